Source: an optimization exercise on an open RTL-to-GDS flow (aim: small area and a short achievable clock period). Production flows keep margins and buffers that such runs may drop.
The RTL was checked by simulation tests, not by an equivalence proof against the original design.
Order is by start time. A run may have started before the one above it ended, and the first run may already hold edits.
Not every run is shown, and edits may drop behaviour that the tests do not exercise.
No activity file was given, so power comes from the tool's default toggle rates.

==> design/flow/config.mk <==
export PLATFORM = sky130hd
export DESIGN_NAME = stream_fifo
export DESIGN_NICKNAME = stream_fifo
export VERILOG_FILES = /design/flow/design.v
export SDC_FILE = /design/flow/constraint.sdc
export NUM_CORES = 4
export LEC_CHECK = 0
export CAP_MARGIN = 20
export CORE_MARGIN = 2
export CORE_UTILIZATION = 40
export SLEW_MARGIN = 20
==> design/flow/constraint.sdc <==
create_clock -name core_clock -period 5.0 [get_ports {clk}]
set_input_delay 1.0000 -clock core_clock [delete_from_list [all_inputs] [get_ports {clk}]]
set_output_delay 1.0000 -clock core_clock [all_outputs]
set_load 0.01 [all_outputs]
==> design/flow/design.v <==
package fifo_pkg;
  localparam int DEF_AE_THRESH = 1;
  localparam int DEF_AF_MARGIN = 2;
  function automatic integer fill_width(input integer lgflen);
    fill_width = lgflen + 1;
  endfunction
  function automatic integer def_af_thresh(input integer lgflen);
    integer depth;
    depth = 1 << lgflen;
    def_af_thresh = (depth > DEF_AF_MARGIN) ? depth - DEF_AF_MARGIN : depth;
  endfunction
endpackage
module fifo_mem #(
  parameter int W  = 16,
  parameter int AW = 7
) (
  input  logic          clk,
  input  logic          rst_n,
  input  logic          wr_en,
  input  logic [AW-1:0] wr_addr,
  input  logic [W-1:0]  wr_data,
  input  logic          rd_en,
  input  logic [AW-1:0] rd_addr,
  output logic [W-1:0]  rd_data
);
  logic [W-1:0] mem [2**AW];
  always_ff @(posedge clk) begin
    if (wr_en) begin
      mem[wr_addr] <= wr_data;
    end
  end
  always_ff @(posedge clk or negedge rst_n) begin
    if (!rst_n) begin
      rd_data <= '0;
    end else if (rd_en) begin
      rd_data <= (wr_en && (wr_addr == rd_addr)) ? wr_data : mem[rd_addr];
    end
  end
endmodule
module stream_fifo #(
  parameter int W         = 16,
  parameter int LGFLEN    = 7,
  parameter int AF_THRESH = fifo_pkg::def_af_thresh(LGFLEN),
  parameter int AE_THRESH = fifo_pkg::DEF_AE_THRESH
) (
  input  logic                          clk,
  input  logic                          rst_n,
  input  logic                          flush,
  input  logic [W-1:0]                  s_data,
  input  logic                          s_valid,
  output logic                          s_ready,
  output logic [W-1:0]                  m_data,
  output logic                          m_valid,
  input  logic                          m_ready,
  output logic [fifo_pkg::fill_width(LGFLEN)-1:0] fill,
  output logic                          almost_full,
  output logic                          almost_empty
);
  localparam int DEPTH = 2 ** LGFLEN;
  localparam int FW    = fifo_pkg::fill_width(LGFLEN);
  localparam logic [FW-1:0]     DEPTH_F  = FW'(DEPTH);
  localparam logic [FW-1:0]     AF_F     = FW'(AF_THRESH);
  localparam logic [FW-1:0]     AE_F     = FW'(AE_THRESH);
  localparam logic [FW-1:0]     FILL_ONE = FW'(1);
  localparam logic [LGFLEN-1:0] PTR_ONE  = LGFLEN'(1);
  if (W < 1) begin : g_bad_w
    $error("stream_fifo: W must be >= 1");
  end
  if (LGFLEN < 1) begin : g_bad_lgflen
    $error("stream_fifo: LGFLEN must be >= 1");
  end
  if (AF_THRESH < 1 || AF_THRESH > DEPTH) begin : g_bad_af
    $error("stream_fifo: AF_THRESH must be within 1..DEPTH");
  end
  if (AE_THRESH < 0 || AE_THRESH > DEPTH - 1) begin : g_bad_ae
    $error("stream_fifo: AE_THRESH must be within 0..DEPTH-1");
  end
  logic [LGFLEN-1:0] wr_ptr;
  logic [LGFLEN-1:0] rd_ptr;
  logic [LGFLEN-1:0] rd_ptr_next;
  logic [FW-1:0]     fill_next;
  logic              do_write;
  logic              do_read;
  logic              mem_wr_en;
  logic              mem_rd_en;
  always_comb begin
    do_write    = s_valid && s_ready;
    do_read     = m_valid && m_ready;
    rd_ptr_next = do_read ? rd_ptr + PTR_ONE : rd_ptr;
    fill_next   = fill;
    if (flush) begin
      fill_next = '0;
    end else if (do_write && !do_read) begin
      fill_next = fill + FILL_ONE;
    end else if (!do_write && do_read) begin
      fill_next = fill - FILL_ONE;
    end
  end
  assign mem_wr_en = do_write && !flush;
  assign mem_rd_en = !flush && (fill_next != '0);
  fifo_mem #(
    .W  (W),
    .AW (LGFLEN)
  ) u_mem (
    .clk     (clk),
    .rst_n   (rst_n),
    .wr_en   (mem_wr_en),
    .wr_addr (wr_ptr),
    .wr_data (s_data),
    .rd_en   (mem_rd_en),
    .rd_addr (rd_ptr_next),
    .rd_data (m_data)
  );
  always_ff @(posedge clk or negedge rst_n) begin
    if (!rst_n) begin
      wr_ptr <= '0;
      rd_ptr <= '0;
    end else if (flush) begin
      wr_ptr <= '0;
      rd_ptr <= '0;
    end else begin
      if (do_write) begin
        wr_ptr <= wr_ptr + PTR_ONE;
      end
      rd_ptr <= rd_ptr_next;
    end
  end
  always_ff @(posedge clk or negedge rst_n) begin
    if (!rst_n) begin
      fill         <= '0;
      m_valid      <= 1'b0;
      s_ready      <= 1'b1;
      almost_full  <= 1'b0;
      almost_empty <= 1'b1;
    end else begin
      fill         <= fill_next;
      m_valid      <= (fill_next != '0);
      s_ready      <= (fill_next < DEPTH_F);
      almost_full  <= (fill_next >= AF_F);
      almost_empty <= (fill_next <= AE_F);
    end
  end
endmodule
==> design/flow/run.sh <==
#!/bin/bash
# synth_recipe.tcl (not shown) runs the flow's synth.tcl, then flattens the netlist and writes it again
# the make line also repeats each setting of config.mk as NAME=value (left out here)
make -C /OpenROAD-flow-scripts/flow DESIGN_CONFIG=/design/flow/config.mk WORK_HOME=/design/flow/orfs CLKGATE_MAP_FILE= SYNTH_SCRIPT=/design/flow/synth_recipe.tcl finish
==> flow_summary.ini, run 1 <==
[run_status]
outcome = timing/DRC/antenna clean

[global_routing]
grt_max_degree = 85
antenna_found_initial = 12
grt_pass1_vias = 54700
grt_pass1_wl_um = 410000
track_usage_pct = 25.4
grt-ovfl-total = 0

[setup_path]
cpPeakStageDelay_ns = 0.88
critPathSlowestCell = dfrtp_1
start_kind = flip-flop
worstPathMaxFanout = 16
worstPathCellList = nand3_2 -> xor2_4 -> buf_12 -> buf_4 -> buf_4 -> a211oi_1 -> o311ai_0 -> a32oi_1 -> o311ai_0 -> nor3b_1 -> o21ai_0
critPathKind = reg2reg
crit_required_ns = 5.72
worstPathArrival_ns = 5.34
endpoint_kind = flip-flop

[timing]
rsz0062_at_grt = no
fin_ws_ns = 0.377
slew_viol_final = 0
period_share_pct = 92.5
fmax_ghz = 0.216
finalSetupViolations = 0
max_slew_margin_pct = 22.1
skew_ns = 0.0345
worst_slew_pin_slew_ns = 1.17
layout_min_cycle_time_ns = 4.62
finalHoldViolCount = 0

[logic_synthesis]
syn_avg_cell_area_sq_um = 14.9
synth_seq_cells = 2090
synth_edf_count = 2048
syn_area_sq_mm = 0.0888
ys_warn_count = 2
synthCells = 5956
async_flop_share_pct = 2.01
syn-num-nets = 5981
ys_types = 83
synth_ff_type = edfxtp_1
yosysSeqAreaShare_pct = 70.5

[final_layout]
nets = 6265
drive_gt1_share_pct = 16.0
regArea_sq_mm = 0.0626
area_delta_synth_final_pct = 15.1
final_cells = 9379
num-fill-cells = 18900
multi_input_area_sq_mm = 0.0242

[drt]
ant_nets = 0
wl_per_cell_um = 31.1
via_per_inst = 6.12
drtIter0Drc = 7772
via_count = 57400
finalWirelength_um = 292000
firstDrtPassIters = 8
drc = 0

[die]
die_w_um = 475
start_util_pct = 40.3
fp-row-count = 172
die_h_um = 475
dieArea_sq_mm = 0.226
io_pins = 49
core_sq_mm = 0.220

[job]
max_cap_viol_count = 0

[clock_network]
clk_pin_slew_ns = 0.06
postCtsSetupRepairBufs = 0
numCtsBuffers = 213
cts.repair.resized = 0
clockRootBuffer = clkbuf_16
hold_buffers = 0
cts.sinks = 2090
cts_tree = done
clock_latency_ns = 0.86
htreeDepth = 4
clk_path_buf_depth = 3

[power]
seqPwrFrac_pct = 42.6
p_leak_uw = 0.0334
switching_power_uw = 14000
max-vdd-ir-drop_mv = 0.331
total_power_uw = 46200
power-per-cell-area_mw_per_mm2 = 452
comb_power_share_pct = 23.6
switching_share_pct = 30.2
p_int_uw = 32300
pwr-share-clk_pct = 33.9

[place]
place_congestion = 0.934
hpwlAfterDp_um = 182000
io_buffers = 48
dp.cells = 8983
pre_cts_ws_ns = -0.159

[min_path]
hold_class = in2async
[placed cells by master (no fill, tap or decap), types with 13 or more instances in the layout]
cell type,netlist,routed
and3_1,191,191
nand4_1,27,27
nor3_1,70,70
a21oi_1,112,112
clkbuf_16,0,215
clkinv_2,0,28
a31oi_1,103,103
o22ai_1,119,119
o311ai_0,14,14
o211ai_1,27,27
nor2_1,204,173
clkinv_1,0,43
a32oi_1,31,30
bufinv_16,0,17
clkdlybuf4s50_1,0,31
mux2_2,14,14
xnor2_1,16,15
clkbuf_1,150,60
buf_12,2,71
o21ai_0,120,119
nor2b_1,42,42
dfrtp_1,40,38
nor2_2,0,29
nand2_1,840,837
a221oi_1,17,17
buf_4,44,429
a22oi_1,34,34
a311o_1,13,13
nand3_1,146,146
mux4_2,141,141
mux2i_1,568,566
a211oi_1,207,207
a311oi_1,120,120
nor4_1,37,31
edfxtp_1,2048,2048
[registers in the layout (all words and copies together), names as in the netlist]
name and cells:
u_mem.rd_data 16, s_ready 1, almost_empty 1, u_mem.mem 2048
rd_ptr 7, m_valid 1, fill 8, wr_ptr 7
almost_full 1
[area by class of cell]
type	count	area share, %
sequential	2090	61.2
multi-input combinational	3397	23.6
clock buffer	280	5.55
timing repair buffer	532	4.85
tap	2958	3.62
clock inverter	111	1.08
inverter	6	0.0269
antenna	5	0.0122
[power by group through the flow]
stage / sequential (uW) / combinational, uW / clock, uW
after floorplan: 19900 / 6610 / 0
after global placement: 20000 / 10700 / 0
after detailed placement: 20000 / 10800 / 0
after CTS: 19700 / 10800 / 15800
after global routing: 19700 / 11500 / 16500
final: 19700 / 10900 / 15700
[kinds of logic (layout without fill, tap and decap cells)]
family,Yosys count,count (layout),synth area share (%)
DFF,2090,2090,70.5
and+or+nand+nor,1612,1612,8.20
AOI/OAI and AO/OA,1030,1030,8.21
muxes,723,723,10.2
buffers and inverters,469,929,2.62
xor gates and xnor gates,28,28,0.293
adders and majority gates,4,4,0.0564
other,0,5,0
[metal layers]
metal	share of wire [%]	track usage [%]	vias up	routed length, um
li1	-	-	24000	-
met1	39	34.7	29300	114000
met2	46	39.5	3370	133000
met3	10	4.95	609	29900
met4	4.8	11.2	10	14200
met5	0.020	0	-	57
[cells in the mapped netlist, types with 27 or more instances]
| cell type | instances | area share [%] |
|---|---|---|
| a211oi_1 | 207 | 1.8 |
| a21oi_1 | 112 | 0.63 |
| a22oi_1 | 34 | 0.29 |
| a311oi_1 | 120 | 1.2 |
| a31oi_1 | 103 | 0.73 |
| a32oi_1 | 31 | 0.31 |
| and3_1 | 191 | 1.3 |
| buf_1 | 49 | 0.21 |
| buf_2 | 202 | 1.1 |
| buf_4 | 44 | 0.37 |
| clkbuf_1 | 150 | 0.63 |
| dfrtp_1 | 40 | 1.1 |
| edfxtp_1 | 2048 | 69 |
| mux2i_1 | 568 | 6.4 |
| mux4_2 | 141 | 3.6 |
| nand2_1 | 840 | 3.6 |
| nand3_1 | 146 | 0.82 |
| nand4_1 | 27 | 0.19 |
| nor2_1 | 204 | 0.86 |
| nor2b_1 | 42 | 0.30 |
| nor3_1 | 70 | 0.39 |
| nor4_1 | 37 | 0.26 |
| o211ai_1 | 27 | 0.23 |
| o21ai_0 | 120 | 0.68 |
| o22ai_1 | 119 | 0.84 |
[worst paths after layout]
check                           from           endpoint  slack (ns)  cells after the start
setup / recovery             m_valid  u_mem.rd_data[15]        0.38                     11
hold / removal                 rst_n        almost_full        0.27                      2
setup reg to reg             m_valid  u_mem.rd_data[15]        0.38                     11
hold reg to reg              fill[7]            fill[7]        0.67                      3
max in group asynchronous      rst_n          rd_ptr[0]        4.15                      2
min in group core_clock    s_data[1]   u_mem.mem[31][1]        0.60                      1
[worst max-delay path, delay by kind of cell, from the launching register on]
kind            cells  cell delay, ns
compound gates      5            1.88
flops               1            0.88
buf+inv             3            0.77
simple gates        2            0.67
xor+xnor            1            0.27
[metrics by stage]
stage	TNS [ns]	util (%)	cell area, sq um	hold slack (ns)
after global routing	0	46.4	102000	0.273
final	0	46.4	102000	0.266
after global placement	-0.0948	43.3	95400	0.628
after CTS	0	46.4	102000	0.244
after floorplan	0	-	88800	0.514
after detailed placement	-0.159	43.3	95400	0.640
==> run 2: changes to the inputs <==
==> design/flow/design.v (replaced) <==
package fifo_pkg;
  localparam int DEF_AE_THRESH = 1;
  localparam int DEF_AF_MARGIN = 2;
  function automatic integer fill_width(input integer lgflen);
    fill_width = lgflen + 1;
  endfunction
  function automatic integer def_af_thresh(input integer lgflen);
    integer depth;
    depth = 1 << lgflen;
    def_af_thresh = (depth > DEF_AF_MARGIN) ? depth - DEF_AF_MARGIN : depth;
  endfunction
endpackage
module fifo_mem #(
  parameter int W  = 16,
  parameter int AW = 7
) (
  input  logic          clk,
  input  logic [AW-1:0] wr_addr,
  input  logic [W-1:0]  wr_data,
  input  logic [AW-1:0] rd_addr,
  output logic [W-1:0]  rd_data
);
  localparam int DEPTH = 2 ** AW;
  logic [W-1:0] mem [DEPTH];
  always_ff @(posedge clk) begin
    mem[wr_addr] <= wr_data;
  end
  logic [DEPTH-1:0] rd_sel;
  always_comb begin
    rd_sel = '0;
    rd_sel[rd_addr] = 1'b1;
    rd_data = '0;
    for (int i = 0; i < DEPTH; i++) begin
      rd_data = rd_data | (mem[i] & {W{rd_sel[i]}});
    end
  end
endmodule
module stream_fifo #(
  parameter int W         = 16,
  parameter int LGFLEN    = 7,
  parameter int AF_THRESH = fifo_pkg::def_af_thresh(LGFLEN),
  parameter int AE_THRESH = fifo_pkg::DEF_AE_THRESH
) (
  input  logic                          clk,
  input  logic                          rst_n,
  input  logic                          flush,
  input  logic [W-1:0]                  s_data,
  input  logic                          s_valid,
  output logic                          s_ready,
  output logic [W-1:0]                  m_data,
  output logic                          m_valid,
  input  logic                          m_ready,
  output logic [fifo_pkg::fill_width(LGFLEN)-1:0] fill,
  output logic                          almost_full,
  output logic                          almost_empty
);
  localparam int DEPTH = 2 ** LGFLEN;
  localparam int FW    = fifo_pkg::fill_width(LGFLEN);
  if (W < 1) begin : g_bad_w
    $error("stream_fifo: W must be >= 1");
  end
  if (LGFLEN < 1) begin : g_bad_lgflen
    $error("stream_fifo: LGFLEN must be >= 1");
  end
  if (AF_THRESH < 1 || AF_THRESH > DEPTH) begin : g_bad_af
    $error("stream_fifo: AF_THRESH must be within 1..DEPTH");
  end
  if (AE_THRESH < 0 || AE_THRESH > DEPTH - 1) begin : g_bad_ae
    $error("stream_fifo: AE_THRESH must be within 0..DEPTH-1");
  end
  logic [LGFLEN-1:0] wr_ptr;    
  logic [LGFLEN-1:0] rd_nxt;    
  logic [W-1:0]      mem_rd;
  logic              do_write, do_read, up, dn;
  logic              one;       
  assign do_write = s_valid && s_ready;
  assign do_read  = m_ready && m_valid;
  assign up       = !flush && do_write && !do_read;
  assign dn       = !flush && do_read && !do_write;
  assign one      = m_valid && (fill <= FW'(1));
  fifo_mem #(
    .W  (W),
    .AW (LGFLEN)
  ) u_mem (
    .clk     (clk),
    .wr_addr (wr_ptr),
    .wr_data (s_data),
    .rd_addr (rd_nxt),
    .rd_data (mem_rd)
  );
  always_ff @(posedge clk or negedge rst_n) begin
    if (!rst_n) begin
      wr_ptr <= '0;
      rd_nxt <= LGFLEN'(1);
    end else if (flush) begin
      wr_ptr <= '0;
      rd_nxt <= LGFLEN'(1);
    end else begin
      if (do_write) wr_ptr <= wr_ptr + LGFLEN'(1);
      if (do_read)  rd_nxt <= rd_nxt + LGFLEN'(1);
    end
  end
  always_ff @(posedge clk) begin
    if (!m_valid || (one && m_ready)) begin
      m_data <= s_data;
    end else if (m_ready) begin
      m_data <= mem_rd;
    end
  end
  always_ff @(posedge clk or negedge rst_n) begin
    if (!rst_n) begin
      fill         <= '0;
      m_valid      <= 1'b0;
      s_ready      <= 1'b1;
      almost_full  <= 1'b0;
      almost_empty <= 1'b1;
    end else if (flush) begin
      fill         <= '0;
      m_valid      <= 1'b0;
      s_ready      <= 1'b1;
      almost_full  <= 1'b0;
      almost_empty <= 1'b1;
    end else if (up) begin
      fill         <= fill + FW'(1);
      m_valid      <= 1'b1;
      s_ready      <= (fill < FW'(DEPTH - 1));
      almost_full  <= (fill >= FW'(AF_THRESH - 1));
      almost_empty <= (fill < FW'(AE_THRESH));
    end else if (dn) begin
      fill         <= fill - FW'(1);
      m_valid      <= (fill > FW'(1));
      s_ready      <= 1'b1;
      almost_full  <= (fill > FW'(AF_THRESH));
      almost_empty <= (fill <= FW'(AE_THRESH + 1));
    end
  end
endmodule
==> run 2 against run 1 <==
  * The layout now fails its checks (negative setup slack)
  * Largest cell class unchanged
  * Clock skew rose by 0.065 ns
  * Largest power group unchanged
  * Combinational power fell by 75%
  * Sequential cell count did not move
  * Routed wire length rose by 38%
==> flow_summary.ini, run 2 <==
[die]
io_pins = 49
die_w_um = 447
core_sq_mm = 0.195
fp-row-count = 162
dieArea_sq_mm = 0.200
die_h_um = 447
start_util_pct = 40.3

[drt]
via_count = 57100
firstDrtPassIters = 8
drtIter0Drc = 13800
ant_nets = 0
via_per_inst = 7.09
wl_per_cell_um = 50.0
drc = 0
finalWirelength_um = 402000

[logic_synthesis]
ys_warn_count = 2
synth_common_cells = 2064 x edfxtp_1, 501 x a22oi_1, 288 x nor2_1
synth_ff_type = edfxtp_1
synth_edf_count = 2064
yosysMostFrequentCell = edfxtp_1
syn_avg_cell_area_sq_um = 17.0
synth_seq_cells = 2090
yosysSeqAreaShare_pct = 79.8
syn-num-nets = 4649
async_flop_share_pct = 1.24
ys_types = 89
synthCells = 4618
synth_area_leaders = edfxtp_1 79%, a22oi_1 4.8%, a22o_1 1.5%, nor2_1 1.4%, a221oi_1 1.3%
syn_area_sq_mm = 0.0785
synth_top_area_share_pct = 78.9
synth_largest_area_cell = edfxtp_1

[clock_network]
htreeDepth = 4
clk_path_buf_depth = 3
cts_tree = done
clk_pin_slew_ns = 0.07
clockRootBuffer = clkbuf_16
clock_latency_ns = 0.91
numCtsBuffers = 207
hold_buffers = 0
cts.sinks = 2090

[setup_path]
crit_required_ns = 5.62
endpoint_kind = flip-flop
ff2ff_path_depth = 14
critPathSlowestCell = a222oi_1
worstPathMaxFanout = 21
cpPeakStageDelay_ns = 1.09
worstPathArrival_ns = 5.79
start_kind = flip-flop
worstPathCellList = inv_1 -> ha_1 -> xnor2_2 -> buf_8 -> a211oi_1 -> buf_4 -> nand2_1 -> nor2_1 -> buf_12 -> a222oi_1 -> nand3_1 -> a211o_4 -> a2111oi_1 -> a41oi_1
critPathKind = reg2reg

[final_layout]
nets = 5262
largest_reg_flops = 2048
layout.cells.most_common = edfxtp_1
largest-register = u_mem.mem
area_delta_synth_final_pct = 20.4
drive_gt1_share_pct = 22.0
reg_top3 = u_mem.mem (2048), m_data (16), fill (8)
final_cell_mix = 2064 x edfxtp_1, 562 x buf_4, 500 x a22oi_1, 209 x clkbuf_16, 207 x nand2_1

[global_routing]
grt-ovfl-total = 0
grt_pass1_vias = 50500
track_usage_pct = 39.7
grt_pass1_wl_um = 513000
grt_max_degree = 130
antenna_found_initial = 40

[min_path]
whs_path_depth = 2
hold_class = reg2reg

[timing]
layout_min_cycle_time_ns = 5.17
fin_ws_ns = -0.174
slew_viol_final = 0
setup_tns_ns = -0.429
fmax_ghz = 0.193
rsz0062_at_grt = yes
max_slew_margin_pct = 9.53
worst_slew_pin_slew_ns = 1.36
skew_ns = 0.0993
finalSetupViolations = 5
period_share_pct = 103
finalHoldViolCount = 0

[run_status]
violations = negative setup slack
outcome = finished with violations

[power]
p_leak_uw = 0.0297
power-per-cell-area_mw_per_mm2 = 405
total_power_uw = 38300
max-vdd-ir-drop_mv = 0.400

[place]
hpwlAfterDp_um = 266000
io_buffers = 48
place_congestion = 1.04

[job]
max_cap_viol_count = 0
==> run 2: what timing repair did <==
action                                  4_1_cts  5_1_grt
pin swaps                                     0        4
setup buffers                                 0        0
gates resized for setup                       2       12
gates cloned                                  0        0
endpoints found under the setup margin        2        7
==> run 2: worst paths after layout <==
| kind | start | endpoint | slack (ns) |
|---|---|---|---|
| worst max-delay path | rd_nxt[0] | m_data[11] | -0.17 |
| worst min-delay path | almost_full | almost_full | 0.53 |
| worst max register to register | rd_nxt[0] | m_data[11] | -0.17 |
| worst min register to register | almost_full | almost_full | 0.53 |
| max in group asynchronous | rst_n | rd_nxt[0] | 4.13 |
| min in group asynchronous | rst_n | fill[6] | 0.55 |
==> run 2: final cells by class <==
| cell class | instances | area, sq um |
|---|---|---|
| Antenna cell | 29 | 72.6 |
| Clock buffer | 237 | 5350 |
| Clock inverter | 143 | 1520 |
| Fill cell | 16600 | 100000 |
| Inverter | 7 | 26.3 |
| Multi-Input combinational cell | 2276 | 16000 |
| Sequential cell | 2090 | 62600 |
| Tap cell | 2624 | 3280 |
| Timing Repair Buffer | 649 | 5640 |
==> run 2: critical path, delay by kind of cell, from the launching register on <==
kind,cells,cell delay (ns)
AOI/OAI and AO/OA,5,2.31
xor gates and xnor gates,1,0.33
adders and majority gates,1,0.24
buffers and inverters,4,0.81
DFF,1,0.53
and+or+nand+nor,3,0.73
==> run 2: per-layer routing <==
layer  global-route usage (%)  vias up  routed length (um)
met4                     25.8       20               33000
met2                     56.2     6318              167000
met3                     15.2     1217               65800
li1                         -    20500                   -
met5                        0        -                 299
met1                     50.7    29000              137000
==> run 2: kinds of logic (layout without fill, tap and decap cells) <==
logic type,count (synthesis),count (layout),synth area share (%)
compound gates,1186,1186,11.6
mux,37,37,0.484
other cells,0,29,0
simple gates,1021,1021,6.40
xor+xnor,22,22,0.245
flops,2090,2090,79.8
buf+inv,252,1036,1.33
fa+ha+maj,10,10,0.159
==> run 2: where the power goes <==
group / total (uW) / internal [uW] / switching, uW
logic: 2700 / 665 / 2040
registers: 19500 / 19400 / 145
clock network: 16100 / 8940 / 7130
total: 38300 / 29000 / 9310
==> run 2: stage by stage <==
| stage | std cells | instance area (sq um) | util (%) | setup slack [ns] | hold slack (ns) |
|---|---|---|---|---|---|
| after floorplan | 4618 | 78500 | - | 1.22 | 0.553 |
| after detailed placement | 7645 | 87500 | 44.9 | -0.328 | 0.522 |
| after global placement | 7639 | 87300 | 44.8 | -0.952 | 0.522 |
| after CTS | 8025 | 94400 | 48.4 | 0.0636 | 0.527 |
| final | 8055 | 94500 | 48.5 | -0.174 | 0.530 |
| after global routing | 8027 | 94400 | 48.4 | -0.117 | 0.582 |
==> run 3: changes to the inputs <==
--- a/design/flow/design.v
+++ b/design/flow/design.v
@@ -14,21 +14,18 @@
   parameter int W  = 16,
   parameter int AW = 7
 ) (
-  input  logic          clk,
-  input  logic [AW-1:0] wr_addr,
-  input  logic [W-1:0]  wr_data,
-  input  logic [AW-1:0] rd_addr,
-  output logic [W-1:0]  rd_data
+  input  logic              clk,
+  input  logic [AW-1:0]     wr_addr,
+  input  logic [W-1:0]      wr_data,
+  input  logic [2**AW-1:0]  rd_sel,
+  output logic [W-1:0]      rd_data
 );
   localparam int DEPTH = 2 ** AW;
   logic [W-1:0] mem [DEPTH];
   always_ff @(posedge clk) begin
     mem[wr_addr] <= wr_data;
   end
-  logic [DEPTH-1:0] rd_sel;
   always_comb begin
-    rd_sel = '0;
-    rd_sel[rd_addr] = 1'b1;
     rd_data = '0;
     for (int i = 0; i < DEPTH; i++) begin
       rd_data = rd_data | (mem[i] & {W{rd_sel[i]}});
@@ -69,7 +66,7 @@
     $error("stream_fifo: AE_THRESH must be within 0..DEPTH-1");
   end
   logic [LGFLEN-1:0] wr_ptr;    
-  logic [LGFLEN-1:0] rd_nxt;    
+  logic [DEPTH-1:0]  rd_sel;    
   logic [W-1:0]      mem_rd;
   logic              do_write, do_read, up, dn;
   logic              one;       
@@ -85,23 +82,25 @@
     .clk     (clk),
     .wr_addr (wr_ptr),
     .wr_data (s_data),
-    .rd_addr (rd_nxt),
+    .rd_sel  (rd_sel),
     .rd_data (mem_rd)
   );
   always_ff @(posedge clk or negedge rst_n) begin
     if (!rst_n) begin
       wr_ptr <= '0;
-      rd_nxt <= LGFLEN'(1);
+      rd_sel <= DEPTH'(2);
     end else if (flush) begin
       wr_ptr <= '0;
-      rd_nxt <= LGFLEN'(1);
+      rd_sel <= DEPTH'(2);
     end else begin
       if (do_write) wr_ptr <= wr_ptr + LGFLEN'(1);
-      if (do_read)  rd_nxt <= rd_nxt + LGFLEN'(1);
+      if (do_read)  rd_sel <= {rd_sel[DEPTH-2:0], rd_sel[DEPTH-1]};
     end
   end
-  always_ff @(posedge clk) begin
-    if (!m_valid || (one && m_ready)) begin
+  always_ff @(posedge clk or negedge rst_n) begin
+    if (!rst_n) begin
+      m_data <= '0;
+    end else if (!m_valid || (one && m_ready)) begin
       m_data <= s_data;
     end else if (m_ready) begin
       m_data <= mem_rd;
--- a/design/flow/config.mk
+++ b/design/flow/config.mk
@@ -7,5 +7,6 @@
 export LEC_CHECK = 0
 export CAP_MARGIN = 20
 export CORE_MARGIN = 2
-export CORE_UTILIZATION = 40
+export CORE_UTILIZATION = 50
+export SETUP_SLACK_MARGIN = 2.5
 export SLEW_MARGIN = 20
==> run 3 against run 2 <==
  * Design area grew 2.9%
  * Power is essentially flat
  * Clock power grew 2%
  * Cell count shrank 9.0%
  * Global-route usage grew 13 points
  * Now clean on timing, DRC and antenna
  * Sequential power grew 5%
  * Worst hold slack lost 0.27 ns
  * Combinational power shrank 52%
==> flow_summary.ini, run 3 <==
[run_status]
outcome = timing/DRC/antenna clean

[clock_network]
clockRootBuffer = clkbuf_16
clk_pin_slew_ns = 0.06
numCtsBuffers = 217
hold_buffers = 0
clock_latency_ns = 0.90
htreeDepth = 4
clk_path_buf_depth = 3
cts.sinks = 2211
cts_tree = done

[logic_synthesis]
syn_area_sq_mm = 0.0799
synth_largest_area_cell = edfxtp_1
synth_top_area_share_pct = 77.0
yosysSeqAreaShare_pct = 82.1
synth_seq_cells = 2211
yosysMostFrequentCell = edfxtp_1
synth_common_cells = 2048 x edfxtp_1, 352 x a22o_1, 351 x a221oi_1
synthCells = 4469
synth_edf_count = 2048
syn_avg_cell_area_sq_um = 17.9
async_flop_share_pct = 7.37
synth_ff_type = edfxtp_1
ys_warn_count = 2
synth_area_leaders = edfxtp_1 77%, dfrtp_1 5.0%, a22o_1 3.9%, a221oi_1 3.8%, a22oi_1 3.0%
syn-num-nets = 4495
ys_types = 46

[setup_path]
worstPathMaxFanout = 6
ff2ff_path_depth = 7
cpPeakStageDelay_ns = 0.74
critPathSlowestCell = a221oi_4
crit_required_ns = 5.74
worstPathArrival_ns = 3.76
endpoint_kind = flip-flop
start_kind = flip-flop
critPathKind = reg2reg
worstPathCellList = buf_12 -> a22o_4 -> a221oi_4 -> nand4_1 -> nor4_4 -> buf_4 -> a21oi_2

[die]
start_util_pct = 50.4
io_pins = 49
die_h_um = 404
fp-row-count = 146
die_w_um = 404
dieArea_sq_mm = 0.163
core_sq_mm = 0.159

[final_layout]
final_cell_mix = 2048 x edfxtp_1, 479 x buf_4, 340 x a22o_1, 299 x a22oi_1, 271 x nand2_1
final_cells = 7332
area_delta_synth_final_pct = 21.8
postLayoutCoreUtil_pct = 61.3
regArea_sq_mm = 0.0658
drive_gt1_share_pct = 28.0
num-fill-cells = 11500
reg_top3 = u_mem.mem (2048), rd_sel (128), m_data (16)
multi_input_area_sq_mm = 0.0155
nets = 5045
largest-register = u_mem.mem
layout.cells.most_common = edfxtp_1
largest_reg_flops = 2048

[drt]
via_per_inst = 8.05
drc = 0
finalWirelength_um = 430000
firstDrtPassIters = 10
drtIter0Drc = 14600
via_count = 59000
ant_nets = 0
wl_per_cell_um = 58.6

[global_routing]
antenna_found_initial = 47
grt_pass1_vias = 51100
track_usage_pct = 52.3
grt_pass1_wl_um = 538000
grt_max_degree = 130
grt-ovfl-total = 0

[timing]
setup_tns_ns = 0
skew_ns = 0.0450
finalSetupViolations = 0
finalHoldViolCount = 0
holdWs_ns = 0.258
max_slew_margin_pct = 22.0
period_share_pct = 60.3
slew_viol_final = 0
rsz0062_at_grt = yes
layout_min_cycle_time_ns = 3.02
fmax_ghz = 0.331
worst_slew_pin_slew_ns = 1.17

[place]
place_congestion = 1.06
hpwlAfterDp_um = 268000
dp.cells = 6675
io_buffers = 48

[power]
comb_power_share_pct = 3.4
pwr-share-clk_pct = 43.2
seqPwrFrac_pct = 53.4
p_int_uw = 29700
power-per-cell-area_mw_per_mm2 = 394
p_leak_uw = 0.0317
max-vdd-ir-drop_mv = 0.375
switching_power_uw = 8550
switching_share_pct = 22.3

[job]
max_cap_viol_count = 0

[min_path]
hold_class = in2async
-- run 3: changes by cell type in the layout (fill, tap and decap cells not counted), sizes merged, moves of 38 or more --
cell    before  now
nand3      134   45
dfrtp       23  160
o21ai       68    4
clkbuf     238  282
nor2       291  154
a22o       135  352
a21oi      105  143
a22oi      501  319
nor3       103   18
a222oi      46    1
a221oi     121  352
nand2      208  281
-- run 3: layout make-up --
class / count / area share, %
Clock buffer: 281 / 6.09
Antenna cell: 49 / 0.126
Clock inverter: 130 / 1.21
Inverter: 3 / 0.0116
Multi-Input combinational cell: 1931 / 16.0
Sequential cell: 2211 / 67.7
Timing Repair Buffer: 655 / 6.25
Tap cell: 2072 / 2.67
-- run 3: path summary, 6_finish.rpt --
kind | startpoint | to | slack [ns]
worst max-delay path | rd_sel[53] | m_data[13] | 1.98
worst min-delay path | rst_n | rd_sel[108] | 0.26
worst max register to register | rd_sel[53] | m_data[13] | 1.98
worst min register to register | almost_full | almost_full | 0.53
max in group asynchronous | rst_n | rd_sel[56] | 3.40
min in group core_clock | almost_full | almost_full | 0.53
-- run 3: critical path, delay by kind of cell, from the launching register on --
kind	cells	cell delay (ns)
flip-flops	1	0.45
AO/OA/AOI/OAI	3	1.09
AND/OR/NAND/NOR	2	0.95
buffers and inverters	2	0.39
-- run 3: cells by family after synthesis --
group | Yosys count | share of synthesized area, %
AOI/OAI and AO/OA | 1198 | 11.9
xor gates and xnor gates | 13 | 0.143
adders and majority gates | 5 | 0.0783
buffers and inverters | 329 | 1.56
DFF | 2211 | 82.1
and+or+nand+nor | 713 | 4.15
-- run 3: power by group through the flow --
| stage | logic [uW] | registers, uW | clock network (uW) |
|---|---|---|---|
| after floorplan | 291 | 20800 | 0 |
| after global routing | 1290 | 20400 | 17100 |
| after global placement | 1110 | 20800 | 0 |
| after CTS | 1180 | 20400 | 16300 |
| after detailed placement | 1110 | 20800 | 0 |
| final | 1300 | 20400 | 16500 |
-- run 3: metrics by stage --
stage,worst slack [ns],cell area [sq um],power (uW)
after floorplan,2.56,79900,21100
after global routing,2.12,97100,38800
after global placement,1.22,85500,21900
after detailed placement,1.11,85600,21900
final,1.98,97200,38300
after CTS,2.11,95800,38000
-- run 3: metal layers --
layer  up-vias  global-route usage (%)  wire (um)
met1     29500                    61.5     131000
li1      19700                       -          -
met5         -                   0.297        454
met2      7746                    68.7     168000
met4        26                    45.2      47600
met3      2005                    29.0      82400
-- run 3: timing repair --
item / 4_1_cts / 5_1_grt
resized for setup: 537 / 152
setup buffers: 143 / 52
setup endpoints to repair: 913 / 577
pin swaps: 93 / 59
hold endpoints to repair: 0 / 0
gates cloned: 0 / 2
==> run 4: changes to the inputs <==
--- a/design/flow/design.v
+++ b/design/flow/design.v
@@ -12,23 +12,33 @@
 endpackage
 module fifo_mem #(
   parameter int W  = 16,
-  parameter int AW = 7
+  parameter int AW = 7,
+  parameter int LO = 3,
+  parameter int NB = 4
 ) (
-  input  logic              clk,
-  input  logic [AW-1:0]     wr_addr,
-  input  logic [W-1:0]      wr_data,
-  input  logic [2**AW-1:0]  rd_sel,
-  output logic [W-1:0]      rd_data
+  input  logic                  clk,
+  input  logic [2**LO-1:0]      wr_lo,
+  input  logic [2**(AW-LO)-1:0] wr_hi,
+  input  logic [W-1:0]          wr_data,
+  input  logic [2**AW-1:0]      rd_sel,
+  output logic [NB*W-1:0]       rd_data
 );
   localparam int DEPTH = 2 ** AW;
+  localparam int NL    = 2 ** LO;
   logic [W-1:0] mem [DEPTH];
   always_ff @(posedge clk) begin
-    mem[wr_addr] <= wr_data;
+    for (int i = 0; i < DEPTH; i++) begin
+      if (wr_lo[i % NL] && wr_hi[i / NL]) begin
+        mem[i] <= wr_data;
+      end
+    end
   end
   always_comb begin
-    rd_data = '0;
-    for (int i = 0; i < DEPTH; i++) begin
-      rd_data = rd_data | (mem[i] & {W{rd_sel[i]}});
+    for (int b = 0; b < NB; b++) begin
+      rd_data[b*W +: W] = '0;
+      for (int i = b; i < DEPTH; i += NB) begin
+        rd_data[b*W +: W] = rd_data[b*W +: W] | (mem[i] & {W{rd_sel[i]}});
+      end
     end
   end
 endmodule
@@ -53,11 +63,12 @@
 );
   localparam int DEPTH = 2 ** LGFLEN;
   localparam int FW    = fifo_pkg::fill_width(LGFLEN);
+  localparam int NB    = 4;                 
   if (W < 1) begin : g_bad_w
     $error("stream_fifo: W must be >= 1");
   end
-  if (LGFLEN < 1) begin : g_bad_lgflen
-    $error("stream_fifo: LGFLEN must be >= 1");
+  if (LGFLEN < 3) begin : g_bad_lgflen
+    $error("stream_fifo: LGFLEN must be >= 3");
   end
   if (AF_THRESH < 1 || AF_THRESH > DEPTH) begin : g_bad_af
     $error("stream_fifo: AF_THRESH must be within 1..DEPTH");
@@ -65,36 +76,81 @@
   if (AE_THRESH < 0 || AE_THRESH > DEPTH - 1) begin : g_bad_ae
     $error("stream_fifo: AE_THRESH must be within 0..DEPTH-1");
   end
-  logic [LGFLEN-1:0] wr_ptr;    
+  localparam int LO = LGFLEN / 2;
+  localparam int NL = 2 ** LO;
+  localparam int NH = 2 ** (LGFLEN - LO);
+  logic [NL-1:0]     wr_lo;
+  logic [NH-1:0]     wr_hi;
   logic [DEPTH-1:0]  rd_sel;    
-  logic [W-1:0]      mem_rd;
+  logic [NB-1:0]     rd_bank;   
+  logic [NB-1:0]     wr_bank;   
+  logic [NB*W-1:0]   bank_rd;
+  logic [W-1:0]      win [NB];
+  logic [W-1:0]      win_head;
   logic              do_write, do_read, up, dn;
   logic              one;       
+  logic              tail_in_win;
   assign do_write = s_valid && s_ready;
   assign do_read  = m_ready && m_valid;
   assign up       = !flush && do_write && !do_read;
   assign dn       = !flush && do_read && !do_write;
   assign one      = m_valid && (fill <= FW'(1));
+  always_comb begin
+    for (int b = 0; b < NB; b++) begin
+      wr_bank[b] = 1'b0;
+      for (int i = b; i < NL; i += NB) wr_bank[b] = wr_bank[b] | wr_lo[i];
+    end
+  end
+  assign tail_in_win = do_read ? (fill >= FW'(2) && fill <= FW'(NB + 1))
+                               : (fill >= FW'(1) && fill <= FW'(NB));
   fifo_mem #(
     .W  (W),
-    .AW (LGFLEN)
+    .AW (LGFLEN),
+    .LO (LO),
+    .NB (NB)
   ) u_mem (
     .clk     (clk),
-    .wr_addr (wr_ptr),
+    .wr_lo   (wr_lo),
+    .wr_hi   (wr_hi),
     .wr_data (s_data),
     .rd_sel  (rd_sel),
-    .rd_data (mem_rd)
+    .rd_data (bank_rd)
   );
   always_ff @(posedge clk or negedge rst_n) begin
     if (!rst_n) begin
-      wr_ptr <= '0;
-      rd_sel <= DEPTH'(2);
+      wr_lo   <= NL'(1);
+      wr_hi   <= NH'(1);
+      rd_sel  <= DEPTH'(1) << (NB + 1);
+      rd_bank <= NB'(2);
     end else if (flush) begin
-      wr_ptr <= '0;
-      rd_sel <= DEPTH'(2);
+      wr_lo   <= NL'(1);
+      wr_hi   <= NH'(1);
+      rd_sel  <= DEPTH'(1) << (NB + 1);
+      rd_bank <= NB'(2);
     end else begin
-      if (do_write) wr_ptr <= wr_ptr + LGFLEN'(1);
-      if (do_read)  rd_sel <= {rd_sel[DEPTH-2:0], rd_sel[DEPTH-1]};
+      if (do_write) begin
+        wr_lo <= {wr_lo[NL-2:0], wr_lo[NL-1]};
+        if (wr_lo[NL-1]) wr_hi <= {wr_hi[NH-2:0], wr_hi[NH-1]};
+      end
+      if (do_read) begin
+        rd_sel  <= {rd_sel[DEPTH-2:0], rd_sel[DEPTH-1]};
+        rd_bank <= {rd_bank[NB-2:0], rd_bank[NB-1]};
+      end
+    end
+  end
+  always_ff @(posedge clk) begin
+    for (int b = 0; b < NB; b++) begin
+      if (tail_in_win && wr_bank[b]) begin
+        win[b] <= s_data;
+      end else if (do_read && rd_bank[b]) begin
+        win[b] <= bank_rd[b*W +: W];
+      end
+    end
+  end
+  always_comb begin
+    win_head = '0;
+    for (int b = 0; b < NB; b++) begin
+      win_head = win_head | (win[b] & {W{rd_bank[b]}});
     end
   end
   always_ff @(posedge clk or negedge rst_n) begin
@@ -103,7 +159,7 @@
     end else if (!m_valid || (one && m_ready)) begin
       m_data <= s_data;
     end else if (m_ready) begin
-      m_data <= mem_rd;
+      m_data <= win_head;
     end
   end
   always_ff @(posedge clk or negedge rst_n) begin
--- a/design/flow/config.mk
+++ b/design/flow/config.mk
@@ -7,6 +7,6 @@
 export LEC_CHECK = 0
 export CAP_MARGIN = 20
 export CORE_MARGIN = 2
-export CORE_UTILIZATION = 50
-export SETUP_SLACK_MARGIN = 2.5
+export CORE_UTILIZATION = 40
+export SETUP_SLACK_MARGIN = 2.6
 export SLEW_MARGIN = 20
==> run 4 against run 3 <==
  * Still clean on timing, DRC and antenna
  * Sequential cell count grew 85
  * Via count shrank 12%
  * Sequential share of layout area grew 2.9 points
  * Non-clock buffer count shrank 282
  * Clock-buffer cell count grew 4
==> flow_summary.ini, run 4 <==
[run_status]
outcome = timing/DRC/antenna clean

[timing]
slew_viol_final = 0
finalSetupViolations = 0
max_slew_margin_pct = 22.4
setup_tns_ns = 0
layout_min_cycle_time_ns = 2.57
fmax_ghz = 0.390
worst_slew_pin_slew_ns = 1.16
period_share_pct = 51.3
finalHoldViolCount = 0
skew_ns = 0.0258
rsz0062_at_grt = yes

[logic_synthesis]
yosysSeqAreaShare_pct = 81.2
synth_area_leaders = edfxtp_1 76%, a22oi_1 9.4%, dfrtp_1 5.3%, nand4_1 1.9%, nand2_1 1.3%
synth_seq_cells = 2296
syn_avg_cell_area_sq_um = 17.4
async_flop_share_pct = 8.01
synthCells = 4810
synth_edf_count = 2112
syn-num-nets = 4834
synth_common_cells = 2112 x edfxtp_1, 1054 x a22oi_1, 297 x nand2_1
syn_area_sq_mm = 0.0838
ys_warn_count = 4
synth_top_area_share_pct = 75.7
synth_ff_type = edfxtp_1
ys_types = 47
synth_largest_area_cell = edfxtp_1
yosysMostFrequentCell = edfxtp_1

[clock_network]
clk_pin_slew_ns = 0.07
clockRootBuffer = clkbuf_16
numCtsBuffers = 222
clk_path_buf_depth = 3
cts.sinks = 2296
clock_latency_ns = 0.85
htreeDepth = 4
cts_tree = done

[die]
die_h_um = 462
dieArea_sq_mm = 0.213
die_w_um = 462
io_pins = 49
start_util_pct = 40.3
core_sq_mm = 0.208
fp-row-count = 167

[setup_path]
endpoint_kind = flip-flop
critPathKind = reg2reg
rrSetupSlack_ns = 2.43
crit_required_ns = 5.60
worstPathCellList = buf_4 -> a22oi_1 -> nand4_1 -> or4_1 -> mux2_4
worstPathArrival_ns = 3.17
worstPathMaxFanout = 10
ff2ff_path_depth = 5
cpPeakStageDelay_ns = 0.71
critPathBufInv = 1
critPathSlowestCell = or4_1
start_kind = flip-flop
r2r-end = win[0][13]
cp_top_family = simple AND/OR/NAND/NOR gates
r2r_start = rd_sel[52]

[drt]
wl_per_cell_um = 36.8
drtIter0Drc = 9483
drc = 0
firstDrtPassIters = 8
ant_nets = 0
via_per_inst = 6.47
finalWirelength_um = 296000
via_count = 52100

[global_routing]
use_met3_pct = 6.65
grt_pass1_vias = 48300
busiest_layer = met2
track_usage_pct = 27.2
grt-ovfl-total = 0
grt.met2_usage_pct = 41.2
grt_pass1_wl_um = 399000
grt_max_degree = 109
grt_util_met1_pct = 37.8
antenna_found_initial = 12

[place]
dp.cells = 7566
hpwlAfterDp_um = 163000
place_congestion = 0.875
io_buffers = 48

[min_path]
hold_class = in2async

[final_layout]
layout.cells.most_common = edfxtp_1
largest_reg_flops = 2048
postLayoutCoreUtil_pct = 46.5
drive_gt1_share_pct = 16.8
largest-register = u_mem.mem
final_cells = 8051
area_delta_synth_final_pct = 15.2
reg_top3 = u_mem.mem (2048), rd_sel (128), win (64)
nets = 5098
num-fill-cells = 17600
final_cell_mix = 2112 x edfxtp_1, 1051 x a22oi_1, 317 x buf_4, 292 x nand2_1, 256 x nand4_1

[job]
max_cap_viol_count = 0

[power]
p_leak_uw = 0.0309
power-per-cell-area_mw_per_mm2 = 406
max-vdd-ir-drop_mv = 0.403
run 4: cell count changes in the layout (fill, tap and decap cells not counted), moves of 39 or more:
cell / before / now
a22oi_1: 299 / 1051
a22o_1: 340 / 16
a221oi_1: 221 / 1
buf_4: 479 / 317
nand4_1: 152 / 256
and2_1: 1 / 104
a221oi_2: 96 / 0
nor2_2: 75 / 1
dfrtp_1: 50 / 115
edfxtp_1: 2048 / 2112
buf_6: 89 / 34
nor2_4: 55 / 0
buf_12: 58 / 9
diode_2: 49 / 10
run 4: through the flow:
stage          cell area (sq um)  setup slack (ns)  power [uW]  hold WS (ns)
5_1_grt                    96500              2.39       40000         0.159
2_1_floorplan              83800              2.61       22200         0.494
3_5_place_dp               88500              1.43       23000         0.507
6_report                   96500              2.43       39200         0.141
4_1_cts                    96400              2.39       39100         0.130
3_3_place_gp               88500              1.49       23000         0.510
run 4: how the worst max path moves through the flow:
stage                     from          to  slack (ns)  cells past startpoint
floorplan              m_ready  win[0][10]        2.61                      6
global placement       m_ready   win[0][6]        1.49                      6
detailed placement     m_ready  win[0][13]        1.43                      6
CTS                    fill[2]     fill[2]        2.39                      1
global route           fill[4]   win[1][4]        2.39                      8
finish              rd_sel[52]  win[0][13]        2.43                      5
run 4: logic make-up after synthesis:
kind of cell               share of synthesized area, %
xor gates and xnor gates                         0.0523
buffers and inverters                              1.67
muxes                                             0.807
AOI/OAI and AO/OA                                  11.1
DFF                                                81.2
and+or+nand+nor                                    5.09
adders and majority gates                        0.0448
run 4: per-layer routing:
metal,up-vias,wire length [um]
met5,-,27
met4,4,13500
met3,686,40300
met2,4224,133000
met1,27000,110000
li1,20200,-
run 4: worst reg2reg max path: cells and delay by family, from the launching register on:
kind	cells	cell delay (ns)
AOI/OAI and AO/OA	1	0.21
and+or+nand+nor	2	0.99
DFF	1	0.54
muxes	1	0.30
buffers and inverters	1	0.28
run 4: power by group:
group / switching [uW] / leakage [uW] / internal, uW
Sequential: 200 / 0.0214 / 21200
Clock: 7070 / 0.00337 / 9050
Combinational: 1070 / 0.00609 / 594
Total: 8340 / 0.0309 / 30800
run 4: area by class of cell:
class,instances,area [sq um],share of cell area (%)
inverters,18,67.6,0.0700
diodes,10,25.0,0.0259
repair buffers,373,3070,3.18
multi-input cells,2163,14900,15.4
flip-flops and latches,2296,68100,70.6
clock inverters,118,950,0.984
well taps,2788,3490,3.61
clock buffers,285,5910,6.12
run 4: what timing repair did:
item	CTS	global route
resized for setup	255	22
setup buffers	51	6
pin swaps	24	8
setup endpoints to repair	242	252
hold buffers	0	0
cloned	13	1
==> run 5: changes to the inputs <==
--- a/design/flow/design.v
+++ b/design/flow/design.v
@@ -20,7 +20,8 @@
   input  logic [2**LO-1:0]      wr_lo,
   input  logic [2**(AW-LO)-1:0] wr_hi,
   input  logic [W-1:0]          wr_data,
-  input  logic [2**AW-1:0]      rd_sel,
+  input  logic [2**LO-1:0]      rd_lo,
+  input  logic [2**(AW-LO)-1:0] rd_hi,
   output logic [NB*W-1:0]       rd_data
 );
   localparam int DEPTH = 2 ** AW;
@@ -33,7 +34,11 @@
       end
     end
   end
+  logic [DEPTH-1:0] rd_sel;
   always_comb begin
+    for (int i = 0; i < DEPTH; i++) begin
+      rd_sel[i] = rd_lo[i % NL] && rd_hi[i / NL];
+    end
     for (int b = 0; b < NB; b++) begin
       rd_data[b*W +: W] = '0;
       for (int i = b; i < DEPTH; i += NB) begin
@@ -81,7 +86,8 @@
   localparam int NH = 2 ** (LGFLEN - LO);
   logic [NL-1:0]     wr_lo;
   logic [NH-1:0]     wr_hi;
-  logic [DEPTH-1:0]  rd_sel;    
+  logic [NL-1:0]     rd_lo;     
+  logic [NH-1:0]     rd_hi;     
   logic [NB-1:0]     rd_bank;   
   logic [NB-1:0]     wr_bank;   
   logic [NB*W-1:0]   bank_rd;
@@ -113,19 +119,22 @@
     .wr_lo   (wr_lo),
     .wr_hi   (wr_hi),
     .wr_data (s_data),
-    .rd_sel  (rd_sel),
+    .rd_lo   (rd_lo),
+    .rd_hi   (rd_hi),
     .rd_data (bank_rd)
   );
   always_ff @(posedge clk or negedge rst_n) begin
     if (!rst_n) begin
       wr_lo   <= NL'(1);
       wr_hi   <= NH'(1);
-      rd_sel  <= DEPTH'(1) << (NB + 1);
+      rd_lo   <= NL'(1) << ((NB + 1) % NL);
+      rd_hi   <= NH'(1) << ((NB + 1) / NL);
       rd_bank <= NB'(2);
     end else if (flush) begin
       wr_lo   <= NL'(1);
       wr_hi   <= NH'(1);
-      rd_sel  <= DEPTH'(1) << (NB + 1);
+      rd_lo   <= NL'(1) << ((NB + 1) % NL);
+      rd_hi   <= NH'(1) << ((NB + 1) / NL);
       rd_bank <= NB'(2);
     end else begin
       if (do_write) begin
@@ -133,7 +142,8 @@
         if (wr_lo[NL-1]) wr_hi <= {wr_hi[NH-2:0], wr_hi[NH-1]};
       end
       if (do_read) begin
-        rd_sel  <= {rd_sel[DEPTH-2:0], rd_sel[DEPTH-1]};
+        rd_lo   <= {rd_lo[NL-2:0], rd_lo[NL-1]};
+        if (rd_lo[NL-1]) rd_hi <= {rd_hi[NH-2:0], rd_hi[NH-1]};
         rd_bank <= {rd_bank[NB-2:0], rd_bank[NB-1]};
       end
     end
==> run 5 against run 4 <==
  * Clock power is 4% lower
  * Highest routed layer unchanged
  * Via count is 7.7% lower
  * Still clean on timing, DRC and antenna
  * Sequential power is 5% lower
  * Cell count is 6.0% lower
  * Global-route usage is 2.1 points lower
  * Sequential cell count is 104 lower
  * Register-to-register slack better by 0.09 ns
  * Clock skew is 0.011 ns higher
  * Die area is 4.4% lower
==> flow_summary.ini, run 5 <==
[timing]
worst_slew_pin_slew_ns = 1.16
rsz0062_at_grt = yes
layout_min_cycle_time_ns = 2.56
finalSetupViolations = 0
max_slew_margin_pct = 22.4
slew_viol_final = 0
fmax_ghz = 0.391
period_share_pct = 51.2
finalHoldViolCount = 0
skew_ns = 0.0373
setup_tns_ns = 0

[final_layout]
layout.cells.most_common = edfxtp_1
nets = 4755
final_cells = 7567
reg_top3 = u_mem.mem (2048), win (64)
drive_gt1_share_pct = 17.5
area_delta_synth_final_pct = 17.2
stdcell_area_sq_mm = 0.0938
largest_reg_flops = 2048
final_cell_mix = 2112 x edfxtp_1, 532 x a22oi_1, 288 x a22o_1, 268 x buf_4, 230 x a221oi_1
postLayoutCoreUtil_pct = 47.0
largest-register = u_mem.mem

[logic_synthesis]
yosysMostFrequentCell = edfxtp_1
syn-num-nets = 4428
synth_common_cells = 2112 x edfxtp_1, 540 x a22oi_1, 288 x a22o_1
synth_ff_type = edfxtp_1
ys_types = 51
synth_largest_area_cell = edfxtp_1
synth_seq_cells = 2192
synthCells = 4404
syn_avg_cell_area_sq_um = 18.2
syn_area_sq_mm = 0.0801
synth_area_leaders = edfxtp_1 79%, a22oi_1 5.1%, a22o_1 3.2%, a221oi_1 2.8%, dfrtp_1 2.3%
synth_top_area_share_pct = 79.2
synth_edf_count = 2112
async_flop_share_pct = 3.65
yosysSeqAreaShare_pct = 81.7
ys_warn_count = 4

[setup_path]
start_kind = flip-flop
endpoint_kind = output port
critPathBufInv = 1
critPathSlowestCell = dfrtp_2
worstPathMaxFanout = 2
critPathKind = reg2out
worstPathCellList = buf_6
worstPathArrival_ns = 1.56
crit_required_ns = 4.00
cpPeakStageDelay_ns = 0.51
cp_top_family = flip-flops

[die]
core_sq_mm = 0.199
io_pins = 49
fp-row-count = 164
dieArea_sq_mm = 0.204
start_util_pct = 40.1
die_w_um = 451
die_h_um = 451

[global_routing]
grt-ovfl-total = 0
grt_pass1_wl_um = 361000
grt_pass1_vias = 44900
grt_max_degree = 102
antenna_found_initial = 7
track_usage_pct = 25.1

[clock_network]
htreeDepth = 4
clk_pin_slew_ns = 0.06
numCtsBuffers = 207
clockRootBuffer = clkbuf_16
cts_tree = done
clock_latency_ns = 0.87
cts.sinks = 2192
clk_path_buf_depth = 3

[place]
io_buffers = 48
hpwlAfterDp_um = 136000
place_congestion = 0.888
postPlaceCellArea_sq_mm = 0.0847
dp.cells = 7034

[run_status]
outcome = timing/DRC/antenna clean

[drt]
firstDrtPassIters = 7
finalWirelength_um = 264000
ant_nets = 0
drc = 0
via_per_inst = 6.35
via_count = 48100
wl_per_cell_um = 34.9
drtIter0Drc = 7671

[min_path]
hold_class = in2async

[job]
max_cap_viol_count = 0

[power]
power-per-cell-area_mw_per_mm2 = 395
p_leak_uw = 0.0296
max-vdd-ir-drop_mv = 0.429
## run 5: changes by cell type in the layout (fill, tap and decap cells not counted), sizes merged, moves of 160 or more
cell | before | now
nand4 | 256 | 75
a22oi | 1054 | 540
a22o | 16 | 288
nand3 | 5 | 165
a221oi | 1 | 254
nand2 | 300 | 96
## run 5: per-stage QoR
step / power, uW / hold slack (ns) / worst slack (ns)
3_3_place_gp: 21700 / 0.550 / 1.18
5_1_grt: 37900 / 0.209 / 2.43
3_5_place_dp: 21800 / 0.551 / 1.42
6_report: 37100 / 0.166 / 2.44
4_1_cts: 37000 / 0.307 / 2.40
2_1_floorplan: 21100 / 0.553 / 2.52
## run 5: layout make-up
type	instances	area [sq um]
Timing Repair Buffer	399	4110
Clock inverter	118	1090
Sequential cell	2192	65500
Clock buffer	266	5500
Inverter	5	22.5
Tap cell	2656	3320
Multi-Input combinational cell	1926	14300
Fill cell	16600	106000
Antenna cell	5	12.5
## run 5: routing by layer
layer,GRT usage [%],part of all wire (%)
met3,5.38,12
met5,0,0.015
met1,35.3,39
met2,39.2,46
met4,8.08,3.4
## run 5: worst paths after layout
kind                            slack [ns]  cells after the start        from          end
min in group core_clock               0.56                      2    rd_lo[6]     rd_lo[7]
worst min register to register        0.56                      2    rd_lo[6]     rd_lo[7]
max in group asynchronous             4.18                      1       rst_n     rd_hi[1]
worst min-delay path                  0.17                      1       rst_n  almost_full
worst max register to register        2.52                      8     fill[1]    win[2][7]
worst max-delay path                  2.44                      1  m_data[11]   m_data[11]
## run 5: cells by family after synthesis
family | after synthesis | share of synthesized area (%)
AO/OA/AOI/OAI | 1337 | 13.0
XOR/XNOR | 6 | 0.0656
adder cells (fa/ha/maj) | 3 | 0.0469
buffers and inverters | 296 | 1.53
flip-flops | 2192 | 81.7
multiplexers | 1 | 0.0141
AND/OR/NAND/NOR | 569 | 3.68
## run 5: report_power, final
| group | switching, uW | internal [uW] |
|---|---|---|
| clock | 6880 | 8520 |
| combinational | 842 | 401 |
| sequential | 152 | 20300 |
| total | 7870 | 29200 |
## run 5: what timing repair did
action / CTS / global route
cloned: 8 / 10
setup buffers: 107 / 17
endpoints found under the hold margin: 0 / 0
gates resized for setup: 264 / 134
endpoints found under the setup margin: 157 / 189
pin swaps: 21 / 28
hold buffers: 0 / 0
==> run 6: changes to the inputs <==
--- a/design/flow/config.mk
+++ b/design/flow/config.mk
@@ -8,5 +8,7 @@
 export CAP_MARGIN = 20
 export CORE_MARGIN = 2
 export CORE_UTILIZATION = 40
+export CTS_CLUSTER_DIAMETER = 80
+export CTS_CLUSTER_SIZE = 25
 export SETUP_SLACK_MARGIN = 2.6
 export SLEW_MARGIN = 20
==> run 6 against run 5 <==
  * Combinational power shrank 4%
  * Sequential cell count unchanged
  * Area after synthesis is the same
  * Largest cell class unchanged
==> flow_summary.ini, run 6 <==
[logic_synthesis]
synth_top_area_share_pct = 79.2
synthSimpleGateAreaFrac_pct = 3.68
ys_types = 51
syn_avg_cell_area_sq_um = 18.2
async_flop_share_pct = 3.65
synth_seq_cells = 2192
synth_comb_area_leader = compound AO/OA/AOI/OAI gates
synth-adder-area-share_pct = 0.0469
synth_edf_count = 2112
synth_compound_area_share_pct = 13.0
synth_largest_area_cell = edfxtp_1
synth_common_cells = 2112 x edfxtp_1, 540 x a22oi_1, 288 x a22o_1
synth_xor_area_share_pct = 0.0656
syn-num-nets = 4428
yosysMostFrequentCell = edfxtp_1
synth_area_leaders = edfxtp_1 79%, a22oi_1 5.1%, a22o_1 3.2%, a221oi_1 2.8%, dfrtp_1 2.3%
syn_area_sq_mm = 0.0801
synth.area.mux_share_pct = 0.0141
synthCells = 4404
synth_ff_type = edfxtp_1
ys_warn_count = 4
yosysSeqAreaShare_pct = 81.7

[setup_path]
critPathSlowestCell = dfrtp_2
worstPathArrival_ns = 1.50
crit_required_ns = 4.00
critPathKind = reg2out
worstPathCellList = buf_6
ff2ff_path_depth = 7
cpPeakStageDelay_ns = 0.52
crit_cells = 1
worstPathMaxFanout = 2
cp_top_family = flip-flops
critPathBufInv = 1
r2r-end = win[3][9]
r2r_start = rd_hi[11]
endpoint_kind = output port
cp-endpoint = m_data[8]
rrSetupSlack_ns = 2.52
start_kind = flip-flop
critical_path.startpoint = m_data[8]

[place]
io_buffers = 48
place_congestion = 0.888
postPlaceCellArea_sq_mm = 0.0847
hpwlAfterDp_um = 136000
dp.cells = 7034

[clock_network]
clk_path_buf_depth = 3
cts_tree = done
numCtsBuffers = 102
clk_pin_slew_ns = 0.10
clockRootBuffer = clkbuf_16
htreeDepth = 3
clock_latency_ns = 0.81
cts.sinks = 2192
hold_buffers = 0

[die]
die_h_um = 451
dieArea_sq_mm = 0.204
io_pins = 49
die_w_um = 451
start_util_pct = 40.1
core_sq_mm = 0.199
fp-row-count = 164

[global_routing]
use_met3_pct = 4.51
grt_max_degree = 102
grt_pass1_wl_um = 356000
antenna_found_initial = 11
track_usage_pct = 24.8
grt.met2_usage_pct = 38.5
grt-ovfl-total = 0
grt_pass1_vias = 43500
busiest_layer = met2
grt_util_met1_pct = 35.3

[drt]
drtIter0Drc = 8608
via_per_inst = 6.44
firstDrtPassIters = 8
drc = 0
ant_nets = 0
finalWirelength_um = 262000
wl_per_cell_um = 35.7
via_count = 47300

[timing]
skew_ns = 0.0483
layout_min_cycle_time_ns = 2.50
finalSetupViolations = 0
rsz0062_at_grt = yes
worst_slew_pin_slew_ns = 1.21
fmax_ghz = 0.399
setup_tns_ns = 0
slew_viol_final = 0
period_share_pct = 50.1
holdWs_ns = 0.218
max_slew_margin_pct = 19.4
finalHoldViolCount = 0

[final_layout]
stdcell_area_sq_mm = 0.0901
area_delta_synth_final_pct = 12.6
nets = 4653
regArea_sq_mm = 0.0655
reg_top3 = u_mem.mem (2048), win (64)
drive_gt1_share_pct = 14.9
largest-register = u_mem.mem
multi_input_area_sq_mm = 0.0141
largest_reg_flops = 2048
layout.cells.most_common = edfxtp_1
final_cell_mix = 2112 x edfxtp_1, 531 x a22oi_1, 288 x a22o_1, 276 x buf_4, 224 x a221oi_1
postLayoutCoreUtil_pct = 45.2
final_cells = 7343
num-fill-cells = 17000

[power]
max-vdd-ir-drop_mv = 0.301
p_leak_uw = 0.0279
power-per-cell-area_mw_per_mm2 = 348

[min_path]
hold_class = in2async

[job]
max_cap_viol_count = 0

[run_status]
outcome = timing/DRC/antenna clean
-- run 6: cell counts after synthesis --
No cell type changed its count.
-- run 6: what timing repair did --
item	in CTS	in global routing
gates cloned	5	11
setup buffers	111	16
gates resized for setup	251	109
pin swaps	20	25
setup endpoints to repair	174	164
-- run 6: worst min-delay path by stage --
stage	to	slack (ns)	cells past startpoint
floorplan	almost_empty	0.55	2
global placement	almost_full	0.55	2
detailed placement	almost_full	0.55	2
CTS	fill[7]	0.38	1
global route	almost_full	0.29	1
finish	almost_full	0.22	1
-- run 6: routing by layer --
| metal | wire [um] | part of all wire, % |
|---|---|---|
| met5 | 66 | 0.025 |
| met4 | 9120 | 3.5 |
| met3 | 29600 | 11 |
| met2 | 120000 | 46 |
| met1 | 103000 | 39 |
-- run 6: power by group --
part	leakage (uW)	switching, uW	internal [uW]
registers	0.0200	148	20300
clock network	0.00148	5750	4040
logic	0.00644	813	373
-- run 6: kinds of logic after synthesis --
logic type | count (synthesis)
buffers and inverters | 296
DFF | 2192
muxes | 1
adders and majority gates | 3
and+or+nand+nor | 569
AOI/OAI and AO/OA | 1337
xor gates and xnor gates | 6
-- run 6: layout make-up --
| cell class | count | share of cell area, % |
|---|---|---|
| Tap cell | 2656 | 3.69 |
| Antenna cell | 2 | 0.00555 |
| Multi-Input combinational cell | 1921 | 15.6 |
| Clock buffer | 133 | 3.03 |
| Timing Repair Buffer | 407 | 4.61 |
| Clock inverter | 27 | 0.346 |
| Inverter | 5 | 0.0208 |
| Sequential cell | 2192 | 72.7 |
-- run 6: metrics by stage --
stage	power (uW)	setup slack (ns)
floorplan	21100	2.52
global placement	21700	1.18
detailed placement	21800	1.42
CTS	31300	2.47
global route	32100	2.51
finish	31400	2.50
==> run 7: changes to the inputs <==
--- a/design/flow/design.v
+++ b/design/flow/design.v
@@ -96,6 +96,7 @@
   logic              do_write, do_read, up, dn;
   logic              one;       
   logic              tail_in_win;
+  logic              tw0, tw1;    
   assign do_write = s_valid && s_ready;
   assign do_read  = m_ready && m_valid;
   assign up       = !flush && do_write && !do_read;
@@ -107,8 +108,7 @@
       for (int i = b; i < NL; i += NB) wr_bank[b] = wr_bank[b] | wr_lo[i];
     end
   end
-  assign tail_in_win = do_read ? (fill >= FW'(2) && fill <= FW'(NB + 1))
-                               : (fill >= FW'(1) && fill <= FW'(NB));
+  assign tail_in_win = do_read ? tw1 : tw0;
   fifo_mem #(
     .W  (W),
     .AW (LGFLEN),
@@ -179,24 +179,32 @@
       s_ready      <= 1'b1;
       almost_full  <= 1'b0;
       almost_empty <= 1'b1;
+      tw0          <= 1'b0;
+      tw1          <= 1'b0;
     end else if (flush) begin
       fill         <= '0;
       m_valid      <= 1'b0;
       s_ready      <= 1'b1;
       almost_full  <= 1'b0;
       almost_empty <= 1'b1;
+      tw0          <= 1'b0;
+      tw1          <= 1'b0;
     end else if (up) begin
       fill         <= fill + FW'(1);
       m_valid      <= 1'b1;
       s_ready      <= (fill < FW'(DEPTH - 1));
       almost_full  <= (fill >= FW'(AF_THRESH - 1));
       almost_empty <= (fill < FW'(AE_THRESH));
+      tw0          <= (fill <= FW'(NB - 1));
+      tw1          <= (fill >= FW'(1) && fill <= FW'(NB));
     end else if (dn) begin
       fill         <= fill - FW'(1);
       m_valid      <= (fill > FW'(1));
       s_ready      <= 1'b1;
       almost_full  <= (fill > FW'(AF_THRESH));
       almost_empty <= (fill <= FW'(AE_THRESH + 1));
+      tw0          <= (fill >= FW'(2) && fill <= FW'(NB + 1));
+      tw1          <= (fill >= FW'(3) && fill <= FW'(NB + 2));
     end
   end
 endmodule
==> run 7 against run 6 <==
  * Highest routed layer unchanged
  * Power decreased by 0.24%
  * Still clean on timing, DRC and antenna
  * Critical path type unchanged
  * Register-to-register slack improved by 0.03 ns
  * Area after synthesis about the same
  * Combinational power decreased by 32%
  * Global-route usage decreased by 0.089 points
==> flow_summary.ini, run 7 <==
[global_routing]
track_usage_pct = 24.7
grt_pass1_vias = 43900
grt_max_degree = 134
grt-ovfl-total = 0
antenna_found_initial = 7
grt_pass1_wl_um = 356000

[drt]
ant_nets = 0
drc = 0
firstDrtPassIters = 8
via_count = 47200
wl_per_cell_um = 35.4
drtIter0Drc = 8085
via_per_inst = 6.44
finalWirelength_um = 259000

[logic_synthesis]
synthCells = 4454
yosysSeqAreaShare_pct = 81.7
synth_top_area_share_pct = 79.1
syn_avg_cell_area_sq_um = 18.0
synth_common_cells = 2112 x edfxtp_1, 621 x a22oi_1, 241 x a22o_1
synth_largest_area_cell = edfxtp_1
synth_seq_cells = 2194
ys_types = 51
async_flop_share_pct = 3.74
syn_area_sq_mm = 0.0802
synth_edf_count = 2112
yosysMostFrequentCell = edfxtp_1
ys_warn_count = 4
synth_area_leaders = edfxtp_1 79%, a22oi_1 5.8%, a22o_1 2.6%, dfrtp_1 2.3%, a221oi_1 2.2%
synth_ff_type = edfxtp_1
syn-num-nets = 4479

[final_layout]
reg_top3 = u_mem.mem (2048), win (64)
drive_gt1_share_pct = 13.4
area_delta_synth_final_pct = 11.8
layout.cells.most_common = edfxtp_1
largest-register = u_mem.mem
largest_reg_flops = 2048
nets = 4636
final_cell_mix = 2112 x edfxtp_1, 614 x a22oi_1, 241 x a22o_1, 220 x buf_4, 190 x a221oi_1
final_cells = 7330

[timing]
layout_min_cycle_time_ns = 2.53
worst_slew_pin_slew_ns = 1.17
fmax_ghz = 0.395
skew_ns = 0.0430
period_share_pct = 50.6
holdWs_ns = 0.237
rsz0062_at_grt = yes
max_slew_margin_pct = 22.1
setup_tns_ns = 0
slew_viol_final = 0
finalHoldViolCount = 0
finalSetupViolations = 0

[clock_network]
clk_path_buf_depth = 3
clockRootBuffer = clkbuf_16
cts_tree = done
cts.sinks = 2194
htreeDepth = 3
clock_latency_ns = 0.79
clk_pin_slew_ns = 0.10
numCtsBuffers = 106
hold_buffers = 0

[power]
p_leak_uw = 0.0276
switching_share_pct = 20.9
pwr-share-clk_pct = 32.5
p_int_uw = 24800
switching_power_uw = 6550
power-per-cell-area_mw_per_mm2 = 349
max-vdd-ir-drop_mv = 0.351
seqPwrFrac_pct = 65.0
comb_power_share_pct = 2.6

[setup_path]
critPathBufInv = 1
rrSetupSlack_ns = 2.55
r2r-end = win[0][7]
crit_required_ns = 4.00
worstPathCellList = buf_6
worstPathMaxFanout = 2
ff2ff_path_depth = 7
cpPeakStageDelay_ns = 0.62
r2r_start = rd_hi[11]
cp_top_family = flip-flops
critPathKind = reg2out
worstPathArrival_ns = 1.53
endpoint_kind = output port
critPathSlowestCell = dfstp_2
crit_cells = 1
start_kind = flip-flop

[die]
fp-row-count = 164
core_sq_mm = 0.199
dieArea_sq_mm = 0.204
io_pins = 49
start_util_pct = 40.2
die_w_um = 452
die_h_um = 452

[min_path]
hold_class = in2async

[place]
io_buffers = 48
hpwlAfterDp_um = 134000
dp.cells = 7056
place_congestion = 0.884

[run_status]
outcome = timing/DRC/antenna clean

[job]
max_cap_viol_count = 0
-- run 7: cell types whose count changed after synthesis, sizes merged, moves of 47 or more --
cell    before  now
a22o       288  241
a221oi     254  202
clkbuf     191  136
a22oi      540  621
buf        100  160
-- run 7: worst max-delay path by stage --
stage          startpoint    endpoint  slack (ns)
5_1_grt           s_ready     s_ready        2.43
2_1_floorplan     m_ready   win[1][0]        2.63
3_3_place_gp      m_ready  win[2][10]        1.33
3_5_place_dp      m_ready  win[2][10]        1.31
4_1_cts           s_ready     s_ready        2.44
6_report          s_ready     s_ready        2.47
-- run 7: final cells by class --
| type | instances | area (sq um) |
|---|---|---|
| Clock inverter | 43 | 522 |
| Multi-Input combinational cell | 1952 | 13800 |
| Antenna cell | 2 | 5.00 |
| Timing Repair Buffer | 345 | 3640 |
| Clock buffer | 126 | 2750 |
| Tap cell | 2656 | 3320 |
| Sequential cell | 2194 | 65600 |
| Inverter | 12 | 45.0 |
| Fill cell | 17000 | 110000 |
-- run 7: layer usage --
metal | share of wire [%] | vias up | GRT usage, %
met3 | 11 | 450 | 4.11
met4 | 4.1 | 2 | 9.02
met5 | 0.0050 | - | 0
met1 | 39 | 24800 | 34.9
met2 | 46 | 3151 | 38.6
li1 | - | 18800 | -
-- run 7: logic make-up after synthesis --
kind of cell	share of synthesized area, %
flops	81.7
fa+ha+maj	0.0624
mux	0.0390
buf+inv	1.54
compound gates	12.8
xor+xnor	0.0656
simple gates	3.74
-- run 7: per-stage QoR --
step	power, uW	instance area (sq um)	utilization [%]	worst slack [ns]
after global placement	21500	84500	42.4	1.33
after floorplan	20900	80200	-	2.63
after global routing	32000	89600	44.9	2.43
after detailed placement	21500	84600	42.4	1.31
after CTS	31300	89200	44.7	2.44
final	31300	89600	44.9	2.47
-- run 7: power groups by stage --
| stage | registers, uW | logic [uW] | clock network, uW |
|---|---|---|---|
| 2_1_floorplan | 20700 | 247 | 0 |
| 3_3_place_gp | 20800 | 726 | 0 |
| 3_5_place_dp | 20800 | 749 | 0 |
| 4_1_cts | 20300 | 786 | 10200 |
| 5_1_grt | 20300 | 856 | 10800 |
| 6_report | 20300 | 806 | 10200 |
-- run 7: repair_timing --
| action | 4_1_cts | 5_1_grt |
|---|---|---|
| setup buffers | 87 | 8 |
| resized for setup | 242 | 70 |
| pin swaps | 5 | 12 |
| setup endpoints to repair | 209 | 67 |
| gates cloned | 1 | 1 |
==> run 8: changes to the inputs <==
--- a/design/flow/config.mk
+++ b/design/flow/config.mk
@@ -10,5 +10,5 @@
 export CORE_UTILIZATION = 40
 export CTS_CLUSTER_DIAMETER = 80
 export CTS_CLUSTER_SIZE = 25
-export SETUP_SLACK_MARGIN = 2.6
+export SETUP_SLACK_MARGIN = 2.8
 export SLEW_MARGIN = 20
==> run 8 against run 7 <==
  * Non-clock buffer count increased by 136
  * Largest cell class unchanged
  * Fmax increased by 4.1%
  * Global-route usage increased by 2.3 points
  * Critical path type unchanged
  * Synthesized cell count unchanged
  * Area after synthesis unchanged
  * First-iteration DRC count increased by 4.5%
==> flow_summary.ini, run 8 <==
[run_status]
outcome = timing/DRC/antenna clean

[clock_network]
clk_path_buf_depth = 3
cts_tree = done
htreeDepth = 3
clk_pin_slew_ns = 0.10
clock_latency_ns = 0.79
clockRootBuffer = clkbuf_16
cts.sinks = 2194
numCtsBuffers = 103

[setup_path]
worstPathCellList = buf_6
worstPathArrival_ns = 1.43
cpPeakStageDelay_ns = 0.50
critPathKind = reg2out
worstPathMaxFanout = 2
cp_top_family = flip-flops
critPathBufInv = 1
critPathSlowestCell = dfrtp_2
rrSetupSlack_ns = 2.61
crit_required_ns = 4.00
start_kind = flip-flop
endpoint_kind = output port

[final_layout]
final_cell_mix = 2112 x edfxtp_1, 592 x a22oi_1, 250 x buf_4, 241 x a22o_1, 172 x nand3_1
postLayoutCoreUtil_pct = 46.9
layout.cells.most_common = edfxtp_1
drive_gt1_share_pct = 20.3
largest-register = u_mem.mem
largest_reg_flops = 2048
area_delta_synth_final_pct = 16.6
reg_top3 = u_mem.mem (2048), win (64)
nets = 4771

[timing]
setup_tns_ns = 0
rsz0062_at_grt = yes
fin_ws_ns = 2.57
fmax_ghz = 0.412
max_slew_margin_pct = 22.4
period_share_pct = 48.6
worst_slew_pin_slew_ns = 1.16
finalSetupViolations = 0
skew_ns = 0.0627
slew_viol_final = 0
layout_min_cycle_time_ns = 2.43
holdWs_ns = 0.288
finalHoldViolCount = 0

[min_path]
hold_class = in2async

[die]
fp-row-count = 164
core_sq_mm = 0.199
die_w_um = 452
io_pins = 49
start_util_pct = 40.2
dieArea_sq_mm = 0.204
die_h_um = 452

[logic_synthesis]
synth_area_leaders = edfxtp_1 79%, a22oi_1 5.8%, a22o_1 2.6%, dfrtp_1 2.3%, a221oi_1 2.2%
syn-num-nets = 4479
synth_ff_type = edfxtp_1
synth_edf_count = 2112
syn_area_sq_mm = 0.0802
yosysSeqAreaShare_pct = 81.7
synth_common_cells = 2112 x edfxtp_1, 621 x a22oi_1, 241 x a22o_1
yosysMostFrequentCell = edfxtp_1
ys_warn_count = 4
synth_top_area_share_pct = 79.1
ys_types = 51
syn_avg_cell_area_sq_um = 18.0
async_flop_share_pct = 3.74
synth_seq_cells = 2194
synthCells = 4454
synth_largest_area_cell = edfxtp_1

[global_routing]
grt-ovfl-total = 0
track_usage_pct = 27.0
grt_pass1_vias = 45100
busiest_layer = met2
grt_max_degree = 89
antenna_found_initial = 18
grt_util_met1_pct = 37.1
grt_pass1_wl_um = 382000
grt.met2_usage_pct = 40.6
use_met3_pct = 6.97

[place]
pre_cts_ws_ns = 1.60
place_congestion = 0.895
hpwlAfterDp_um = 135000
io_buffers = 48

[job]
max_cap_viol_count = 0

[power]
power-per-cell-area_mw_per_mm2 = 331
p_leak_uw = 0.0291
max-vdd-ir-drop_mv = 0.323

[drt]
via_per_inst = 6.58
firstDrtPassIters = 8
finalWirelength_um = 286000
via_count = 49100
drc = 0
drtIter0Drc = 8450
wl_per_cell_um = 38.3
ant_nets = 0
==> run 8: cell counts after synthesis <==
Identical to the previous run, type by type.
==> run 8: metrics by stage <==
step	cell area [sq um]	std cells	total power (uW)
6_report	93500	7471	31000
5_1_grt	93400	7461	31600
4_1_cts	91900	7415	30900
3_5_place_dp	84700	7054	21500
3_3_place_gp	84600	7050	21500
2_1_floorplan	80300	4454	20900
==> run 8: worst paths after layout <==
kind                       startpoint    endpoint  cells past startpoint
min                             rst_n     fill[6]                      1
min reg2reg                  rd_lo[0]    rd_lo[1]                      2
max reg2reg                  rd_hi[8]   win[0][8]                      8
min in group core_clock      rd_lo[0]    rd_lo[1]                      2
max in group asynchronous       rst_n   rd_hi[14]                      2
max                        m_data[12]  m_data[12]                      1
==> run 8: final cells by class <==
type | instances | area (sq um)
fill | 16600 | 106000
sequential | 2194 | 65600
multi-input combinational | 1954 | 15100
timing repair buffer | 481 | 6380
tap | 2656 | 3320
clock buffer | 132 | 2710
clock inverter | 29 | 309
inverter | 12 | 45.0
antenna | 13 | 32.5
==> run 8: cells by family after synthesis <==
family,synth area share [%]
buffers and inverters,1.54
DFF,81.7
and+or+nand+nor,3.74
adders and majority gates,0.0624
xor gates and xnor gates,0.0656
muxes,0.0390
AOI/OAI and AO/OA,12.8
==> run 8: per-layer routing <==
metal	vias up	routed length, um	part of all wire, %
li1	19100	-	-
met5	-	131	0.046
met4	10	13300	4.6
met2	3762	129000	45
met1	25700	106000	37
met3	528	38000	13
==> run 8: report_power, final <==
group / internal [uW] / switching (uW)
Sequential: 20200 / 126
Clock: 3970 / 5790
Combinational: 244 / 631
==> run 8: repair_timing <==
item | 4_1_cts | 5_1_grt
pin swaps | 90 | 182
endpoints found under the setup margin | 732 | 202
gates cloned | 36 | 8
setup buffers | 164 | 34
hold endpoints to repair | 0 | 0
resized for setup | 517 | 222
hold buffers | 0 | 0
==> run 9: changes to the inputs <==
--- a/design/flow/design.v
+++ b/design/flow/design.v
@@ -97,6 +97,9 @@
   logic              one;       
   logic              tail_in_win;
   logic              tw0, tw1;    
+  logic              full, n_ae;
+  assign s_ready      = !full;
+  assign almost_empty = !n_ae;
   assign do_write = s_valid && s_ready;
   assign do_read  = m_ready && m_valid;
   assign up       = !flush && do_write && !do_read;
@@ -176,33 +179,33 @@
     if (!rst_n) begin
       fill         <= '0;
       m_valid      <= 1'b0;
-      s_ready      <= 1'b1;
+      full         <= 1'b0;
       almost_full  <= 1'b0;
-      almost_empty <= 1'b1;
+      n_ae         <= 1'b0;
       tw0          <= 1'b0;
       tw1          <= 1'b0;
     end else if (flush) begin
       fill         <= '0;
       m_valid      <= 1'b0;
-      s_ready      <= 1'b1;
+      full         <= 1'b0;
       almost_full  <= 1'b0;
-      almost_empty <= 1'b1;
+      n_ae         <= 1'b0;
       tw0          <= 1'b0;
       tw1          <= 1'b0;
     end else if (up) begin
       fill         <= fill + FW'(1);
       m_valid      <= 1'b1;
-      s_ready      <= (fill < FW'(DEPTH - 1));
+      full         <= (fill >= FW'(DEPTH - 1));
       almost_full  <= (fill >= FW'(AF_THRESH - 1));
-      almost_empty <= (fill < FW'(AE_THRESH));
+      n_ae         <= (fill >= FW'(AE_THRESH));
       tw0          <= (fill <= FW'(NB - 1));
       tw1          <= (fill >= FW'(1) && fill <= FW'(NB));
     end else if (dn) begin
       fill         <= fill - FW'(1);
       m_valid      <= (fill > FW'(1));
-      s_ready      <= 1'b1;
+      full         <= 1'b0;
       almost_full  <= (fill > FW'(AF_THRESH));
-      almost_empty <= (fill <= FW'(AE_THRESH + 1));
+      n_ae         <= (fill > FW'(AE_THRESH + 1));
       tw0          <= (fill >= FW'(2) && fill <= FW'(NB + 1));
       tw1          <= (fill >= FW'(3) && fill <= FW'(NB + 2));
     end
--- a/design/flow/config.mk
+++ b/design/flow/config.mk
@@ -10,5 +10,5 @@
 export CORE_UTILIZATION = 40
 export CTS_CLUSTER_DIAMETER = 80
 export CTS_CLUSTER_SIZE = 25
-export SETUP_SLACK_MARGIN = 2.8
+export SETUP_SLACK_MARGIN = 2.6
 export SLEW_MARGIN = 20
==> run 9 against run 8 <==
  * Fmax shrank 1.3%
  * Synthesized cell count rose by 0.25%
  * Die area hardly changed
  * Via count shrank 3.4%
  * Sequential cell count did not move
  * Non-clock buffer count shrank 82
  * Power decreased by 0.19%
  * Area after synthesis about the same
  * Sequential power hardly changed
  * Setup slack worse by 0.031 ns
==> flow_summary.ini, run 9 <==
[global_routing]
track_usage_pct = 24.8
grt_pass1_wl_um = 358000
grt-ovfl-total = 0
antenna_found_initial = 18
grt_pass1_vias = 44400
grt_max_degree = 102

[setup_path]
crit_required_ns = 5.51
critPathKind = reg2reg
worstPathArrival_ns = 2.97
endpoint_kind = flip-flop
worstPathMaxFanout = 15
start_kind = flip-flop

[power]
total_power_uw = 30900
max-vdd-ir-drop_mv = 0.269
p_leak_uw = 0.0280
power-per-cell-area_mw_per_mm2 = 343

[final_layout]
reg_top3 = u_mem.mem (2048), win (64)
layout.cells.most_common = edfxtp_1
stdcell_area_sq_mm = 0.0901
largest_reg_flops = 2048
largest-register = u_mem.mem
nets = 4694
num-fill-cells = 17000
final_cell_mix = 2112 x edfxtp_1, 587 x a22oi_1, 274 x buf_4, 233 x a22o_1, 182 x a221oi_1
drive_gt1_share_pct = 14.8
area_delta_synth_final_pct = 12.4

[timing]
max_slew_margin_pct = 22.0
finalHoldViolCount = 0
worst_slew_pin_slew_ns = 1.17
slew_viol_final = 0
skew_ns = 0.0498
setup_tns_ns = 0
period_share_pct = 49.2
fmax_ghz = 0.407
finalSetupViolations = 0
rsz0062_at_grt = yes
layout_min_cycle_time_ns = 2.46

[die]
core_sq_mm = 0.199
fp-row-count = 164
dieArea_sq_mm = 0.204
die_w_um = 452
io_pins = 49
start_util_pct = 40.2
die_h_um = 452

[logic_synthesis]
synth_largest_area_cell = edfxtp_1
synth_edf_count = 2112
yosysSeqAreaShare_pct = 81.7
yosysMostFrequentCell = edfxtp_1
async_flop_share_pct = 3.74
synth_top_area_share_pct = 79.1
synth_seq_cells = 2194
synthCells = 4465
syn-num-nets = 4490
syn_avg_cell_area_sq_um = 18.0
synth_area_leaders = edfxtp_1 79%, a22oi_1 5.6%, a22o_1 2.5%, dfrtp_1 2.4%, a221oi_1 2.3%
synth_ff_type = edfxtp_1
synth_common_cells = 2112 x edfxtp_1, 595 x a22oi_1, 233 x a22o_1
ys_types = 55
syn_area_sq_mm = 0.0802
ys_warn_count = 4

[clock_network]
clockRootBuffer = clkbuf_16
hold_buffers = 0
numCtsBuffers = 103
clock_latency_ns = 0.80
cts.sinks = 2194
clk_path_buf_depth = 3
clk_pin_slew_ns = 0.11
cts_tree = done
htreeDepth = 3

[place]
io_buffers = 48
postPlaceCellArea_sq_mm = 0.0848
place_congestion = 0.865
hpwlAfterDp_um = 137000

[drt]
via_count = 47500
firstDrtPassIters = 8
ant_nets = 0
finalWirelength_um = 262000
wl_per_cell_um = 35.4
drtIter0Drc = 7543
drc = 0
via_per_inst = 6.43

[min_path]
hold_class = in2async

[run_status]
outcome = timing/DRC/antenna clean

[job]
max_cap_viol_count = 0
-- run 9: cell families after synthesis --
family,Yosys count,share of synthesized area [%]
fa+ha+maj,4,0.0624
mux,2,0.0265
xor+xnor,5,0.0546
simple gates,606,3.90
compound gates,1335,12.7
flops,2194,81.7
buf+inv,319,1.56
-- run 9: cell type report --
| class | instances | area, sq um | area share [%] |
|---|---|---|---|
| Clock buffer | 132 | 2720 | 3.02 |
| Inverter | 19 | 71.3 | 0.0791 |
| Multi-Input combinational cell | 1952 | 14000 | 15.5 |
| Clock inverter | 31 | 343 | 0.380 |
| Tap cell | 2656 | 3320 | 3.69 |
| Timing Repair Buffer | 399 | 4110 | 4.57 |
| Antenna cell | 3 | 7.51 | 0.00833 |
| Sequential cell | 2194 | 65600 | 72.8 |
-- run 9: through the flow --
step / hold slack [ns] / instances / setup WS, ns / utilization (%)
2_1_floorplan: 0.498 / 4465 / 2.52 / -
3_3_place_gp: 0.553 / 7087 / 1.45 / 42.5
3_5_place_dp: 0.556 / 7092 / 1.45 / 42.5
4_1_cts: 0.131 / 7351 / 2.47 / 44.8
5_1_grt: 0.186 / 7383 / 2.48 / 45.2
6_report: 0.150 / 7386 / 2.54 / 45.2
-- run 9: timing repair --
action / in CTS / in global routing
pin swaps: 6 / 35
gates resized for setup: 270 / 92
setup endpoints to repair: 163 / 105
gates cloned: 3 / 5
setup buffers: 93 / 25
-- run 9: path summary, 6_finish.rpt --
path                               start          end  slack, ns  depth (start not counted)
worst max register to register  rd_hi[7]    win[0][2]       2.54                          7
worst min register to register       tw0          tw0       0.58                          2
max in group asynchronous          rst_n    m_data[0]       3.72                          2
worst min-delay path               rst_n  almost_full       0.15                          1
worst max-delay path            rd_hi[7]    win[0][2]       2.54                          7
min in group core_clock              tw0          tw0       0.58                          2
-- run 9: layer usage --
layer | vias to the layer above | global-route usage [%] | part of all wire (%)
met3 | 416 | 4.75 | 11
met2 | 2958 | 38.5 | 46
met1 | 25200 | 34.8 | 39
met5 | - | 0 | 0.035
li1 | 18900 | - | -
met4 | 12 | 9.05 | 3.7
-- run 9: worst max-delay path, cell delays in order (launching register included) --
cell and delay [ns]:
dfrtp_4 0.62, buf_4 0.23, clkbuf_16 0.24, a22oi_1 0.19, and3_1 0.18, nand4_1 0.15, a221oi_2 0.43, a31oi_1 0.13
-- run 9: power breakdown --
part           total (uW)  switching, uW  internal, uW
registers           20300            132         20200
logic                 842            610           232
clock network        9730           5700          4030
total               30900           6440         24500
==> run 10: changes to the inputs <==
--- a/design/flow/design.v
+++ b/design/flow/design.v
@@ -166,10 +166,8 @@
       win_head = win_head | (win[b] & {W{rd_bank[b]}});
     end
   end
-  always_ff @(posedge clk or negedge rst_n) begin
-    if (!rst_n) begin
-      m_data <= '0;
-    end else if (!m_valid || (one && m_ready)) begin
+  always_ff @(posedge clk) begin
+    if (!m_valid || (one && m_ready)) begin
       m_data <= s_data;
     end else if (m_ready) begin
       m_data <= win_head;
==> run 10 against run 9 <==
  * Global-route usage up 0.65 points
  * Worst hold slack improved by 0.18 ns
  * First-iteration DRC count grew 25%
  * Design area grew 1.5%
  * Fmax shrank 1.6%
  * Non-clock buffer count increased by 37
  * Register-to-register slack got worse by 0.02 ns
  * Sequential cell count is the same
  * Synthesized cell count shrank 0.63%
  * Die area barely moved
  * Critical path type is now reg2out
==> flow_summary.ini, run 10 <==
[power]
comb_power_share_pct = 2.7
pwr-share-clk_pct = 32.3
switching_share_pct = 20.7
total_power_uw = 31300
switching_power_uw = 6470
max-vdd-ir-drop_mv = 0.280
power-per-cell-area_mw_per_mm2 = 342
p_int_uw = 24800
p_leak_uw = 0.0285
seqPwrFrac_pct = 65.0

[final_layout]
postLayoutCoreUtil_pct = 45.9
area_delta_synth_final_pct = 14.1
drive_gt1_share_pct = 16.2
reg_top3 = u_mem.mem (2048), win (64)
num-fill-cells = 16800
nets = 4716
layout.cells.most_common = edfxtp_1
final_cell_mix = 2128 x edfxtp_1, 555 x a22oi_1, 274 x buf_4, 240 x a22o_1, 171 x a221oi_1
largest-register = u_mem.mem
largest_reg_flops = 2048

[clock_network]
htreeDepth = 3
clockRootBuffer = clkbuf_16
cts_tree = done
clk_path_buf_depth = 3
clock_latency_ns = 0.77
numCtsBuffers = 104
clk_pin_slew_ns = 0.10
cts.sinks = 2194

[die]
die_w_um = 452
dieArea_sq_mm = 0.204
io_pins = 49
start_util_pct = 40.2
core_sq_mm = 0.199
fp-row-count = 164
die_h_um = 452

[place]
pre_cts_ws_ns = 1.29
hpwlAfterDp_um = 136000
place_congestion = 0.883
io_buffers = 48

[timing]
setup_tns_ns = 0
period_share_pct = 50.0
fin_ws_ns = 2.50
fmax_ghz = 0.400
skew_ns = 0.0392
worst_slew_pin_slew_ns = 1.20
holdWs_ns = 0.332
finalHoldViolCount = 0
slew_viol_final = 0
layout_min_cycle_time_ns = 2.50
finalSetupViolations = 0
max_slew_margin_pct = 20.2
rsz0062_at_grt = yes

[logic_synthesis]
synthCells = 4437
synth_area_leaders = edfxtp_1 80%, a22oi_1 5.4%, a22o_1 2.6%, a221oi_1 2.4%, dfrtp_1 1.9%
yosysSeqAreaShare_pct = 81.8
ys_types = 56
async_flop_share_pct = 3.01
yosysMostFrequentCell = edfxtp_1
syn_area_sq_mm = 0.0802
synth_largest_area_cell = edfxtp_1
synth_ff_type = edfxtp_1
synth_seq_cells = 2194
synth_common_cells = 2128 x edfxtp_1, 572 x a22oi_1, 241 x a22o_1
syn_avg_cell_area_sq_um = 18.1
synth_top_area_share_pct = 79.7
synth_edf_count = 2128
ys_warn_count = 4
syn-num-nets = 4462

[global_routing]
grt-ovfl-total = 0
grt_pass1_wl_um = 365000
antenna_found_initial = 19
grt_pass1_vias = 44200
grt_max_degree = 102
track_usage_pct = 25.4

[drt]
wl_met1_um = 105000
wl_per_cell_um = 36.7
ant_nets = 0
route.top_layer_used = met5
via_count = 48300
drc = 0
via_per_inst = 6.52
wl_met2_um = 122000
route.met3.wl_um = 35600
drtIter0Drc = 9433
finalWirelength_um = 272000
firstDrtPassIters = 6

[setup_path]
worstPathCellList = buf_2
worstPathArrival_ns = 1.50
start_kind = flip-flop
worstPathMaxFanout = 1
critPathSlowestCell = edfxtp_1
endpoint_kind = output port
crit_required_ns = 4.00
critPathKind = reg2out
critPathBufInv = 1
cpPeakStageDelay_ns = 0.54
cp_top_family = flip-flops

[min_path]
hold_class = in2async

[job]
max_cap_viol_count = 0

[run_status]
outcome = timing/DRC/antenna clean
-- run 10: cell types whose count changed after synthesis, sizes merged, moves of 12 or more --
cell / before / now
a221oi: 207 / 221
clkbuf: 202 / 180
a22oi: 595 / 572
inv: 19 / 6
dfrtp: 77 / 61
nand2: 104 / 116
edfxtp: 2112 / 2128
nand3: 174 / 162
a21oi: 73 / 51
buf: 98 / 115
a22o: 233 / 248
a222oi: 43 / 27
-- run 10: power groups by stage --
| stage | Sequential, uW | Combinational, uW | Clock (uW) |
|---|---|---|---|
| floorplan | 20700 | 257 | 0 |
| global placement | 20800 | 728 | 0 |
| detailed placement | 20800 | 750 | 0 |
| CTS | 20300 | 796 | 10100 |
| global route | 20300 | 888 | 10700 |
| finish | 20300 | 842 | 10100 |
-- run 10: logic make-up (layout without fill, tap and decap cells) --
| family | count (synthesis) | after routing | synth area share (%) |
|---|---|---|---|
| AO/OA/AOI/OAI | 1320 | 1326 | 12.6 |
| XOR/XNOR | 4 | 4 | 0.0437 |
| adder cells (fa/ha/maj) | 4 | 4 | 0.0624 |
| buffers and inverters | 301 | 603 | 1.54 |
| flip-flops | 2194 | 2194 | 81.8 |
| multiplexers | 3 | 4 | 0.0390 |
| other | 0 | 10 | 0 |
| AND/OR/NAND/NOR | 611 | 611 | 3.91 |
-- run 10: repair_timing --
action | in CTS | in global routing
hold buffers | 0 | 0
gates resized for setup | 266 | 159
setup buffers | 106 | 34
setup endpoints to repair | 189 | 141
cloned | 21 | 11
pin swaps | 38 | 66
-- run 10: final timing paths --
path,from,endpoint,slack [ns],cells after the start
max,m_data[0],m_data[0],2.50,1
min,rst_n,rd_hi[5],0.33,1
max reg2reg,rd_hi[5],win[2][14],2.52,7
min reg2reg,n_ae,n_ae,0.55,2
max in group asynchronous,rst_n,rd_hi[13],3.96,1
min in group core_clock,n_ae,n_ae,0.55,2
-- run 10: stage by stage --
step	instances	cell area, sq um
after detailed placement	7066	84700
after floorplan	4437	80200
after global placement	7066	84700
after global routing	7403	91500
final	7412	91500
after CTS	7354	90100
-- run 10: layout make-up --
class                           count  area, sq um  share of cell area (%)
Timing Repair Buffer              436         4970                    5.43
Tap cell                         2656         3320                    3.63
Inverter                            6         22.5                  0.0246
Antenna cell                       10         25.0                  0.0273
Sequential cell                  2194        65600                    71.7
Clock inverter                     26          355                   0.388
Multi-Input combinational cell   1949        14300                    15.6
Clock buffer                      135         2870                    3.13
-- run 10: layer usage --
metal  up-vias  GRT usage (%)
met5         -              0
met4         8           8.50
met3       472           5.20
met2      3622           38.3
met1     25200           36.9
li1      19000              -
==> run 11: changes to the inputs <==
--- a/design/flow/design.v
+++ b/design/flow/design.v
@@ -20,8 +20,7 @@
   input  logic [2**LO-1:0]      wr_lo,
   input  logic [2**(AW-LO)-1:0] wr_hi,
   input  logic [W-1:0]          wr_data,
-  input  logic [2**LO-1:0]      rd_lo,
-  input  logic [2**(AW-LO)-1:0] rd_hi,
+  input  logic [2**AW/NB-1:0]   rd_row,
   output logic [NB*W-1:0]       rd_data
 );
   localparam int DEPTH = 2 ** AW;
@@ -34,15 +33,11 @@
       end
     end
   end
-  logic [DEPTH-1:0] rd_sel;
   always_comb begin
-    for (int i = 0; i < DEPTH; i++) begin
-      rd_sel[i] = rd_lo[i % NL] && rd_hi[i / NL];
-    end
     for (int b = 0; b < NB; b++) begin
       rd_data[b*W +: W] = '0;
       for (int i = b; i < DEPTH; i += NB) begin
-        rd_data[b*W +: W] = rd_data[b*W +: W] | (mem[i] & {W{rd_sel[i]}});
+        rd_data[b*W +: W] = rd_data[b*W +: W] | (mem[i] & {W{rd_row[i / NB]}});
       end
     end
   end
@@ -86,8 +81,8 @@
   localparam int NH = 2 ** (LGFLEN - LO);
   logic [NL-1:0]     wr_lo;
   logic [NH-1:0]     wr_hi;
-  logic [NL-1:0]     rd_lo;     
-  logic [NH-1:0]     rd_hi;     
+  localparam int NR = DEPTH / NB;            
+  logic [NR-1:0]     rd_row;    
   logic [NB-1:0]     rd_bank;   
   logic [NB-1:0]     wr_bank;   
   logic [NB*W-1:0]   bank_rd;
@@ -122,22 +117,19 @@
     .wr_lo   (wr_lo),
     .wr_hi   (wr_hi),
     .wr_data (s_data),
-    .rd_lo   (rd_lo),
-    .rd_hi   (rd_hi),
+    .rd_row  (rd_row),
     .rd_data (bank_rd)
   );
   always_ff @(posedge clk or negedge rst_n) begin
     if (!rst_n) begin
       wr_lo   <= NL'(1);
       wr_hi   <= NH'(1);
-      rd_lo   <= NL'(1) << ((NB + 1) % NL);
-      rd_hi   <= NH'(1) << ((NB + 1) / NL);
+      rd_row  <= NR'(1) << ((NB + 1) / NB);
       rd_bank <= NB'(2);
     end else if (flush) begin
       wr_lo   <= NL'(1);
       wr_hi   <= NH'(1);
-      rd_lo   <= NL'(1) << ((NB + 1) % NL);
-      rd_hi   <= NH'(1) << ((NB + 1) / NL);
+      rd_row  <= NR'(1) << ((NB + 1) / NB);
       rd_bank <= NB'(2);
     end else begin
       if (do_write) begin
@@ -145,8 +137,7 @@
         if (wr_lo[NL-1]) wr_hi <= {wr_hi[NH-2:0], wr_hi[NH-1]};
       end
       if (do_read) begin
-        rd_lo   <= {rd_lo[NL-2:0], rd_lo[NL-1]};
-        if (rd_lo[NL-1]) rd_hi <= {rd_hi[NH-2:0], rd_hi[NH-1]};
+        if (rd_bank[NB-1]) rd_row <= {rd_row[NR-2:0], rd_row[NR-1]};
         rd_bank <= {rd_bank[NB-2:0], rd_bank[NB-1]};
       end
     end
==> run 11 against run 10 <==
  * Synthesized cell count decreased by 1.0%
  * Critical path depth unchanged
  * Still clean
  * Register-to-register slack improved by 0.05 ns
  * Utilization decreased by 0.69 points
  * Routed wire length increased by 7.4%
  * Setup slack got worse by 0.037 ns
  * Non-clock buffer count decreased by 75
  * Cell count decreased by 1.8%
  * Sequential share of layout area increased by 2.1 points
==> flow_summary.ini, run 11 <==
[drt]
firstDrtPassIters = 8
drtIter0Drc = 9681
via_per_inst = 6.72
drc = 0
ant_nets = 0
finalWirelength_um = 292000
wl_per_cell_um = 40.2
via_count = 48900

[place]
pre_cts_ws_ns = 1.30
hpwlAfterDp_um = 139000
place_congestion = 0.853
io_buffers = 48

[job]
max_cap_viol_count = 0

[die]
die_h_um = 450
die_w_um = 450
io_pins = 49
core_sq_mm = 0.198
fp-row-count = 163
start_util_pct = 40.3
dieArea_sq_mm = 0.203

[logic_synthesis]
syn-num-nets = 4417
synthCells = 4392
async_flop_share_pct = 3.36
yosysMostFrequentCell = edfxtp_1
synth_seq_cells = 2202
yosysSeqAreaShare_pct = 82.6
synth_area_leaders = edfxtp_1 80%, a22oi_1 10%, dfrtp_1 2.2%, nand4_1 2.0%, and2_1 1.0%
synth_common_cells = 2128 x edfxtp_1, 1058 x a22oi_1, 258 x nand4_1
synth_largest_area_cell = edfxtp_1
synth_ff_type = edfxtp_1
synth_edf_count = 2128
syn_area_sq_mm = 0.0796
ys_warn_count = 4
ys_types = 43
synth_top_area_share_pct = 80.3
syn_avg_cell_area_sq_um = 18.1

[timing]
rsz0062_at_grt = yes
worst_slew_pin_slew_ns = 1.16
setup_tns_ns = 0
slew_viol_final = 0
finalSetupViolations = 0
period_share_pct = 50.7
max_slew_margin_pct = 22.9
fin_ws_ns = 2.46
finalHoldViolCount = 0
layout_min_cycle_time_ns = 2.54
fmax_ghz = 0.394
skew_ns = 0.0336

[final_layout]
multi_input_area_sq_mm = 0.0135
nets = 4606
final_cell_mix = 2128 x edfxtp_1, 1058 x a22oi_1, 258 x nand4_1, 236 x buf_4, 125 x a21oi_1
largest-register = u_mem.mem
reg_top3 = u_mem.mem (2048), win (64), rd_row (32)
regArea_sq_mm = 0.0659
postLayoutCoreUtil_pct = 45.2
drive_gt1_share_pct = 13.4
num-fill-cells = 16700
area_delta_synth_final_pct = 12.1
largest_reg_flops = 2048
layout.cells.most_common = edfxtp_1

[setup_path]
cpPeakStageDelay_ns = 0.57
worstPathArrival_ns = 1.54
start_kind = flip-flop
crit_required_ns = 4.00
worstPathMaxFanout = 1
cp_top_family = flip-flops
worstPathCellList = buf_2
critPathBufInv = 1
endpoint_kind = output port
critPathKind = reg2out
critPathSlowestCell = edfxtp_1

[clock_network]
hold_buffers = 0
cts.sinks = 2202
clockRootBuffer = clkbuf_16
cts_tree = done
clk_path_buf_depth = 3
numCtsBuffers = 99
clock_latency_ns = 0.76
htreeDepth = 3
clk_pin_slew_ns = 0.10

[run_status]
outcome = timing/DRC/antenna clean

[global_routing]
grt_pass1_vias = 44900
grt_pass1_wl_um = 388000
antenna_found_initial = 20
track_usage_pct = 27.8
grt-ovfl-total = 0
grt_max_degree = 102

[power]
power-per-cell-area_mw_per_mm2 = 341
max-vdd-ir-drop_mv = 0.289
p_leak_uw = 0.0270

[min_path]
hold_class = in2async
[run 11: cell types whose count changed in the layout (fill, tap and decap cells not counted), sizes merged, moves of 107 or more]
| cell | change |
|---|---|
| a22o | -233 |
| a22oi | +486 |
| nand3 | -160 |
| o21ai | -107 |
| a221oi | -221 |
| nand4 | +178 |
[run 11: metal layers]
metal,vias to the layer above,wire (um),track usage (%)
li1,18600,-,-
met1,25600,105000,37.7
met2,4035,131000,42.6
met3,695,41900,7.41
met4,22,14100,11.6
met5,-,129,0
[run 11: power breakdown]
group	switching, uW	internal, uW	leakage, uW	total [uW]
logic	519	132	0.00555	651
registers	80.2	20300	0.0201	20400
clock network	5570	3870	0.00136	9440
total	6170	24300	0.0270	30500
[run 11: path summary, 6_finish.rpt]
| path | to | slack [ns] | start | depth (start not counted) |
|---|---|---|---|---|
| setup / recovery | m_data[3] | 2.46 | m_data[3] | 1 |
| hold / removal | fill[0] | 0.13 | rst_n | 1 |
| setup reg to reg | u_mem.mem[55][15] | 2.57 | wr_lo[7] | 2 |
| hold reg to reg | full | 0.59 | full | 2 |
| max in group asynchronous | wr_lo[0] | 4.23 | rst_n | 2 |
| min in group core_clock | full | 0.59 | full | 2 |
[run 11: timing repair]
item,CTS,global route
setup buffers,109,14
endpoints found under the setup margin,172,141
resized for setup,201,19
pin swaps,12,11
gates cloned,5,2
[run 11: final cells by class]
class,instances,area share [%]
sequential,2202,73.8
multi-input combinational,1912,15.1
timing repair buffer,361,4.19
tap,2640,3.70
clock buffer,139,3.04
clock inverter,9,0.109
antenna,8,0.0224
inverter,5,0.0210
[run 11: through the flow]
step	instances	cell area (sq um)	hold slack [ns]	total power, uW
global placement	6988	84200	0.573	21400
CTS	7250	88900	0.403	30400
detailed placement	6988	84200	0.579	21400
global route	7268	89300	0.151	31100
finish	7276	89300	0.127	30500
floorplan	4392	79700	0.493	20900
[run 11: cell families after synthesis]
kind of cell,after synthesis,synth area share [%]
AO/OA/AOI/OAI,1238,11.3
XOR/XNOR,7,0.0770
adder cells (fa/ha/maj),4,0.0629
buffers and inverters,283,1.36
flip-flops,2202,82.6
multiplexers,2,0.0424
AND/OR/NAND/NOR,656,4.58
==> run 12: changes to the inputs <==
--- a/design/flow/config.mk
+++ b/design/flow/config.mk
@@ -7,7 +7,7 @@
 export LEC_CHECK = 0
 export CAP_MARGIN = 20
 export CORE_MARGIN = 2
-export CORE_UTILIZATION = 40
+export CORE_UTILIZATION = 50
 export CTS_CLUSTER_DIAMETER = 80
 export CTS_CLUSTER_SIZE = 25
 export SETUP_SLACK_MARGIN = 2.6
==> run 12 against run 11 <==
  * Worst hold slack improved by 0.0048 ns
  * Routed wire length up 0.63%
  * Via count grew 0.57%
  * Sequential cell count did not move
  * Setup slack better by 0.064 ns
  * Critical path type unchanged
  * Critical path depth unchanged
  * Die area shrank 20%
  * Non-clock buffer count increased by 8
  * Sequential share of layout area increased by 0.45 points
  * Cell count decreased by 7.6%
==> flow_summary.ini, run 12 <==
[run_status]
outcome = timing/DRC/antenna clean

[min_path]
hold_class = in2async

[logic_synthesis]
syn-num-nets = 4417
yosysSeqAreaShare_pct = 82.6
async_flop_share_pct = 3.36
synth_compound_area_share_pct = 11.3
synth_comb_area_leader = compound AO/OA/AOI/OAI gates
synth_common_cells = 2128 x edfxtp_1, 1058 x a22oi_1, 258 x nand4_1
ys_types = 43
synth_top_area_share_pct = 80.3
syn_avg_cell_area_sq_um = 18.1
yosysMostFrequentCell = edfxtp_1
synth_edf_count = 2128
syn_area_sq_mm = 0.0796
synth-adder-area-share_pct = 0.0629
synth_area_leaders = edfxtp_1 80%, a22oi_1 10%, dfrtp_1 2.2%, nand4_1 2.0%, and2_1 1.0%
synth_ff_type = edfxtp_1
synthSimpleGateAreaFrac_pct = 4.58
synthCells = 4392
synth_seq_cells = 2202
synth.area.mux_share_pct = 0.0424
ys_warn_count = 4
synth_xor_area_share_pct = 0.0770
synth_largest_area_cell = edfxtp_1

[clock_network]
clock_latency_ns = 0.76
hold_buffers = 0
numCtsBuffers = 102
cts_tree = done
clk_path_buf_depth = 3
clockRootBuffer = clkbuf_16
cts.sinks = 2202
htreeDepth = 3
clk_pin_slew_ns = 0.10

[setup_path]
critPathBufInv = 1
cp_top_family = flip-flops
worstPathMaxFanout = 1
cpPeakStageDelay_ns = 0.53
critPathKind = reg2out
critPathSlowestCell = edfxtp_1
worstPathCellList = buf_2
worstPathArrival_ns = 1.47
endpoint_kind = output port
rrSetupSlack_ns = 2.60
crit_required_ns = 4.00
start_kind = flip-flop

[drt]
finalWirelength_um = 294000
firstDrtPassIters = 8
route.met3.wl_um = 44800
wl_per_cell_um = 43.8
wl_met1_um = 106000
wl_met2_um = 130000
via_count = 49200
ant_nets = 0
route.top_layer_used = met5
via_per_inst = 7.32
drc = 0
drtIter0Drc = 10100

[global_routing]
track_usage_pct = 35.7
grt_max_degree = 103
grt_pass1_vias = 44700
grt_pass1_wl_um = 390000
grt-ovfl-total = 0
antenna_found_initial = 19

[final_layout]
largest_reg_flops = 2048
drive_gt1_share_pct = 13.9
nets = 4617
largest-register = u_mem.mem
num-fill-cells = 11900
final_cell_mix = 2128 x edfxtp_1, 1055 x a22oi_1, 258 x nand4_1, 244 x buf_4, 124 x a21oi_1
stdcell_area_sq_mm = 0.0887
layout.cells.most_common = edfxtp_1
reg_top3 = u_mem.mem (2048), win (64), rd_row (32)
area_delta_synth_final_pct = 11.5

[place]
postPlaceCellArea_sq_mm = 0.0834
hpwlAfterDp_um = 138000
place_congestion = 0.852
io_buffers = 48

[die]
io_pins = 49
dieArea_sq_mm = 0.162
core_sq_mm = 0.158
die_h_um = 403
fp-row-count = 146
die_w_um = 403
start_util_pct = 50.3

[job]
max_cap_viol_count = 0

[timing]
fmax_ghz = 0.404
layout_min_cycle_time_ns = 2.47
slew_viol_final = 0
skew_ns = 0.0376
finalSetupViolations = 0
period_share_pct = 49.5
rsz0062_at_grt = yes
worst_slew_pin_slew_ns = 1.14
finalHoldViolCount = 0
setup_tns_ns = 0
max_slew_margin_pct = 24.1

[power]
power-per-cell-area_mw_per_mm2 = 346
total_power_uw = 30700
p_leak_uw = 0.0271
max-vdd-ir-drop_mv = 0.237
[run 12: logic make-up after synthesis]
kind of cell / Yosys count
AND/OR/NAND/NOR: 656
flip-flops: 2202
adder cells (fa/ha/maj): 4
multiplexers: 2
XOR/XNOR: 7
AO/OA/AOI/OAI: 1238
buffers and inverters: 283
[run 12: final cells by class]
cell class                      count  area [sq um]  share of cell area, %
Antenna cell                        8          20.0                 0.0226
Clock buffer                      133          2750                   3.10
Clock inverter                     20           239                  0.269
Inverter                            5          18.8                 0.0211
Multi-Input combinational cell   1912         13500                   15.2
Sequential cell                  2202         65900                   74.2
Tap cell                         2072          2590                   2.92
Timing Repair Buffer              369          3780                   4.25
[run 12: per-stage QoR]
step | hold slack (ns) | setup WS (ns) | utilization (%) | std cells
after global routing | 0.138 | 2.52 | 56.1 | 6714
final | 0.132 | 2.53 | 56.1 | 6721
after floorplan | 0.493 | 2.65 | - | 4392
after CTS | 0.415 | 2.47 | 55.8 | 6695
after detailed placement | 0.553 | 1.50 | 52.7 | 6417
after global placement | 0.564 | 1.51 | 52.7 | 6417
[run 12: what timing repair did]
item / 4_1_cts / 5_1_grt
setup buffers: 124 / 12
resized for setup: 198 / 41
pin swaps: 9 / 11
endpoints found under the setup margin: 189 / 146
cloned: 1 / 4
[run 12: per-layer routing]
layer,track usage [%],vias to the layer above
met3,9.81,672
met4,14.4,26
li1,-,18600
met1,50.5,25500
met5,0.238,-
met2,52.8,4350
[run 12: path summary, 6_finish.rpt]
check,from,endpoint,depth (start not counted)
min,rst_n,fill[5],1
min in group core_clock,full,full,2
max in group asynchronous,rst_n,wr_hi[0],2
max reg2reg,rd_row[18],win[0][3],5
max,m_data[10],m_data[10],1
min reg2reg,full,full,2
[run 12: where the power goes]
part	total, uW	switching (uW)	internal, uW
Clock	9740	5690	4050
Sequential	20300	64.9	20300
Combinational	663	527	136
[run 12: worst register-to-register path, cell delays in order (launching register included)]
cell     delay, ns
dfrtp_4       0.60
buf_4         0.34
a22oi_1       0.24
nand4_1       0.14
nor4_1        0.68
a21oi_1       0.15
==> run 13: changes to the inputs <==
--- a/design/flow/design.v
+++ b/design/flow/design.v
@@ -157,8 +157,10 @@
       win_head = win_head | (win[b] & {W{rd_bank[b]}});
     end
   end
-  always_ff @(posedge clk) begin
-    if (!m_valid || (one && m_ready)) begin
+  always_ff @(posedge clk or negedge rst_n) begin
+    if (!rst_n) begin
+      m_data <= '0;
+    end else if (!m_valid || (one && m_ready)) begin
       m_data <= s_data;
     end else if (m_ready) begin
       m_data <= win_head;
--- a/design/flow/config.mk
+++ b/design/flow/config.mk
@@ -7,7 +7,7 @@
 export LEC_CHECK = 0
 export CAP_MARGIN = 20
 export CORE_MARGIN = 2
-export CORE_UTILIZATION = 50
+export CORE_UTILIZATION = 40
 export CTS_CLUSTER_DIAMETER = 80
 export CTS_CLUSTER_SIZE = 25
 export SETUP_SLACK_MARGIN = 2.6
==> run 13 against run 12 <==
  * Still clean on timing, DRC and antenna
  * Critical path depth rose by 6
  * Combinational power rose by 13%
  * Sequential share of layout area fell by 2.8 points
  * Clock-buffer cell count did not move
  * Non-clock buffer count rose by 77
  * Global-route usage fell by 7.2 points
  * Via count rose by 0.64%
  * Area after synthesis rose by 0.45%
  * Setup slack got worse by 0.064 ns
  * Utilization fell by 9.8 points
  * Clock power fell by 3.9%
  * Worst hold slack improved by 0.14 ns
  * Largest cell class unchanged
==> flow_summary.ini, run 13 <==
[run_status]
outcome = timing/DRC/antenna clean

[final_layout]
stdcell_area_sq_mm = 0.0922
largest-register = u_mem.mem
final_cells = 7295
regArea_sq_mm = 0.0658
reg_top3 = u_mem.mem (2048), win (64), rd_row (32)
area_delta_synth_final_pct = 15.2
nets = 4614
layout.cells.most_common = edfxtp_1
final_cell_mix = 2112 x edfxtp_1, 885 x a22oi_1, 257 x nand4_1, 220 x buf_4, 172 x a22oi_2
drive_gt1_share_pct = 21.4
num-fill-cells = 16400
largest_reg_flops = 2048
multi_input_area_sq_mm = 0.0146

[global_routing]
antenna_found_initial = 13
grt_pass1_wl_um = 396000
grt_max_degree = 103
grt_pass1_vias = 44800
grt-ovfl-total = 0
track_usage_pct = 28.5

[drt]
firstDrtPassIters = 6
via_per_inst = 6.78
via_count = 49500
wl_per_cell_um = 41.9
drtIter0Drc = 9637
finalWirelength_um = 305000
ant_nets = 0
drc = 0

[logic_synthesis]
synth_area_leaders = edfxtp_1 79%, a22oi_1 9.9%, dfrtp_1 2.7%, nand4_1 2.0%, and2_1 1.0%
yosysSeqAreaShare_pct = 82.1
ys_types = 50
synthCells = 4324
synth_edf_count = 2112
syn_area_sq_mm = 0.0800
synth_ff_type = edfxtp_1
yosysMostFrequentCell = edfxtp_1
synth_largest_area_cell = edfxtp_1
async_flop_share_pct = 4.09
ys_warn_count = 4
synth_seq_cells = 2202
syn-num-nets = 4349
syn_avg_cell_area_sq_um = 18.5
synth_top_area_share_pct = 79.3
synth_common_cells = 2112 x edfxtp_1, 1057 x a22oi_1, 257 x nand4_1

[die]
start_util_pct = 40.1
dieArea_sq_mm = 0.204
io_pins = 49
core_sq_mm = 0.199
die_w_um = 451
fp-row-count = 164
die_h_um = 451

[clock_network]
clockRootBuffer = clkbuf_16
htreeDepth = 3
clock_latency_ns = 0.78
cts_tree = done
hold_buffers = 0
numCtsBuffers = 98
cts.sinks = 2202
clk_path_buf_depth = 3
clk_pin_slew_ns = 0.11

[setup_path]
critPathSlowestCell = dfrtp_4
cp_top_family = simple AND/OR/NAND/NOR gates
worstPathArrival_ns = 3.07
start_kind = flip-flop
worstPathMaxFanout = 5
critPathKind = reg2reg
worstPathCellList = buf_12 -> buf_16 -> buf_4 -> a22oi_1 -> nand4_1 -> or4_4 -> mux2_2
critPathBufInv = 3
cpPeakStageDelay_ns = 0.61
crit_required_ns = 5.53
endpoint_kind = flip-flop

[place]
place_congestion = 0.843
postPlaceCellArea_sq_mm = 0.0840
io_buffers = 48
pre_cts_ws_ns = 1.62
dp.cells = 6896
hpwlAfterDp_um = 137000

[timing]
layout_min_cycle_time_ns = 2.54
max_slew_margin_pct = 17.0
period_share_pct = 50.7
finalHoldViolCount = 0
slew_viol_final = 0
fin_ws_ns = 2.46
fmax_ghz = 0.394
finalSetupViolations = 0
skew_ns = 0.0441
worst_slew_pin_slew_ns = 1.24
setup_tns_ns = 0
rsz0062_at_grt = yes

[power]
max-vdd-ir-drop_mv = 0.272
p_leak_uw = 0.0281
power-per-cell-area_mw_per_mm2 = 330
total_power_uw = 30400

[job]
max_cap_viol_count = 0

[min_path]
hold_class = in2async
-- run 13: worst reg2reg max path: cells and delay by family (launching register included) --
kind	cells	cell delay [ns]
simple gates	2	0.73
buf+inv	3	0.48
compound gates	1	0.18
mux	1	0.29
flops	1	0.61
-- run 13: power by group --
group / switching [uW] / total, uW / internal [uW]
Combinational: 549 / 746 / 197
Clock: 5580 / 9360 / 3780
Sequential: 77.1 / 20300 / 20300
Total: 6210 / 30400 / 24200
-- run 13: kinds of logic (layout without fill, tap and decap cells) --
kind of cell | after synthesis | in the layout | synth area share, %
DFF | 2202 | 2202 | 82.1
AOI/OAI and AO/OA | 1178 | 1180 | 11.1
and+or+nand+nor | 578 | 578 | 4.36
buffers and inverters | 292 | 593 | 1.41
muxes | 68 | 68 | 0.954
adders and majority gates | 4 | 4 | 0.0626
xor gates and xnor gates | 2 | 2 | 0.0219
other | 0 | 12 | 0
-- run 13: cell type report --
type / count / area share, %
repair buffers: 446 / 6.14
flip-flops and latches: 2202 / 71.4
clock inverters: 5 / 0.0434
clock buffers: 133 / 2.92
inverters: 9 / 0.0367
diodes: 12 / 0.0326
well taps: 2656 / 3.61
multi-input cells: 1832 / 15.8
-- run 13: per-layer routing --
layer  global-route usage, %  up-vias  routed length [um]
met4                    14.0       12               16900
met3                    7.70      748               45000
met1                    38.1    25800              107000
li1                        -    18600                   -
met5                       0        -                  87
met2                    43.2     4331              136000
-- run 13: repair_timing --
item / CTS / global route
gates cloned: 12 / 15
pin swaps: 49 / 123
setup buffers: 175 / 45
resized for setup: 370 / 211
setup endpoints to repair: 183 / 173
-- run 13: final timing paths --
| path | endpoint | depth (start not counted) | slack, ns | from |
|---|---|---|---|---|
| worst max-delay path | win[3][2] | 7 | 2.46 | rd_row[0] |
| worst min-delay path | fill[5] | 1 | 0.27 | rst_n |
| worst max register to register | win[3][2] | 7 | 2.46 | rd_row[0] |
| worst min register to register | m_data[0] | 1 | 0.54 | m_data[0] |
| max in group asynchronous | m_data[7] | 2 | 3.67 | rst_n |
| min in group core_clock | m_data[0] | 1 | 0.54 | m_data[0] |
-- run 13: per-stage QoR --
stage               hold slack (ns)  utilization, %
floorplan                     0.478               -
global placement              0.471            42.2
detailed placement            0.486            42.2
CTS                           0.257            45.3
global route                  0.326            46.2
finish                        0.271            46.3
==> run 14: changes to the inputs <==
--- a/design/flow/config.mk
+++ b/design/flow/config.mk
@@ -7,7 +7,7 @@
 export LEC_CHECK = 0
 export CAP_MARGIN = 20
 export CORE_MARGIN = 2
-export CORE_UTILIZATION = 40
+export CORE_UTILIZATION = 50
 export CTS_CLUSTER_DIAMETER = 80
 export CTS_CLUSTER_SIZE = 25
 export SETUP_SLACK_MARGIN = 2.6
==> run 14 against run 13 <==
  * Setup slack worse by 0.019 ns
  * Power up 2.0%
  * Die area fell by 20%
  * Highest routed layer unchanged
  * Critical path depth shrank 2
==> flow_summary.ini, run 14 <==
[global_routing]
grt-ovfl-total = 0
grt_pass1_wl_um = 395000
grt_pass1_vias = 44200
track_usage_pct = 36.3
antenna_found_initial = 16
grt_max_degree = 102

[clock_network]
clockRootBuffer = clkbuf_16
cts_tree = done
clock_latency_ns = 0.78
htreeDepth = 3
clk_path_buf_depth = 3
cts.sinks = 2202
numCtsBuffers = 103
clk_pin_slew_ns = 0.11
hold_buffers = 0

[final_layout]
drive_gt1_share_pct = 20.0
area_delta_synth_final_pct = 13.7
num-fill-cells = 11700
reg_top3 = u_mem.mem (2048), win (64), rd_row (32)
largest_reg_flops = 2048
final_cell_mix = 2112 x edfxtp_1, 928 x a22oi_1, 257 x nand4_1, 188 x buf_4, 129 x a22oi_2
regArea_sq_mm = 0.0658
largest-register = u_mem.mem
multi_input_area_sq_mm = 0.0143
layout.cells.most_common = edfxtp_1
nets = 4564

[power]
p_leak_uw = 0.0279
power-per-cell-area_mw_per_mm2 = 342
max-vdd-ir-drop_mv = 0.250

[logic_synthesis]
synthCells = 4324
synth_ff_type = edfxtp_1
synth_area_leaders = edfxtp_1 79%, a22oi_1 9.9%, dfrtp_1 2.7%, nand4_1 2.0%, and2_1 1.0%
ys_warn_count = 4
synth_common_cells = 2112 x edfxtp_1, 1057 x a22oi_1, 257 x nand4_1
syn_area_sq_mm = 0.0800
synth_seq_cells = 2202
syn-num-nets = 4349
syn_avg_cell_area_sq_um = 18.5
synth_largest_area_cell = edfxtp_1
yosysMostFrequentCell = edfxtp_1
async_flop_share_pct = 4.09
ys_types = 50
synth_top_area_share_pct = 79.3
yosysSeqAreaShare_pct = 82.1
synth_edf_count = 2112

[die]
core_sq_mm = 0.159
start_util_pct = 50.4
fp-row-count = 146
die_h_um = 404
dieArea_sq_mm = 0.163
io_pins = 49
die_w_um = 404

[timing]
max_slew_margin_pct = 19.2
holdWs_ns = 0.261
skew_ns = 0.0432
worst_slew_pin_slew_ns = 1.21
setup_tns_ns = 0
slew_viol_final = 0
layout_min_cycle_time_ns = 2.56
period_share_pct = 51.1
fmax_ghz = 0.391
rsz0062_at_grt = yes
finalHoldViolCount = 0
finalSetupViolations = 0

[setup_path]
worstPathCellList = buf_12 -> a22oi_1 -> nand4_1 -> or4_4 -> mux2_4
endpoint_kind = flip-flop
critPathSlowestCell = or4_4
critPathBufInv = 1
crit_required_ns = 5.54
critPathKind = reg2reg
worstPathArrival_ns = 3.09
cpPeakStageDelay_ns = 0.63
cp_top_family = simple AND/OR/NAND/NOR gates
worstPathMaxFanout = 37
start_kind = flip-flop

[drt]
drc = 0
via_count = 49400
via_per_inst = 7.41
wl_per_cell_um = 45.8
finalWirelength_um = 306000
firstDrtPassIters = 6
ant_nets = 0
drtIter0Drc = 11000

[job]
max_cap_viol_count = 0

[place]
hpwlAfterDp_um = 134000
io_buffers = 48
place_congestion = 0.862

[min_path]
hold_class = in2async

[run_status]
outcome = timing/DRC/antenna clean
-- run 14: cell count changes in the layout (fill, tap and decap cells not counted), sizes merged, moves of 3 or more --
cell,previous run,this run
bufinv,0,4
clkinv,4,7
clkbuf,146,136
inv,10,19
diode,12,16
buf,428,378
-- run 14: logic make-up (layout without fill, tap and decap cells) --
logic type | after synthesis | after routing | synth area share [%]
AOI/OAI and AO/OA | 1178 | 1178 | 11.1
xor gates and xnor gates | 2 | 2 | 0.0219
adders and majority gates | 4 | 4 | 0.0626
buffers and inverters | 292 | 549 | 1.41
DFF | 2202 | 2202 | 82.1
muxes | 68 | 68 | 0.954
other | 0 | 16 | 0
and+or+nand+nor | 578 | 579 | 4.36
-- run 14: metal layers --
metal | track usage [%] | up-vias | wire, um
li1 | - | 18500 | -
met1 | 50.6 | 25700 | 107000
met2 | 54.3 | 4533 | 135000
met3 | 9.88 | 751 | 48600
met4 | 14.8 | 10 | 15100
met5 | 0 | - | 61
-- run 14: layout make-up --
class	instances	share of cell area (%)
Sequential cell	2202	72.4
Multi-Input combinational cell	1831	15.7
Timing Repair Buffer	392	5.55
Clock buffer	125	3.03
Tap cell	2072	2.85
Clock inverter	23	0.341
Antenna cell	16	0.0441
Inverter	9	0.0372
-- run 14: path summary, 6_finish.rpt --
check,slack (ns),from,cells past startpoint,end
hold reg to reg,0.50,m_data[13],2,m_data[13]
setup reg to reg,2.44,rd_row[5],5,win[3][6]
hold / removal,0.26,rst_n,1,fill[7]
setup / recovery,2.44,rd_row[5],5,win[3][6]
max in group asynchronous,3.59,rst_n,2,rd_row[28]
min in group core_clock,0.50,m_data[13],2,m_data[13]
-- run 14: stage by stage --
step	cell area, sq um	std cells	power [uW]	worst slack [ns]	utilization (%)
after detailed placement	83300	6301	21400	1.61	52.5
after floorplan	80100	4324	20900	2.50	-
after global placement	83300	6301	21400	1.57	52.5
after CTS	89100	6608	30900	2.49	56.2
final	90900	6670	31000	2.44	57.3
after global routing	90900	6655	31600	2.48	57.3
-- run 14: repair_timing --
action,4_1_cts,5_1_grt
pin swaps,31,107
endpoints found under the setup margin,170,152
hold endpoints to repair,0,0
gates resized for setup,305,199
setup buffers,153,30
gates cloned,6,15
-- run 14: power by group --
group,switching [uW],total [uW],internal (uW)
combinational,546,730,183
sequential,78.0,20300,20300
clock,5800,9980,4180
total,6420,31000,24600
==> run 15: changes to the inputs <==
--- a/design/flow/design.v
+++ b/design/flow/design.v
@@ -157,10 +157,8 @@
       win_head = win_head | (win[b] & {W{rd_bank[b]}});
     end
   end
-  always_ff @(posedge clk or negedge rst_n) begin
-    if (!rst_n) begin
-      m_data <= '0;
-    end else if (!m_valid || (one && m_ready)) begin
+  always_ff @(posedge clk) begin
+    if (!m_valid || (one && m_ready)) begin
       m_data <= s_data;
     end else if (m_ready) begin
       m_data <= win_head;
--- a/design/flow/config.mk
+++ b/design/flow/config.mk
@@ -10,5 +10,5 @@
 export CORE_UTILIZATION = 50
 export CTS_CLUSTER_DIAMETER = 80
 export CTS_CLUSTER_SIZE = 25
-export SETUP_SLACK_MARGIN = 2.6
+export SETUP_SLACK_MARGIN = 2.5
 export SLEW_MARGIN = 20
==> run 15 against run 14 <==
  * Critical path depth stayed put
  * First-iteration DRC count is 4.5% lower
  * Cell count is 0.64% higher
  * Fmax is 1.2% higher
  * Worst hold slack worse by 0.097 ns
  * Highest routed layer unchanged
  * Routed wire length is 4.3% lower
  * Setup slack better by 0.031 ns
  * Critical endpoint is now win[2][0]
  * Critical path type unchanged
==> flow_summary.ini, run 15 <==
[global_routing]
grt_pass1_vias = 44600
grt_pass1_wl_um = 389000
grt-ovfl-total = 0
track_usage_pct = 35.6
grt_max_degree = 101
antenna_found_initial = 18

[power]
p_leak_uw = 0.0270
max-vdd-ir-drop_mv = 0.262
seqPwrFrac_pct = 66.5
total_power_uw = 30600
switching_power_uw = 6190
p_int_uw = 24400
switching_share_pct = 20.3
comb_power_share_pct = 2.1
pwr-share-clk_pct = 31.3
power-per-cell-area_mw_per_mm2 = 346

[setup_path]
critPathKind = reg2reg
endpoint_kind = flip-flop
start_kind = flip-flop
crit_required_ns = 5.50
worstPathMaxFanout = 28
worstPathArrival_ns = 3.03

[timing]
fmax_ghz = 0.396
layout_min_cycle_time_ns = 2.52
slew_viol_final = 0
finalSetupViolations = 0
skew_ns = 0.0314
finalHoldViolCount = 0
rsz0062_at_grt = yes
holdWs_ns = 0.163
period_share_pct = 50.5
setup_tns_ns = 0
worst_slew_pin_slew_ns = 1.17
max_slew_margin_pct = 21.9

[final_layout]
final_cell_mix = 2128 x edfxtp_1, 1058 x a22oi_1, 258 x nand4_1, 244 x buf_4, 126 x a21oi_1
area_delta_synth_final_pct = 11.2
largest-register = u_mem.mem
drive_gt1_share_pct = 12.9
layout.cells.most_common = edfxtp_1
num-fill-cells = 12000
largest_reg_flops = 2048
reg_top3 = u_mem.mem (2048), win (64), rd_row (32)
nets = 4606

[logic_synthesis]
ys_warn_count = 4
synthCells = 4392
synth_largest_area_cell = edfxtp_1
async_flop_share_pct = 3.36
synth_edf_count = 2128
syn_area_sq_mm = 0.0796
synth_top_area_share_pct = 80.3
synth_seq_cells = 2202
synth_ff_type = edfxtp_1
yosysMostFrequentCell = edfxtp_1
ys_types = 43
syn_avg_cell_area_sq_um = 18.1
yosysSeqAreaShare_pct = 82.6
synth_area_leaders = edfxtp_1 80%, a22oi_1 10%, dfrtp_1 2.2%, nand4_1 2.0%, and2_1 1.0%
syn-num-nets = 4417
synth_common_cells = 2128 x edfxtp_1, 1058 x a22oi_1, 258 x nand4_1

[die]
fp-row-count = 146
core_sq_mm = 0.158
dieArea_sq_mm = 0.162
io_pins = 49
start_util_pct = 50.3
die_w_um = 403
die_h_um = 403

[run_status]
outcome = timing/DRC/antenna clean

[clock_network]
cts.sinks = 2202
clk_pin_slew_ns = 0.11
numCtsBuffers = 100
clock_latency_ns = 0.77
clk_path_buf_depth = 3
htreeDepth = 3
clockRootBuffer = clkbuf_16
cts_tree = done

[place]
io_buffers = 48
place_congestion = 0.859
hpwlAfterDp_um = 139000

[drt]
drc = 0
firstDrtPassIters = 6
ant_nets = 0
via_per_inst = 7.32
via_count = 49200
wl_per_cell_um = 43.6
drtIter0Drc = 10500
finalWirelength_um = 293000

[job]
max_cap_viol_count = 0

[min_path]
hold_class = in2async
## run 15: cell types whose count changed after synthesis, sizes merged, moves of 13 or more
| cell | delta |
|---|---|
| nand2 | +29 |
| or4 | -66 |
| nor4 | +59 |
| edfxtp | +16 |
| a221o | -14 |
| nor3 | -13 |
| a21o | +15 |
| a21oi | +80 |
| a22o | -16 |
| nor2 | +76 |
| dfrtp | -16 |
| mux2 | -65 |
## run 15: path summary, 6_finish.rpt
path,from,cells after the start,slack (ns),endpoint
setup / recovery,rd_row[9],5,2.48,win[2][0]
hold / removal,rst_n,1,0.16,rd_row[4]
setup reg to reg,rd_row[9],5,2.48,win[2][0]
hold reg to reg,full,2,0.56,full
max in group asynchronous,rst_n,2,4.17,wr_lo[0]
min in group core_clock,full,2,0.56,full
## run 15: metal layers
metal	share of wire (%)	vias up	track usage, %
li1	-	18600	-
met1	36	25600	50.4
met2	45	4295	53.3
met3	15	693	8.95
met4	4.5	20	14.3
met5	0.045	-	0
## run 15: power groups by stage
stage | combinational, uW | clock, uW | sequential [uW]
global route | 681 | 10100 | 20400
finish | 651 | 9580 | 20400
CTS | 617 | 9540 | 20300
detailed placement | 595 | 0 | 20800
floorplan | 169 | 0 | 20700
global placement | 577 | 0 | 20800
## run 15: through the flow
step	setup WS (ns)	util (%)	cell area (sq um)	instances
floorplan	2.58	-	79600	4392
CTS	2.40	55.8	88200	6680
detailed placement	1.10	52.8	83500	6426
finish	2.48	56.0	88500	6713
global route	2.46	55.9	88500	6700
global placement	1.20	52.8	83500	6426
## run 15: timing repair
item / 4_1_cts / 5_1_grt
gates cloned: 5 / 0
endpoints found under the setup margin: 187 / 159
pin swaps: 9 / 7
resized for setup: 143 / 12
hold buffers: 0 / 0
setup buffers: 100 / 19
## run 15: logic make-up (layout without fill, tap and decap cells)
group	after synthesis	in the layout	synth area share [%]
flip-flops	2202	2202	82.6
AO/OA/AOI/OAI	1238	1243	11.3
AND/OR/NAND/NOR	656	656	4.58
buffers and inverters	283	514	1.36
XOR/XNOR	7	7	0.0770
adder cells (fa/ha/maj)	4	4	0.0629
multiplexers	2	2	0.0424
other	0	13	0
## run 15: critical path, cell delays in order, from the launching register on
cell and delay [ns]:
dfrtp_4 0.62, buf_8 0.25, a22oi_1 0.27, nand4_1 0.19, nor4_4 0.70, a21oi_1 0.15
## run 15: final cells by class
type / count / area [sq um] / share of cell area [%]
diodes: 13 / 32.5 / 0.0367
multi-input cells: 1912 / 13400 / 15.1
well taps: 2072 / 2590 / 2.93
clock buffers: 136 / 2700 / 3.05
clock inverters: 13 / 175 / 0.198
repair buffers: 360 / 3700 / 4.18
flip-flops and latches: 2202 / 65900 / 74.4
inverters: 5 / 18.8 / 0.0212
==> run 16: changes to the inputs <==
==> design/flow/flow/run.sh (new file) <==
#!/bin/bash
set -euo pipefail
bash standard.sh \
  "CTS_ARGS=-sink_clustering_enable -repair_clock_nets -sink_clustering_size 25 -sink_clustering_max_diameter 80 -dont_use_dummy_load" \
  finish > make.log 2>&1
==> design/flow/standard.sh (new file) <==
#!/bin/bash
# synth_recipe.tcl (not shown) runs the flow's synth.tcl, then flattens the netlist and writes it again
# the make line also repeats each setting of config.mk as NAME=value (left out here)
make -C /OpenROAD-flow-scripts/flow DESIGN_CONFIG=/design/flow/config.mk WORK_HOME=/design/flow/orfs CLKGATE_MAP_FILE= SYNTH_SCRIPT=/design/flow/synth_recipe.tcl "${@:-finish}"
--- a/design/flow/config.mk
+++ b/design/flow/config.mk
@@ -10,5 +10,5 @@
 export CORE_UTILIZATION = 50
 export CTS_CLUSTER_DIAMETER = 80
 export CTS_CLUSTER_SIZE = 25
-export SETUP_SLACK_MARGIN = 2.5
+export SETUP_SLACK_MARGIN = 2.6
 export SLEW_MARGIN = 20
removed: design/flow/run.sh
==> run 16 against run 15 <==
  * Still clean on timing, DRC and antenna
  * Sequential cell count did not move
  * Routed wire length grew 0.71%
  * Clock skew is 0.021 ns higher
  * Critical path depth is 4 lower
  * Area after synthesis did not move
  * Synthesized cell count unchanged
  * Non-clock buffer count is 12 higher
  * Largest cell class unchanged
==> flow_summary.ini, run 16 <==
[run_status]
outcome = timing/DRC/antenna clean

[timing]
skew_ns = 0.0525
period_share_pct = 49.4
layout_min_cycle_time_ns = 2.47
rsz0062_at_grt = yes
max_slew_margin_pct = 24.0
setup_tns_ns = 0
finalHoldViolCount = 0
slew_viol_final = 0
finalSetupViolations = 0
fmax_ghz = 0.405
worst_slew_pin_slew_ns = 1.14

[drt]
drtIter0Drc = 10100
drc = 0
via_per_inst = 7.36
route.top_layer_used = met5
via_count = 49100
firstDrtPassIters = 8
wl_per_cell_um = 44.1
wl_met2_um = 131000
route.met3.wl_um = 45600
finalWirelength_um = 295000
wl_met1_um = 105000
ant_nets = 0

[clock_network]
clock_latency_ns = 0.76
clk_pin_slew_ns = 0.10
cts.sinks = 2202
numCtsBuffers = 102
clk_path_buf_depth = 3
htreeDepth = 3
hold_buffers = 0
clockRootBuffer = clkbuf_16
cts_tree = done

[die]
io_pins = 49
core_sq_mm = 0.158
dieArea_sq_mm = 0.162
die_w_um = 403
die_h_um = 403
fp-row-count = 146
start_util_pct = 50.3

[logic_synthesis]
syn_area_sq_mm = 0.0796
synth_top_area_share_pct = 80.3
yosysMostFrequentCell = edfxtp_1
async_flop_share_pct = 3.36
yosysSeqAreaShare_pct = 82.6
ys_warn_count = 4
synth_common_cells = 2128 x edfxtp_1, 1058 x a22oi_1, 258 x nand4_1
synth_area_leaders = edfxtp_1 80%, a22oi_1 10%, dfrtp_1 2.2%, nand4_1 2.0%, and2_1 1.0%
synth_edf_count = 2128
synth_seq_cells = 2202
synth_largest_area_cell = edfxtp_1
synth_ff_type = edfxtp_1
ys_types = 43
synthCells = 4392
syn-num-nets = 4417
syn_avg_cell_area_sq_um = 18.1

[global_routing]
grt_pass1_wl_um = 391000
grt_pass1_vias = 44800
grt-ovfl-total = 0
antenna_found_initial = 21
grt_max_degree = 103
track_usage_pct = 35.8

[min_path]
hold_class = in2async

[setup_path]
worstPathArrival_ns = 1.47
worstPathCellList = buf_2
endpoint_kind = output port
r2r-end = win[3][0]
rrSetupSlack_ns = 2.58
crit_required_ns = 4.00
r2r_start = rd_row[31]
worstPathMaxFanout = 1
critical_path.startpoint = m_data[10]
cp_top_family = flip-flops
critPathKind = reg2out
ff2ff_path_depth = 5
critPathSlowestCell = edfxtp_1
cpPeakStageDelay_ns = 0.53
start_kind = flip-flop
critPathBufInv = 1

[final_layout]
largest-register = u_mem.mem
final_cell_mix = 2128 x edfxtp_1, 1052 x a22oi_1, 258 x nand4_1, 245 x buf_4, 124 x a21oi_1
layout.cells.most_common = edfxtp_1
area_delta_synth_final_pct = 11.1
nets = 4622
drive_gt1_share_pct = 13.7
largest_reg_flops = 2048
stdcell_area_sq_mm = 0.0885
reg_top3 = u_mem.mem (2048), win (64), rd_row (32)

[job]
max_cap_viol_count = 0

[place]
place_congestion = 0.852
hpwlAfterDp_um = 138000
postPlaceCellArea_sq_mm = 0.0834
io_buffers = 48

[power]
max-vdd-ir-drop_mv = 0.225
p_leak_uw = 0.0270
power-per-cell-area_mw_per_mm2 = 341
## run 16: cell counts after synthesis
Identical to the previous run, type by type.
## run 16: worst max-delay path by stage
stage,end,slack (ns),cells past startpoint
floorplan,win[3][0],2.65,5
global placement,win[1][2],1.51,6
detailed placement,win[0][8],1.50,6
CTS,m_data[3],2.54,1
global route,win[2][3],2.52,8
finish,m_data[10],2.53,1
## run 16: kinds of logic after synthesis
group	Yosys count	share of synthesized area, %
buffers and inverters	283	1.36
AOI/OAI and AO/OA	1238	11.3
and+or+nand+nor	656	4.58
adders and majority gates	4	0.0629
DFF	2202	82.6
muxes	2	0.0424
xor gates and xnor gates	7	0.0770
## run 16: where the power goes
part	leakage, uW	internal [uW]	switching [uW]
Combinational	0.00561	142	533
Sequential	0.0201	20300	65.3
Clock	0.00126	3640	5470
Total	0.0270	24100	6070
## run 16: routing by layer
layer / up-vias / GRT usage (%)
met1: 25500 / 50.1
met2: 4337 / 53.0
met5: - / 0.238
li1: 18600 / -
met3: 716 / 10.2
met4: 28 / 14.9
## run 16: stage by stage
step / total power, uW / utilization (%) / cells / hold slack [ns] / setup slack [ns]
2_1_floorplan: 20900 / - / 4392 / 0.493 / 2.65
3_3_place_gp: 21400 / 52.7 / 6417 / 0.564 / 1.51
3_5_place_dp: 21400 / 52.7 / 6417 / 0.553 / 1.50
4_1_cts: 30000 / 55.6 / 6643 / 0.433 / 2.54
5_1_grt: 30700 / 55.9 / 6667 / 0.486 / 2.52
6_report: 30100 / 55.9 / 6678 / 0.414 / 2.53
## run 16: what timing repair did
item / 4_1_cts / 5_1_grt
gates resized for setup: 191 / 39
pin swaps: 8 / 11
setup buffers: 119 / 21
gates cloned: 5 / 2
setup endpoints to repair: 192 / 104
## run 16: layout make-up
| cell class | count | area, sq um |
|---|---|---|
| Inverter | 5 | 18.8 |
| Sequential cell | 2202 | 65900 |
| Antenna cell | 11 | 27.5 |
| Clock buffer | 102 | 2550 |
| Tap cell | 2072 | 2590 |
| Multi-Input combinational cell | 1914 | 13500 |
| Fill cell | 11900 | 69700 |
| Timing Repair Buffer | 372 | 3860 |

## separate check: timing with driven ports
Ports are ideal in the flow. The routed layouts listed here were re-timed in OpenROAD.
Step 1, drivers: a clkbuf_16 drives clk and a buf_2 each remaining input, both assumed.
Step 2 times the ports against the registers' clock, not the clock port: input delays grow and output delays shrink by t, the midpoint of the rising clock arrivals with the driver on.
Three values: ideal ports, drivers, drivers and shift; two values: the first two.
run | shift t [ns] | setup slack, ns | worst data-port slew with drivers (ns)
run 1 | 0.942 | 0.377 / 0.377 / -0.308 | 0.08
run 2 | 0.949 | -0.174 / -0.174 / -0.174 | 0.04
run 3 | 0.958 | 1.983 / 1.983 / 1.808 | 0.05
run 4 | 0.928 | 2.433 / 2.391 / 1.618 | 0.08
run 5 | 0.950 | 2.442 / 2.346 / 1.808 | 0.13
run 6 | 0.880 | 2.496 / 2.400 / 1.905 | 0.14
run 7 | 0.854 | 2.471 / 2.383 / 1.933 | 0.13
run 8 | 0.857 | 2.571 / 2.479 / 1.999 | 0.08
run 9 | 0.867 | 2.540 / 2.451 / 1.893 | 0.08
run 10 | 0.847 | 2.500 / 2.407 / 1.888 | 0.08
run 11 | 0.836 | 2.463 / 2.374 / 1.850 | 0.20
run 12 | 0.841 | 2.527 / 2.433 / 1.804 | 0.14
run 13 | 0.848 | 2.463 / 2.463 / 1.757 | 0.17
run 14 | 0.844 | 2.445 / 2.445 / 1.675 | 0.11
run 15 | 0.843 | 2.475 / 2.428 / 1.775 | 0.12
run 16 | 0.825 | 2.529 / 2.436 / 1.810 | 0.11
With both steps, setup timing fails in run 1, where it was met with ideal ports. The setup slack of run 4, which loses most, moves by -0.042 ns with the drivers and by -0.815 ns with both steps.
